What follows belongs to an exercise in optimizing a design on an open flow for small area; a production flow would make more cautious choices.
In this exercise RTL edits were held to simulation tests only and were not proved equivalent to the original.
Order is by start time. A run may have started before the one above it ended, and the first run may already hold edits.
The series may have gaps, and a smaller design here may also do less where the tests do not look.

## flow/design.v

```verilog
module dds_multichannel_avalon #(
   parameter int unsigned N_CH      = 4,
   parameter int unsigned INC_WIDTH = 32,
   parameter int unsigned PHASE_W   = 14,
   parameter int unsigned DWELL_W   = 16,
   parameter int unsigned ADDR_W    = 5
) (
   input  logic                      i_clk,
   input  logic                      i_rst_n,
   input  logic                      chipselect,
   input  logic                      write,
   input  logic                      read,
   input  logic [ADDR_W-1:0]         address,
   input  logic [31:0]               writedata,
   output logic [31:0]               readdata,
   output logic [N_CH*PHASE_W-1:0]   o_phase,
   output logic [N_CH-1:0]           o_valid,
   output logic                      o_irq
);
   localparam int unsigned CH_W = ADDR_W - 3;
   typedef enum logic [1:0] {StIdle, StDwell, StDone} sweep_st_e;
   logic [2:0]      reg_sel;
   logic [CH_W-1:0] ch_sel;
   logic            wr_en, cmd_wr;
   logic [N_CH-1:0] hit, commit, clear;
   logic [31:0]     rd_val;
   logic [4:0]           ctrl_sh [N_CH];
   logic [INC_WIDTH-1:0] inc_sh  [N_CH];
   logic [INC_WIDTH-1:0] ofs_sh  [N_CH];
   logic [INC_WIDTH-1:0] step_sh [N_CH];
   logic [INC_WIDTH-1:0] lim_sh  [N_CH];
   logic [DWELL_W-1:0]   dwell_sh[N_CH];
   logic [4:0]           ctrl_q  [N_CH];
   logic [INC_WIDTH-1:0] start_q [N_CH];
   logic [INC_WIDTH-1:0] ofs_q   [N_CH];
   logic [INC_WIDTH-1:0] step_q  [N_CH];
   logic [INC_WIDTH-1:0] lim_q   [N_CH];
   logic [DWELL_W-1:0]   dwell_q [N_CH];
   logic [INC_WIDTH-1:0] acc_q   [N_CH];
   logic [PHASE_W-1:0]   phase_q [N_CH];
   sweep_st_e            state_q [N_CH];
   sweep_st_e            state_d [N_CH];
   logic [INC_WIDTH-1:0] cur_q   [N_CH];
   logic [INC_WIDTH-1:0] cur_d   [N_CH];
   logic [DWELL_W-1:0]   cnt_q   [N_CH];
   logic [DWELL_W-1:0]   cnt_d   [N_CH];
   logic [N_CH-1:0]      done_q, done_d, over;
   logic [INC_WIDTH:0]   nxt     [N_CH];
   assign reg_sel = address[2:0];
   assign ch_sel  = address[ADDR_W-1:3];
   assign wr_en   = chipselect & write;
   assign cmd_wr  = wr_en & (reg_sel == 3'd7) & (|hit);
   always_comb begin
      hit    = '0;
      commit = '0;
      clear  = '0;
      for (int k = 0; k < N_CH; k++) begin
         hit[k]    = (ch_sel == CH_W'(k));
         commit[k] = cmd_wr & (writedata[2] | (hit[k] & writedata[0]));
         clear[k]  = cmd_wr & writedata[1] & (writedata[2] | hit[k]);
      end
   end
   always_comb begin
      rd_val = '0;
      for (int k = 0; k < N_CH; k++) begin
         if (hit[k]) begin
            case (reg_sel)
               3'd0: rd_val = 32'(ctrl_sh[k]);
               3'd1: rd_val = 32'(inc_sh[k]);
               3'd2: rd_val = 32'(ofs_sh[k]);
               3'd3: rd_val = 32'(step_sh[k]);
               3'd4: rd_val = 32'(lim_sh[k]);
               3'd5: rd_val = 32'(dwell_sh[k]);
               3'd6: rd_val = 32'(cur_q[k]);
               3'd7: rd_val = {29'd0, done_q[k], state_q[k] == StDwell, ctrl_q[k][0]};
            endcase
         end
      end
   end
   always_ff @(posedge i_clk or negedge i_rst_n) begin
      if (!i_rst_n) begin
         readdata <= '0;
         for (int k = 0; k < N_CH; k++) begin
            ctrl_sh[k]  <= '0;
            inc_sh[k]   <= '0;
            ofs_sh[k]   <= '0;
            step_sh[k]  <= '0;
            lim_sh[k]   <= '0;
            dwell_sh[k] <= '0;
            ctrl_q[k]   <= '0;
            start_q[k]  <= '0;
            ofs_q[k]    <= '0;
            step_q[k]   <= '0;
            lim_q[k]    <= '0;
            dwell_q[k]  <= '0;
            acc_q[k]    <= '0;
            phase_q[k]  <= '0;
         end
      end else begin
         if (chipselect && read) readdata <= rd_val;
         for (int k = 0; k < N_CH; k++) begin
            if (wr_en && hit[k]) begin
               case (reg_sel)
                  3'd0:    ctrl_sh[k]  <= writedata[4:0];
                  3'd1:    inc_sh[k]   <= writedata[INC_WIDTH-1:0];
                  3'd2:    ofs_sh[k]   <= writedata[INC_WIDTH-1:0];
                  3'd3:    step_sh[k]  <= writedata[INC_WIDTH-1:0];
                  3'd4:    lim_sh[k]   <= writedata[INC_WIDTH-1:0];
                  3'd5:    dwell_sh[k] <= writedata[DWELL_W-1:0];
                  default: ;
               endcase
            end
            if (commit[k]) begin
               ctrl_q[k]  <= ctrl_sh[k];
               start_q[k] <= inc_sh[k];
               ofs_q[k]   <= ofs_sh[k];
               step_q[k]  <= step_sh[k];
               lim_q[k]   <= lim_sh[k];
               dwell_q[k] <= dwell_sh[k];
            end
            if (clear[k]) acc_q[k] <= '0;
            else if (ctrl_q[k][0]) acc_q[k] <= acc_q[k] + cur_q[k];
            if (ctrl_q[k][0]) begin
               phase_q[k] <= PHASE_W'((acc_q[k] + ofs_q[k]) >> (INC_WIDTH - PHASE_W));
            end
         end
      end
   end
   always_ff @(posedge i_clk or negedge i_rst_n) begin
      if (!i_rst_n) begin
         done_q <= '0;
         for (int k = 0; k < N_CH; k++) begin
            state_q[k] <= StIdle;
            cur_q[k]   <= '0;
            cnt_q[k]   <= '0;
         end
      end else begin
         done_q <= done_d;
         for (int k = 0; k < N_CH; k++) begin
            state_q[k] <= state_d[k];
            cur_q[k]   <= cur_d[k];
            cnt_q[k]   <= cnt_d[k];
         end
      end
   end
   always_comb begin
      done_d = done_q;
      over   = '0;
      for (int k = 0; k < N_CH; k++) begin
         state_d[k] = state_q[k];
         cur_d[k]   = cur_q[k];
         cnt_d[k]   = cnt_q[k];
         nxt[k]     = ctrl_q[k][2] ? ({1'b0, cur_q[k]} - {1'b0, step_q[k]})
                                   : ({1'b0, cur_q[k]} + {1'b0, step_q[k]});
         over[k]    = ctrl_q[k][2] ? (nxt[k][INC_WIDTH] || (nxt[k][INC_WIDTH-1:0] < lim_q[k]))
                                   : (nxt[k] > {1'b0, lim_q[k]});
         if (commit[k]) begin
            state_d[k] = (ctrl_sh[k][0] && ctrl_sh[k][1]) ? StDwell : StIdle;
            cur_d[k]   = inc_sh[k];
            cnt_d[k]   = '0;
            done_d[k]  = 1'b0;
         end else if (ctrl_q[k][0] && ctrl_q[k][1] && state_q[k] == StDwell) begin
            if (cnt_q[k] != dwell_q[k]) begin
               cnt_d[k] = cnt_q[k] + 1'b1;
            end else begin
               cnt_d[k] = '0;
               if (step_q[k] != '0) begin
                  if (!over[k]) begin
                     cur_d[k] = nxt[k][INC_WIDTH-1:0];
                  end else begin
                     done_d[k] = 1'b1;
                     if (ctrl_q[k][3]) begin
                        cur_d[k] = start_q[k];
                     end else begin
                        cur_d[k]   = lim_q[k];
                        state_d[k] = StDone;
                     end
                  end
               end
            end
         end
      end
   end
   always_comb begin
      o_phase = '0;
      o_valid = '0;
      o_irq   = 1'b0;
      for (int k = 0; k < N_CH; k++) begin
         o_phase[k*PHASE_W +: PHASE_W] = phase_q[k];
         o_valid[k] = ctrl_q[k][0];
         o_irq      = o_irq | (done_q[k] & ctrl_q[k][4]);
      end
   end
endmodule
```

## flow/run.sh

```bash
#!/bin/bash
# synth_recipe.tcl (not shown) runs the flow's synth.tcl, then flattens the netlist and writes it again
# the make line also repeats each setting of config.mk as NAME=value (left out here)
make -C /OpenROAD-flow-scripts/flow DESIGN_CONFIG=/design/flow/config.mk WORK_HOME=/design/flow/orfs CLKGATE_MAP_FILE= SYNTH_SCRIPT=/design/flow/synth_recipe.tcl finish
```

## flow/config.mk

```make
export PLATFORM = sky130hd
export DESIGN_NAME = dds_multichannel_avalon
export DESIGN_NICKNAME = dds_multichannel_avalon
export VERILOG_FILES = /design/flow/design.v
export SDC_FILE = /design/flow/constraint.sdc
export NUM_CORES = 4
export LEC_CHECK = 0
export CAP_MARGIN = 20
export CORE_MARGIN = 2
export CORE_UTILIZATION = 40
export SLEW_MARGIN = 20
```

## flow/constraint.sdc

```tcl
create_clock -name core_clock -period 8.0 [get_ports {i_clk}]
set_input_delay 1.6000 -clock core_clock [delete_from_list [all_inputs] [get_ports {i_clk}]]
set_output_delay 1.6000 -clock core_clock [all_outputs]
set_load 0.01 [all_outputs]
```

==> run_results.csv, run 1 <==
group,metric,value,unit
timing,rsz0062_at_grt,"false",
clock_network,cts_tree,"done",
detailed_routing,drt_iter0_drc,8050,
setup_path,slowest_delay,0.58,ns
synth,synth-edff-count,0,
setup_path,worst_path_most_repeated_cell,"o21ai_0",
grt,grt_pass1_wl,523000,um
synth,avgSynthCellArea,9.44,um^2
floorplanning,core,0.230,mm^2
detailed_routing,first_pass_iters,6,
place,dpl.hpwl,253000,um
clock_network,hold_buffers,0,
clock_network,cts.sinks,1612,
clock_network,clk_pin_slew,0.06,ns
detailed_routing,vias,77900,
floorplanning,dieArea,0.236,mm^2
detailed_routing,routedWlPerCell,27.3,um
grt,grt_overflow_total,0,
grt,antenna_found_initial,32,
detailed_routing,drc_errors,0,
flow_run,max_cap_viol_count,0,
synth,ys_seq_area_frac,0.434,
timing,setup_viol,0,
timing,clock-skew-final,0.0304,ns
clock_network,post-cts-setup-buffers,0,
synth,synth.distinct_cells,102,
outcome,status,"complete, no violations",
place,placed_cells,12700,
final_layout,finalCoreUtilization,0.451,
timing,fmax,136,MHz
clock_network,numCtsBuffers,184,
clock_network,clock-root-buffer,"clkbuf_16",
timing,worst_slew_pin_slew,1.18,ns
timing,hold_viol,0,
final_layout,drive_gt1_frac,0.133,
synth,yosys_warnings,22,
place,routabilityCongestion,0.964,
place,port_buffers,134,
setup_path,worst_setup_path_start_kind,"register",
timing,finalCriticalPeriod,7.38,ns
timing,fin_crit_sh,0.922,
detailed_routing,final_antenna_net_count,0,
grt,track_usage,0.297,
floorplanning,fp.dieH,486,um
floorplanning,ioPinCount,135,
floorplanning,die_w,486,um
setup_path,crit_slowest_cell,"or4_1",
setup_path,worstReg2RegStart,"step_q[2][9]$_DFFE_PN0P_",
timing,relSlewSlack,0.208,
final_layout,final_cells,13000,
final_layout,area_growth,12.0,%
setup_path,startpoint,"step_q[2][9]$_DFFE_PN0P_",
clock_network,h-tree-depth,4,
timing,fin_setup_tns,0,ns
setup_path,arrival,8.10,ns
timing,timing.hold.ws,0.472,ns
setup_path,path_class,"reg2reg",
final_layout,nNetsFinal,10400,
grt,grt_max_degree,166,
setup_path,end_kind,"register",
synth,postSynthNetCount,10400,
setup_path,path_buf_inv,0,
synth,syn-cell-area,0.0929,mm^2
hold_path,min_from,"start_q[1][16]$_DFFE_PN0P_",
detailed_routing,viasPerCell,6.00,
floorplanning,rows,176,
detailed_routing,routed_wl,355000,um
setup_path,critPathMaxFanout,10,
floorplanning,start_util,0.403,
synth,async_flop_share,1.00,
grt,grt_pass1_vias,75600,
synth,syn_inst,9842,
clock_network,clkLatencyLatePin,0.87,ns
hold_path,hold_class,"reg2reg",
setup_path,critical_path.top_delay_family,"compound AO/OA/AOI/OAI gates",
timing,final_max_slew_viol_count,0,
setup_path,required,8.72,ns
synth,ys_ff_latch,1612,
clock_network,clockBufferDepth,3,
synth,ys.flop_type,"dfrtp_1",
flip-flops by register name, summed over array words and instances, names as in the netlist, 32 cells and up:
| signal | flops |
|---|---|
| acc_q | 128 |
| cur_q | 128 |
| inc_sh | 128 |
| lim_q | 128 |
| lim_sh | 128 |
| ofs_q | 128 |
| ofs_sh | 128 |
| start_q | 128 |
| step_q | 128 |
| step_sh | 128 |
| cnt_q | 64 |
| dwell_q | 64 |
| dwell_sh | 64 |
| phase_q | 56 |
| readdata | 32 |
worst reg2reg max path, stage by stage, from the launching register on:
cell and delay (ns):
dfrtp_1 0.40, or4_1 0.58, nor4_2 0.51, and4bb_2 0.37, nand2_1 0.15, nor4_4 0.36
nor2_1 0.10, xnor2_1 0.15, ha_1 0.38, a21o_1 0.19, a21o_1 0.16, a21oi_1 0.20
o21ai_0 0.14, a21oi_1 0.19, o21ai_0 0.10, a211oi_1 0.51, ha_1 0.36, nand3_1 0.13
nor4_1 0.10, a221oi_1 0.27, o21ai_0 0.13, a211oi_1 0.24, mux2i_1 0.43, o2111a_1 0.45
nor2_4 0.17, o211a_1 0.17, o311ai_0 0.31
kinds of logic (layout without fill, tap and decap cells):
group,count (synthesis),in the layout,share of synthesized area
compound gates,2194,2194,0.152
xor+xnor,450,450,0.0424
fa+ha+maj,516,516,0.0702
buf+inv,797,910,0.0333
flops,1612,1612,0.434
mux,985,985,0.116
other cells,0,12,0
simple gates,3288,3289,0.152
cells in the final DEF (no fill, tap or decap), drive strengths merged, types with 35 or more instances in the layout:
cell           synthesis  final
nand2               1989   1989
dfrtp               1612   1612
mux2                 723    723
o21ai                594    594
nor2                 529    530
ha                   508    508
a21oi                497    497
xnor2                297    297
clkbuf               436    264
mux2i                261    261
inv                  248    256
buf                  111    209
nand3                203    203
a21o                 199    199
xor2                 153    153
a22oi                134    134
clkdlybuf4s50          0    121
nor3                 105    105
o211ai                94     94
a31oi                 81     81
a211oi                80     80
o21a                  79     79
and3                  72     72
a221oi                63     63
nand2b                61     61
nand4                 59     59
nor2b                 58     58
a41oi                 52     52
nor4                  49     49
or3                   40     40
o21bai                39     39
and2                  39     39
clkinv                 2     39
o31ai                 35     35
stage by stage:
stage	area, um^2	setup slack, ns
floorplan	92900	1.87
global placement	97800	0.574
detailed placement	97900	0.441
CTS	104000	0.405
global route	104000	0.0551
finish	104000	0.624
synth_stat cells (15+ instances only):
cell type,number,area share
xnor2_1,297,0.028
a221oi_1,62,0.0058
a21o_1,199,0.016
mux2_2,722,0.088
inv_1,247,0.010
or3_1,40,0.0027
and3_1,72,0.0048
nand2_1,1989,0.080
a41oi_1,52,0.0049
nor3_1,105,0.0057
nor2b_1,58,0.0039
nand3_1,202,0.011
a221o_1,17,0.0018
nand2b_1,61,0.0041
mux2i_1,261,0.028
o21bai_1,39,0.0032
o21ai_0,587,0.032
nand4_1,59,0.0040
nor2_1,527,0.021
o21a_1,79,0.0064
dfrtp_1,1612,0.43
o211ai_1,94,0.0076
and2_1,38,0.0026
ha_1,508,0.068
a211oi_1,80,0.0065
a22oi_1,134,0.011
or2_2,16,0.0011
nor4_1,45,0.0030
buf_4,15,0.0012
a21oi_1,497,0.027
o22ai_1,27,0.0018
clkbuf_1,436,0.018
a22o_1,15,0.0014
o2111ai_1,27,0.0025
buf_1,82,0.0033
o31ai_1,34,0.0027
a31oi_1,81,0.0055
xor2_1,153,0.014
nor3b_1,18,0.0015
per-layer routing:
layer	track usage	up-vias	routed length, um
li1	-	34800	-
met1	0.404	39100	151000
met2	0.441	3359	153000
met3	0.0638	668	30100
met4	0.156	4	21100
met5	0	-	27
repair_timing:
action,in CTS,in global routing
endpoints found under the setup margin,0,43
gates resized for setup,0,4
endpoints found under the hold margin,0,0
cell type report:
class                   instances  area (um^2)
diodes                         12         30.0
clock buffers                 263         5260
clock inverters                66          795
fillers                     21900       126000
inverters                     250          938
multi-input cells            7434        49700
flip-flops and latches       1612        40300
well taps                    3026         3790
repair buffers                331         3090
final timing paths:
path	end	slack, ns	cells after the start
setup / recovery	cur_q[2][25]$_DFFE_PN0P_	0.62	26
hold / removal	start_q[1][16]$_DFFE_PN0P_	0.47	2
setup reg to reg	cur_q[2][25]$_DFFE_PN0P_	0.62	26
hold reg to reg	start_q[1][16]$_DFFE_PN0P_	0.47	2
max in group asynchronous	acc_q[3][27]$_DFFE_PN0P_	5.52	2
min in group asynchronous	acc_q[2][10]$_DFFE_PN0P_	0.70	1
Power of run 1 is not shown: the default activity estimate is doubtful for this run.
==> inputs of run 2 (changes only) <==
==> flow/design.v (replaced) <==
module dds_multichannel_avalon #(
   parameter int unsigned N_CH      = 4,
   parameter int unsigned INC_WIDTH = 32,
   parameter int unsigned PHASE_W   = 14,
   parameter int unsigned DWELL_W   = 16,
   parameter int unsigned ADDR_W    = 5
) (
   input  logic                      i_clk,
   input  logic                      i_rst_n,
   input  logic                      chipselect,
   input  logic                      write,
   input  logic                      read,
   input  logic [ADDR_W-1:0]         address,
   input  logic [31:0]               writedata,
   output logic [31:0]               readdata,
   output logic [N_CH*PHASE_W-1:0]   o_phase,
   output logic [N_CH-1:0]           o_valid,
   output logic                      o_irq
);
   localparam int unsigned CH_W = ADDR_W - 3;
   localparam int unsigned IW   = INC_WIDTH;
   logic [2:0]      reg_sel;
   logic [CH_W-1:0] ch_sel;
   logic            wr_en, rd_en, cmd_wr;
   logic [N_CH-1:0] hit, commit, clear;
   logic [31:0]     rd_val;
   logic init_q;
   logic [4:0]         ctrl_sh [N_CH];
   logic [IW-1:0]      inc_sh  [N_CH];
   logic [IW-1:0]      ofs_sh  [N_CH];
   logic [IW-1:0]      step_sh [N_CH];
   logic [IW-1:0]      lim_sh  [N_CH];
   logic [DWELL_W-1:0] dwell_sh[N_CH];
   logic [N_CH-1:0]    en_q;
   logic [N_CH-1:0]    dir_q, auto_q, irqen_q;
   logic [IW-1:0]      start_q [N_CH];
   logic [IW-1:0]      ofs_q   [N_CH];
   logic [IW-1:0]      step_q  [N_CH];
   logic [IW-1:0]      lim_q   [N_CH];
   logic [DWELL_W-1:0] dwell_q [N_CH];
   logic [IW-1:0]      acc_q   [N_CH];
   logic [PHASE_W-1:0] phase_q [N_CH];
   logic [IW-1:0]      cur_q   [N_CH];
   logic [DWELL_W-1:0] cnt_q   [N_CH];
   logic [N_CH-1:0]    dwell_st_q, done_q;
   assign reg_sel = address[2:0];
   assign ch_sel  = address[ADDR_W-1:3];
   assign wr_en   = chipselect & write;
   assign rd_en   = chipselect & read;
   assign cmd_wr  = wr_en & (reg_sel == 3'd7) & (|hit);
   always_comb begin
      hit    = '0;
      commit = '0;
      clear  = '0;
      for (int k = 0; k < N_CH; k++) begin
         hit[k]    = (ch_sel == CH_W'(k));
         commit[k] = cmd_wr & (writedata[2] | (hit[k] & writedata[0]));
         clear[k]  = cmd_wr & writedata[1] & (writedata[2] | hit[k]);
      end
   end
   always_comb begin
      rd_val = '0;
      for (int k = 0; k < N_CH; k++) begin
         if (hit[k]) begin
            case (reg_sel)
               3'd0: rd_val = 32'(ctrl_sh[k]);
               3'd1: rd_val = init_q ? 32'(inc_sh[k])   : '0;
               3'd2: rd_val = init_q ? 32'(ofs_sh[k])   : '0;
               3'd3: rd_val = init_q ? 32'(step_sh[k])  : '0;
               3'd4: rd_val = init_q ? 32'(lim_sh[k])   : '0;
               3'd5: rd_val = init_q ? 32'(dwell_sh[k]) : '0;
               3'd6: rd_val = init_q ? 32'(cur_q[k])    : '0;
               3'd7: rd_val = {29'd0, done_q[k], dwell_st_q[k], en_q[k]};
            endcase
         end
      end
   end
   always_ff @(posedge i_clk or negedge i_rst_n) begin
      if (!i_rst_n) begin
         init_q     <= 1'b0;
         readdata   <= '0;
         en_q       <= '0;
         dwell_st_q <= '0;
         done_q     <= '0;
         for (int k = 0; k < N_CH; k++) begin
            ctrl_sh[k] <= '0;
            phase_q[k] <= '0;
         end
      end else begin
         init_q <= 1'b1;
         if (rd_en) readdata <= rd_val;
         for (int k = 0; k < N_CH; k++) begin
            if (wr_en && hit[k] && reg_sel == 3'd0) ctrl_sh[k] <= writedata[4:0];
            if (en_q[k]) phase_q[k] <= PHASE_W'((acc_q[k] + ofs_q[k]) >> (IW - PHASE_W));
         end
         for (int k = 0; k < N_CH; k++) begin
            if (commit[k]) begin
               en_q[k]       <= ctrl_sh[k][0];
               dwell_st_q[k] <= ctrl_sh[k][0] & ctrl_sh[k][1];
               done_q[k]     <= 1'b0;
            end else if (tick[k]) begin
               if (over[k]) begin
                  done_q[k] <= 1'b1;
                  if (!auto_q[k]) dwell_st_q[k] <= 1'b0;
               end
            end
         end
      end
   end
   logic [IW:0]     nxt  [N_CH];
   logic [N_CH-1:0] over, tick;
   always_comb begin
      for (int k = 0; k < N_CH; k++) begin
         nxt[k]  = dir_q[k] ? ({1'b0, cur_q[k]} - {1'b0, step_q[k]})
                            : ({1'b0, cur_q[k]} + {1'b0, step_q[k]});
         over[k] = dir_q[k] ? (nxt[k][IW] || (nxt[k][IW-1:0] < lim_q[k]))
                            : (nxt[k] > {1'b0, lim_q[k]});
         tick[k] = dwell_st_q[k] && cnt_q[k] == dwell_q[k] && step_q[k] != '0;
      end
   end
   always_ff @(posedge i_clk) begin
      for (int k = 0; k < N_CH; k++) begin
         if (wr_en && hit[k]) begin
            case (reg_sel)
               3'd1:    inc_sh[k]   <= writedata[IW-1:0];
               3'd2:    ofs_sh[k]   <= writedata[IW-1:0];
               3'd3:    step_sh[k]  <= writedata[IW-1:0];
               3'd4:    lim_sh[k]   <= writedata[IW-1:0];
               3'd5:    dwell_sh[k] <= writedata[DWELL_W-1:0];
               default: ;
            endcase
         end
         if (!init_q) begin
            if (!(wr_en && hit[k] && reg_sel == 3'd1)) inc_sh[k]   <= '0;
            if (!(wr_en && hit[k] && reg_sel == 3'd2)) ofs_sh[k]   <= '0;
            if (!(wr_en && hit[k] && reg_sel == 3'd3)) step_sh[k]  <= '0;
            if (!(wr_en && hit[k] && reg_sel == 3'd4)) lim_sh[k]   <= '0;
            if (!(wr_en && hit[k] && reg_sel == 3'd5)) dwell_sh[k] <= '0;
         end
         if (commit[k]) begin
            dir_q[k]   <= ctrl_sh[k][2];
            auto_q[k]  <= ctrl_sh[k][3];
            irqen_q[k] <= ctrl_sh[k][4];
            start_q[k] <= inc_sh[k];
            ofs_q[k]   <= ofs_sh[k];
            step_q[k]  <= step_sh[k];
            lim_q[k]   <= lim_sh[k];
            dwell_q[k] <= dwell_sh[k];
         end
         if (commit[k] || cnt_q[k] == dwell_q[k]) cnt_q[k] <= '0;
         else cnt_q[k] <= cnt_q[k] + 1'b1;
         if (clear[k] || !init_q) acc_q[k] <= '0;
         else if (en_q[k]) acc_q[k] <= acc_q[k] + cur_q[k];
         if (!init_q) begin
            cur_q[k] <= '0;
         end else if (commit[k]) begin
            cur_q[k] <= inc_sh[k];
         end else if (tick[k]) begin
            if (!over[k])
               cur_q[k] <= nxt[k][IW-1:0];
            else if (auto_q[k])
               cur_q[k] <= start_q[k];
            else
               cur_q[k] <= lim_q[k];
         end
      end
   end
   always_comb begin
      o_phase = '0;
      o_valid = '0;
      o_irq   = 1'b0;
      for (int k = 0; k < N_CH; k++) begin
         o_phase[k*PHASE_W +: PHASE_W] = phase_q[k];
         o_valid[k] = en_q[k];
         o_irq      = o_irq | (done_q[k] & irqen_q[k]);
      end
   end
endmodule
==> run_results.csv, run 2 <==
group,metric,value,unit
detailed_routing,drc_errors,0,
floorplanning,dieArea,0.216,mm^2
floorplanning,die_w,464,um
clock_network,h-tree-depth,4,
setup_path,critPathMaxFanout,14,
setup_path,worstReg2RegStart,"step_q[3][5]$_DFFE_PP_",
setup_path,reg2reg_slack,0.39,ns
clock_network,clk_pin_slew,0.07,ns
setup_path,required,8.69,ns
timing,fin_crit_sh,0.951,
synth,yosys_warnings,17,
timing,final_max_slew_viol_count,0,
setup_path,worst_setup_path_start_kind,"register",
clock_network,cts_tree,"done",
setup_path,critPathCapture,"cur_q[3][10]$_SDFFE_PN0P_",
synth,synth-edff-count,588,
timing,rsz0062_at_grt,"false",
timing,finalCriticalPeriod,7.61,ns
grt,track_usage,0.292,
timing,fin_setup_tns,0,ns
floorplanning,ioPinCount,135,
final_layout,drive_gt1_frac,0.0774,
clock_network,clkLatencyLatePin,0.86,ns
synth,syn-cell-area,0.0848,mm^2
synth,ys.flop_type,"dfxtp_1",
timing,hold_viol,0,
synth,yosys.area.top_type,"dfxtp_1",
final_layout,nNetsFinal,9757,
hold_path,holdPathStages,0,
clock_network,clockBufferDepth,3,
final_layout,final_cells,12200,
synth,syn_inst,9240,
setup_path,path_class,"reg2reg",
clock_network,numCtsBuffers,178,
timing,relSlewSlack,0.181,
synth,ys_ff_latch,1605,
grt,grt_max_degree,189,
clock_network,post-cts-setup-buffers,0,
timing,fmax,131,MHz
detailed_routing,viasPerCell,5.91,
synth,avgSynthCellArea,9.18,um^2
timing,clock-skew-final,0.0644,ns
clock_network,cts.sinks,1605,
synth,ys_seq_area_frac,0.455,
place,port_buffers,134,
setup_path,r2r_end,"cur_q[3][10]$_SDFFE_PN0P_",
synth,synth.distinct_cells,95,
clock_network,hold_buffers,0,
floorplanning,core,0.211,mm^2
grt,grt_pass1_wl,468000,um
setup_path,startpoint,"step_q[3][5]$_DFFE_PP_",
detailed_routing,drt_iter0_drc,7784,
flow_run,max_cap_viol_count,0,
timing,setup_viol,0,
grt,grt_overflow_total,0,
synth,postSynthNetCount,9798,
outcome,status,"complete, no violations",
hold_path,hold_class,"reg2reg",
timing,worst_slew_pin_slew,1.23,ns
detailed_routing,first_pass_iters,6,
detailed_routing,vias,72100,
final_layout,area_growth,12.8,%
place,routabilityCongestion,0.967,
clock_network,clock-root-buffer,"clkbuf_16",
setup_path,arrival,8.30,ns
floorplanning,start_util,0.401,
detailed_routing,routed_wl,325000,um
synth,async_flop_share,0.0754,
place,placed_cells,11800,
floorplanning,rows,169,
grt,antenna_found_initial,30,
setup_path,reg2regPathDepth,25,
synth,netlist.area_leader.share,0.211,
timing,timing.hold.ws,0.448,ns
detailed_routing,final_antenna_net_count,0,
floorplanning,fp.dieH,464,um
final_layout,mostFrequentLayoutCell,"nand2_1",
detailed_routing,routedWlPerCell,26.7,um
synth,synthTopCellsByArea,"dfxtp_1 21%, edfxtp_1 21%, ha_1 7.5%",
setup_path,end_kind,"register",
synth,yosysMostFrequentCell,"nand2_1",
final_layout,mostFrequentLayoutCells,"1601 x nand2_1, 959 x o21ai_0, 896 x dfxtp_1, 588 x edfxtp_1, 512 x nor2_1",
synth,synth.top_cells.by_count,"1602 x nand2_1, 963 x o21ai_0, 896 x dfxtp_1",
final_layout,n_fill_cell,20100,
grt,grt_pass1_vias,67800,
place,dpl.hpwl,226000,um
==> run 2: metrics by stage <==
stage	util	area (um^2)	worst slack, ns
final	0.452	95600	0.390
after global routing	0.452	95600	0.0510
after CTS	0.452	95500	0.426
after detailed placement	0.423	89400	0.526
after global placement	0.423	89400	0.550
after floorplan	-	84800	0.256
==> run 2: kinds of logic (layout without fill, tap and decap cells) <==
group	after synthesis	after routing	synth area share
AOI/OAI and AO/OA	2534	2535	0.187
xor gates and xnor gates	512	512	0.0529
adders and majority gates	516	516	0.0768
buffers and inverters	807	923	0.0364
DFF	1605	1605	0.455
muxes	342	342	0.0421
other	1	13	0.0000442
and+or+nand+nor	2923	2923	0.150
==> run 2: area by class of cell <==
type	count	area [um^2]	area share
Tap cell	2821	3530	0.0369
Clock inverter	81	947	0.00990
Inverter	267	1020	0.0107
Multi-Input combinational cell	6829	43400	0.454
Sequential cell	1605	38600	0.404
Clock buffer	257	5130	0.0536
Timing Repair Buffer	318	2920	0.0306
Antenna cell	12	30.0	0.000314
==> run 2: how the worst min path moves through the flow <==
| stage | startpoint | end | slack, ns |
|---|---|---|---|
| after floorplan | dwell_sh[0][10]$_DFF_P_ | dwell_q[0][10]$_DFFE_PP_ | 0.42 |
| after global placement | step_sh[3][24]$_DFF_P_ | step_q[3][24]$_DFFE_PP_ | 0.44 |
| after detailed placement | lim_sh[3][30]$_DFF_P_ | lim_q[3][30]$_DFFE_PP_ | 0.44 |
| after CTS | dwell_sh[1][14]$_DFF_P_ | dwell_q[1][14]$_DFFE_PP_ | 0.44 |
| after global routing | step_sh[1][24]$_DFF_P_ | step_q[1][24]$_DFFE_PP_ | 0.46 |
| final | lim_sh[2][9]$_DFF_P_ | lim_q[2][9]$_DFFE_PP_ | 0.45 |
==> run 2: layer usage <==
metal / share of wire / GRT usage
met4: 0.063 / 0.166
met1: 0.41 / 0.377
met5: 0.00014 / 0
met2: 0.44 / 0.456
met3: 0.083 / 0.0553
==> run 2: critical path: stages, from the launching register on <==
cell and delay [ns]:
edfxtp_1 0.42, or4_1 0.61, nor4_1 0.64, nand2_1 0.11, nor2_1 0.25, and3_1 0.32
a21oi_1 0.12, xnor2_1 0.14, ha_1 0.35, a21o_1 0.20, a21oi_1 0.18, nor2b_1 0.10
o21bai_1 0.17, or3_1 0.40, a221oi_1 0.40, xnor2_1 0.21, ha_1 0.31, a211oi_1 0.27
nand2_1 0.13, o41ai_1 0.34, o21bai_1 0.14, a211o_1 0.34, mux2i_4 0.49, buf_4 0.42
mux2i_1 0.25, o22ai_1 0.10
==> run 2: timing repair <==
action                                  4_1_cts  5_1_grt
gates resized for setup                       0        3
endpoints found under the setup margin        0       25
endpoints found under the hold margin         0        0
Power of run 2 is not shown: the default activity estimate is doubtful for this run.
==> inputs of run 3 (changes only) <==
==> flow/design.v (replaced) <==
module dds_multichannel_avalon #(
   parameter int unsigned N_CH      = 4,
   parameter int unsigned INC_WIDTH = 32,
   parameter int unsigned PHASE_W   = 14,
   parameter int unsigned DWELL_W   = 16,
   parameter int unsigned ADDR_W    = 5
) (
   input  logic                      i_clk,
   input  logic                      i_rst_n,
   input  logic                      chipselect,
   input  logic                      write,
   input  logic                      read,
   input  logic [ADDR_W-1:0]         address,
   input  logic [31:0]               writedata,
   output logic [31:0]               readdata,
   output logic [N_CH*PHASE_W-1:0]   o_phase,
   output logic [N_CH-1:0]           o_valid,
   output logic                      o_irq
);
   localparam int unsigned CH_W = ADDR_W - 3;
   localparam int unsigned IW   = 32;
   localparam int unsigned HW   = 16;
   logic [2:0]      reg_sel;
   logic [CH_W-1:0] ch_sel;
   logic            wr_en, rd_en, cmd_wr;
   logic [N_CH-1:0] hit, commit, clear;
   logic [N_CH-1:0] irq_ch;
   logic [31:0]     rd_val;
   logic [31:0]     rd_ch [N_CH];
   logic init_q;
   assign reg_sel = address[2:0];
   assign ch_sel  = address[ADDR_W-1:3];
   assign wr_en   = chipselect & write;
   assign rd_en   = chipselect & read;
   assign cmd_wr  = wr_en & (reg_sel == 3'd7) & (|hit);
   always_comb begin
      hit    = '0;
      commit = '0;
      clear  = '0;
      for (int k = 0; k < N_CH; k++) begin
         hit[k]    = (ch_sel == CH_W'(k));
         commit[k] = cmd_wr & (writedata[2] | (hit[k] & writedata[0]));
         clear[k]  = cmd_wr & writedata[1] & (writedata[2] | hit[k]);
      end
   end
   always_ff @(posedge i_clk or negedge i_rst_n) begin
      if (!i_rst_n) begin
         init_q   <= 1'b0;
         readdata <= '0;
      end else begin
         init_q <= 1'b1;
         if (rd_en) readdata <= rd_val;
      end
   end
   always_comb begin
      rd_val = '0;
      for (int k = 0; k < N_CH; k++) rd_val = rd_val | rd_ch[k];
   end
   for (genvar k = 0; k < N_CH; k++) begin : g_ch
      logic [4:0]         ctrl_sh;
      logic [IW-1:0]      inc_sh, ofs_sh, step_sh, lim_sh;
      logic [DWELL_W-1:0] dwell_sh;
      logic               en_q, dir_q, auto_q, irqen_q, stepnz_q;
      logic [IW-1:0]      start_q, ofs_q, lim_q;
      logic [IW-1:0]      sd_q;        
      logic [DWELL_W-1:0] dwell_q;
      logic [HW-1:0]      acc_lo, acc_hi;
      logic               acc_c;
      logic               kq;          
      logic [PHASE_W-1:0] phase_q;
      logic [IW-1:0]      cur_q;
      logic [DWELL_W-1:0] cnt_q;       
      logic               dwell_st_q;  
      logic               done_q;
      logic               we;
      logic [HW-1:0]      inc_lo, inc_hi, sum_lo, sum_hi, acc_lo_d, acc_hi_d;
      logic               c_lo, c_hi, zero;
      logic [HW-1:0]      ofs_lo_d;
      logic [HW:0]        kc;
      logic [PHASE_W-1:0] ph_sum;
      logic               ph_co;
      logic [HW-1:0]      ph_y0;
      logic [HW:0]        ph_t;
      logic [IW-1:0]      nxt;
      logic               nxt_co, over, tick, cy32;
      logic [IW-1:0]      cs_s, cs_k;
      assign we = wr_en & hit[k];
      assign zero   = clear[k] | ~init_q;
      assign inc_lo = cur_q[HW-1:0] & {HW{en_q}};
      assign inc_hi = cur_q[IW-1:HW] & {HW{en_q}};
      dds_rca #(.W(HW)) u_acc_lo (.a(acc_lo), .b(inc_lo), .ci(1'b0), .s(sum_lo), .co(c_lo));
      dds_rca #(.W(HW)) u_acc_hi (.a(acc_hi), .b(inc_hi), .ci(acc_c), .s(sum_hi), .co(c_hi));
      assign acc_lo_d = sum_lo & {HW{~zero}};
      assign acc_hi_d = sum_hi & {HW{~zero}};
      assign ofs_lo_d = commit[k] ? ofs_sh[HW-1:0] : ofs_q[HW-1:0];
      always_comb begin
         kc[0] = 1'b0;
         for (int i = 0; i < HW; i++)
            kc[i+1] = (acc_lo_d[i] & ofs_lo_d[i]) | (acc_lo_d[i] & kc[i]) | (ofs_lo_d[i] & kc[i]);
      end
      dds_rca #(.W(HW)) u_ph (.a(acc_hi), .b(ofs_q[IW-1:HW]), .ci(acc_c), .s(ph_y0),
                              .co(ph_co));
      always_comb begin
         ph_t[0] = kq;
         for (int i = 0; i < HW; i++) ph_t[i+1] = ph_t[i] & ph_y0[i];
      end
      assign ph_sum = ph_y0[HW-1:2] ^ ph_t[HW-1:2];
      dds_bk #(.W(IW)) u_nxt (.a(cur_q), .b(sd_q), .ci(dir_q), .s(nxt), .co(nxt_co));
      always_comb begin
         for (int i = 0; i < IW; i++) begin
            cs_s[i] = cur_q[i] ^ sd_q[i] ^ ~lim_q[i];
            cs_k[i] = (cur_q[i] & sd_q[i]) | (cur_q[i] & ~lim_q[i]) | (sd_q[i] & ~lim_q[i]);
         end
      end
      dds_ctree #(.W(IW)) u_ovr (.a(cs_s), .b({cs_k[IW-2:0], dir_q}), .ci(dir_q), .co(cy32));
      assign over = (dir_q ? (cs_k[IW-1] & cy32) : (cs_k[IW-1] | cy32)) ^ dir_q;
      assign tick = dwell_st_q & (cnt_q == '0) & stepnz_q;
      always_ff @(posedge i_clk or negedge i_rst_n) begin
         if (!i_rst_n) begin
            ctrl_sh    <= '0;
            en_q       <= 1'b0;
            dwell_st_q <= 1'b0;
            done_q     <= 1'b0;
            phase_q    <= '0;
         end else begin
            if (we && reg_sel == 3'd0) ctrl_sh <= writedata[4:0];
            if (en_q) phase_q <= ph_sum;
            if (commit[k]) begin
               en_q       <= ctrl_sh[0];
               dwell_st_q <= ctrl_sh[0] & ctrl_sh[1];
               done_q     <= 1'b0;
            end else if (tick && over) begin
               done_q <= 1'b1;
               if (!auto_q) dwell_st_q <= 1'b0;
            end
         end
      end
      always_ff @(posedge i_clk) begin
         if (we && reg_sel == 3'd1) inc_sh <= writedata;
         else if (!init_q)          inc_sh <= '0;
         if (we && reg_sel == 3'd2) ofs_sh <= writedata;
         else if (!init_q)          ofs_sh <= '0;
         if (we && reg_sel == 3'd3) step_sh <= writedata;
         else if (!init_q)          step_sh <= '0;
         if (we && reg_sel == 3'd4) lim_sh <= writedata;
         else if (!init_q)          lim_sh <= '0;
         if (we && reg_sel == 3'd5) dwell_sh <= writedata[DWELL_W-1:0];
         else if (!init_q)          dwell_sh <= '0;
         if (commit[k]) begin
            dir_q    <= ctrl_sh[2];
            auto_q   <= ctrl_sh[3];
            irqen_q  <= ctrl_sh[4];
            start_q  <= inc_sh;
            ofs_q    <= ofs_sh;
            sd_q     <= step_sh ^ {IW{ctrl_sh[2]}};
            stepnz_q <= |step_sh;
            lim_q    <= lim_sh;
            dwell_q  <= dwell_sh;
         end
         acc_lo <= acc_lo_d;
         acc_hi <= acc_hi_d;
         acc_c  <= c_lo & ~zero;
         kq     <= kc[HW];
         if (commit[k])         cnt_q <= dwell_sh;
         else if (cnt_q == '0)  cnt_q <= dwell_q;
         else                   cnt_q <= cnt_q - 1'b1;
         if (!init_q)           cur_q <= '0;
         else if (commit[k])    cur_q <= inc_sh;
         else if (tick) begin
            if (!over)          cur_q <= nxt;
            else if (auto_q)    cur_q <= start_q;
            else                cur_q <= lim_q;
         end
      end
      always_comb begin
         rd_ch[k] = '0;
         if (hit[k]) begin
            case (reg_sel)
               3'd0: rd_ch[k] = 32'(ctrl_sh);
               3'd1: rd_ch[k] = init_q ? inc_sh         : '0;
               3'd2: rd_ch[k] = init_q ? ofs_sh         : '0;
               3'd3: rd_ch[k] = init_q ? step_sh        : '0;
               3'd4: rd_ch[k] = init_q ? lim_sh         : '0;
               3'd5: rd_ch[k] = init_q ? 32'(dwell_sh)  : '0;
               3'd6: rd_ch[k] = init_q ? cur_q          : '0;
               3'd7: rd_ch[k] = {29'd0, done_q, dwell_st_q, en_q};
            endcase
         end
      end
      assign o_phase[k*PHASE_W +: PHASE_W] = phase_q;
      assign o_valid[k] = en_q;
      assign irq_ch[k]  = done_q & irqen_q;
   end
   assign o_irq = |irq_ch;
endmodule
module dds_rca #(
   parameter int unsigned W = 8
) (
   input  logic [W-1:0] a,
   input  logic [W-1:0] b,
   input  logic         ci,
   output logic [W-1:0] s,
   output logic         co
);
   logic [W:0] c;
   always_comb begin
      c[0] = ci;
      for (int i = 0; i < W; i++) begin
         s[i]   = a[i] ^ b[i] ^ c[i];
         c[i+1] = (a[i] & b[i]) | (a[i] & c[i]) | (b[i] & c[i]);
      end
   end
   assign co = c[W];
endmodule
module dds_bk #(
   parameter int unsigned W = 32
) (
   input  logic [W-1:0] a,
   input  logic [W-1:0] b,
   input  logic         ci,
   output logic [W-1:0] s,
   output logic         co
);
   logic [W-1:0] p, g, gg, pp;
   logic [W:0]   c;
   always_comb begin
      p  = a ^ b;
      g  = a & b;
      gg = g;
      pp = p;
      gg[0] = g[0] | (p[0] & ci);
      for (int d = 1; d < W; d = d * 2) begin
         for (int i = 2 * d - 1; i < W; i = i + 2 * d) begin
            gg[i] = gg[i] | (pp[i] & gg[i-d]);
            pp[i] = pp[i] & pp[i-d];
         end
      end
      for (int d = W / 4; d >= 1; d = d / 2) begin
         for (int i = 3 * d - 1; i < W; i = i + 2 * d) begin
            gg[i] = gg[i] | (pp[i] & gg[i-d]);
            pp[i] = pp[i] & pp[i-d];
         end
      end
      c[0] = ci;
      for (int i = 0; i < W; i++) c[i+1] = gg[i];
      s = p ^ c[W-1:0];
   end
   assign co = c[W];
endmodule
module dds_ctree #(
   parameter int unsigned W = 32
) (
   input  logic [W-1:0] a,
   input  logic [W-1:0] b,
   input  logic         ci,
   output logic         co
);
   localparam int unsigned N = W + 1;
   logic [N-1:0] g, p;
   always_comb begin
      g[0] = ci;
      p[0] = 1'b0;
      for (int i = 0; i < W; i++) begin
         g[i+1] = a[i] & b[i];
         p[i+1] = a[i] | b[i];
      end
      for (int d = 1; d < N; d = d * 2) begin
         for (int i = N - 1; i >= d; i = i - 2 * d) begin
            g[i] = g[i] | (p[i] & g[i-d]);
            p[i] = p[i] & p[i-d];
         end
      end
   end
   assign co = g[N-1];
endmodule
--- a/flow/config.mk
+++ b/flow/config.mk
@@ -8,4 +8,6 @@
 export CAP_MARGIN = 20
 export CORE_MARGIN = 2
 export CORE_UTILIZATION = 40
+export CTS_CLUSTER_DIAMETER = 80
+export CTS_CLUSTER_SIZE = 25
 export SLEW_MARGIN = 20
==> run_results.csv, run 3 <==
group,metric,value,unit
detailed_routing,routedWlPerCell,25.2,um
final_layout,finalCoreUtilization,0.440,
setup_path,reg2reg_slack,0.26,ns
timing,relSlewSlack,0.141,
synth,synthTopCellsByArea,"edfxtp_1 24%, dfxtp_1 20%, fa_1 9.1%",
detailed_routing,vias,62900,
clock_network,numCtsBuffers,102,
setup_path,worst_setup_path_start_kind,"register",
grt,grt_overflow_total,0,
final_layout,area_growth,9.56,%
clock_network,clk_pin_slew,0.11,ns
synth,postSynthNetCount,8988,
setup_path,r2r_end,"g_ch[1].kq$_DFF_P_",
hold_path,min_from,"g_ch[2].lim_sh[22]$_DFF_P_",
clock_network,cts_tree,"done",
clock_network,clkLatencyLatePin,0.80,ns
flow_run,max_cap_viol_count,0,
setup_path,slowest_delay,0.50,ns
synth,syn_inst,8390,
timing,clock-skew-final,0.0497,ns
timing,worst_slew_pin_slew,1.29,ns
setup_path,crit_slowest_cell,"fa_1",
final_layout,nNetsFinal,8834,
detailed_routing,drt_iter0_drc,6966,
synth,synth-edff-count,656,
detailed_routing,met1_length,116000,um
place,port_buffers,134,
synth,async_flop_share,0.0748,
synth,ys_seq_area_frac,0.476,
floorplanning,core,0.207,mm^2
final_layout,mostFrequentLayoutCell,"nand2_1",
place,place_ws,-0.0557,ns
detailed_routing,drc_errors,0,
timing,fmax,129,MHz
hold_path,holdPathEnd,"g_ch[2].lim_q[22]$_DFFE_PP_",
floorplanning,die_w,460,um
floorplanning,dieArea,0.211,mm^2
synth,syn-cell-area,0.0830,mm^2
final_layout,mostFrequentLayoutCells,"1534 x nand2_1, 839 x dfxtp_1, 830 x o21ai_0, 656 x edfxtp_1, 584 x inv_1",
final_layout,stdcell_area,0.0910,mm^2
clock_network,h-tree-depth,3,
setup_path,path_class,"reg2reg",
final_layout,n_fill_cell,19400,
synth,avgSynthCellArea,9.90,um^2
timing,hold_viol,0,
setup_path,worst_path_most_repeated_cell,"fa_1",
timing,finalCriticalPeriod,7.74,ns
detailed_routing,route.top_layer_used,"met5",
synth,synth.top_cells.by_count,"1536 x nand2_1, 840 x dfxtp_1, 838 x o21ai_0",
place,routabilityCongestion,0.928,
grt,track_usage,0.259,
synth,yosys_warnings,5,
synth,ys_ff_latch,1617,
setup_path,critPathMaxFanout,4,
synth,yosys.area.top_type,"edfxtp_1",
detailed_routing,first_pass_iters,9,
final_layout,final_cells,11000,
floorplanning,fp.dieH,460,um
grt,antenna_found_initial,16,
clock_network,cts.sinks,1617,
timing,fin_crit_sh,0.967,
grt,grt_max_degree,144,
detailed_routing,final_antenna_net_count,0,
final_layout,seq_area,0.0396,mm^2
timing,setup_viol,0,
final_layout,drive_gt1_frac,0.0738,
floorplanning,ioPinCount,135,
detailed_routing,route.met3.wl,22900,um
synth,synth.distinct_cells,96,
setup_path,required,8.70,ns
timing,final_max_slew_viol_count,0,
detailed_routing,viasPerCell,5.70,
floorplanning,rows,167,
floorplanning,start_util,0.402,
place,placed_cells,10800,
setup_path,worstReg2RegStart,"g_ch[1].en_q$_DFFE_PN0P_",
place,placed_cell_area,0.0871,mm^2
synth,netlist.area_leader.share,0.237,
synth,ys.flop_type,"dfxtp_1",
timing,rsz0062_at_grt,"false",
hold_path,hold_class,"reg2reg",
grt,grt_pass1_wl,410000,um
detailed_routing,met2_length,124000,um
grt,grt_pass1_vias,60800,
place,dpl.hpwl,188000,um
setup_path,arrival,8.44,ns
final_layout,multiInputGateArea,0.0395,mm^2
synth,yosysMostFrequentCell,"nand2_1",
setup_path,end_kind,"register",
setup_path,path_cells,"and2_1 -> ha_1 -> fa_1 -> inv_1 -> fa_1 -> fa_1 -> fa_1 -> fa_1 -> fa_1 -> fa_2 -> fa_2 -> fa_2 -> fa_1 -> fa_1 -> fa_1 -> fa_1 -> fa_1 -> fa_1 -> o21ai_2 -> nand4_1 -> nor3_1 -> a21o_1",
clock_network,clockBufferDepth,3,
detailed_routing,routed_wl,278000,um
hold_path,holdPathStages,0,
timing,finalWorstSetupSlack,0.265,ns
clock_network,clock-root-buffer,"clkbuf_16",
setup_path,reg2regPathDepth,22,
outcome,status,"complete, no violations",
-- run 3: metrics by stage --
step	TNS, ns	hold WS [ns]
3_3_place_gp	0	0.435
4_1_cts	0	0.433
5_1_grt	0	0.442
3_5_place_dp	-0.0557	0.440
6_report	0	0.437
2_1_floorplan	0	0.423
-- run 3: cell families (layout without fill, tap and decap cells) --
logic type                 after synthesis  after routing  synth area share
buffers and inverters                 1145           1076            0.0528
DFF                                   1617           1617             0.476
and+or+nand+nor                       2468           2468             0.128
xor gates and xnor gates               251            251            0.0265
adders and majority gates              576            576             0.120
AOI/OAI and AO/OA                     1980           1980             0.149
other                                    1              6         0.0000452
muxes                                  352            352            0.0473
-- run 3: layout make-up --
class	count	area share
clock inverters	70	0.00974
well taps	2704	0.0372
flip-flops and latches	1617	0.435
clock buffers	119	0.0304
diodes	5	0.000138
multi-input cells	5628	0.434
repair buffers	297	0.0290
inverters	590	0.0246
-- run 3: metal layers --
metal  track usage  vias up
met1         0.356    31000
met2         0.404     2728
met3        0.0393      468
met4         0.119        2
met5             0        -
li1              -    28600
-- run 3: what timing repair did --
action | in CTS | in global routing
gates resized for setup | 5 | 16
setup endpoints to repair | 3 | 4
pin swaps | 1 | 5
setup buffers | 0 | 3
hold buffers | 0 | 0
gates cloned | 0 | 0
-- run 3: worst max path at each step --
stage                              end  slack, ns                     start
floorplan           g_ch[2].kq$_DFF_P_       0.21  g_ch[2].en_q$_DFFE_PN0P_
global placement    g_ch[1].kq$_DFF_P_       0.15  g_ch[1].en_q$_DFFE_PN0P_
detailed placement  g_ch[0].kq$_DFF_P_      -0.06  g_ch[0].en_q$_DFFE_PN0P_
CTS                 g_ch[2].kq$_DFF_P_       0.01  g_ch[2].en_q$_DFFE_PN0P_
global route        g_ch[0].kq$_DFF_P_       0.03  g_ch[0].en_q$_DFFE_PN0P_
finish              g_ch[1].kq$_DFF_P_       0.26  g_ch[1].en_q$_DFFE_PN0P_
-- run 3: critical path: cells and delay by family, from the launching register on --
kind	cells	cell delay, ns
flops	1	0.40
buf+inv	1	0.05
simple gates	3	0.48
fa+ha+maj	16	6.40
compound gates	2	0.30
Power of run 3 is not shown: the default activity estimate is doubtful for this run.
==> inputs of run 4 (changes only) <==
--- a/flow/design.v
+++ b/flow/design.v
@@ -66,7 +66,6 @@
       logic [DWELL_W-1:0] dwell_q;
       logic [HW-1:0]      acc_lo, acc_hi;
       logic               acc_c;
-      logic               kq;          
       logic [PHASE_W-1:0] phase_q;
       logic [IW-1:0]      cur_q;
       logic [DWELL_W-1:0] cnt_q;       
@@ -75,15 +74,13 @@
       logic               we;
       logic [HW-1:0]      inc_lo, inc_hi, sum_lo, sum_hi, acc_lo_d, acc_hi_d;
       logic               c_lo, c_hi, zero;
-      logic [HW-1:0]      ofs_lo_d;
-      logic [HW:0]        kc;
+      logic               kq;
       logic [PHASE_W-1:0] ph_sum;
       logic               ph_co;
       logic [HW-1:0]      ph_y0;
       logic [HW:0]        ph_t;
       logic [IW-1:0]      nxt;
-      logic               nxt_co, over, tick, cy32;
-      logic [IW-1:0]      cs_s, cs_k;
+      logic               nxt_co, over, tick, cmp_co;
       assign we = wr_en & hit[k];
       assign zero   = clear[k] | ~init_q;
       assign inc_lo = cur_q[HW-1:0] & {HW{en_q}};
@@ -92,12 +89,7 @@
       dds_rca #(.W(HW)) u_acc_hi (.a(acc_hi), .b(inc_hi), .ci(acc_c), .s(sum_hi), .co(c_hi));
       assign acc_lo_d = sum_lo & {HW{~zero}};
       assign acc_hi_d = sum_hi & {HW{~zero}};
-      assign ofs_lo_d = commit[k] ? ofs_sh[HW-1:0] : ofs_q[HW-1:0];
-      always_comb begin
-         kc[0] = 1'b0;
-         for (int i = 0; i < HW; i++)
-            kc[i+1] = (acc_lo_d[i] & ofs_lo_d[i]) | (acc_lo_d[i] & kc[i]) | (ofs_lo_d[i] & kc[i]);
-      end
+      dds_ctree #(.W(HW)) u_k (.a(acc_lo), .b(ofs_q[HW-1:0]), .ci(1'b0), .co(kq));
       dds_rca #(.W(HW)) u_ph (.a(acc_hi), .b(ofs_q[IW-1:HW]), .ci(acc_c), .s(ph_y0),
                               .co(ph_co));
       always_comb begin
@@ -106,14 +98,8 @@
       end
       assign ph_sum = ph_y0[HW-1:2] ^ ph_t[HW-1:2];
       dds_bk #(.W(IW)) u_nxt (.a(cur_q), .b(sd_q), .ci(dir_q), .s(nxt), .co(nxt_co));
-      always_comb begin
-         for (int i = 0; i < IW; i++) begin
-            cs_s[i] = cur_q[i] ^ sd_q[i] ^ ~lim_q[i];
-            cs_k[i] = (cur_q[i] & sd_q[i]) | (cur_q[i] & ~lim_q[i]) | (sd_q[i] & ~lim_q[i]);
-         end
-      end
-      dds_ctree #(.W(IW)) u_ovr (.a(cs_s), .b({cs_k[IW-2:0], dir_q}), .ci(dir_q), .co(cy32));
-      assign over = (dir_q ? (cs_k[IW-1] & cy32) : (cs_k[IW-1] | cy32)) ^ dir_q;
+      dds_ctree #(.W(IW)) u_ovr (.a(nxt), .b(~lim_q), .ci(dir_q), .co(cmp_co));
+      assign over = (nxt_co ^ dir_q) | (cmp_co ^ dir_q);
       assign tick = dwell_st_q & (cnt_q == '0) & stepnz_q;
       always_ff @(posedge i_clk or negedge i_rst_n) begin
          if (!i_rst_n) begin
@@ -160,7 +146,6 @@
          acc_lo <= acc_lo_d;
          acc_hi <= acc_hi_d;
          acc_c  <= c_lo & ~zero;
-         kq     <= kc[HW];
          if (commit[k])         cnt_q <= dwell_sh;
          else if (cnt_q == '0)  cnt_q <= dwell_q;
          else                   cnt_q <= cnt_q - 1'b1;
==> run_results.csv, run 4 <==
group,metric,value,unit
detailed_routing,routedWlPerCell,25.4,um
grt,use_met2,0.396,
clock_network,clock-root-buffer,"clkbuf_16",
clock_network,post-cts-setup-buffers,0,
timing,setup_viol,0,
place,dpl.hpwl,175000,um
place,port_buffers,134,
synth,netlist.area_leader.share,0.252,
grt,grt_pass1_vias,57000,
synth,synth.distinct_cells,91,
timing,relSlewSlack,0.180,
detailed_routing,first_pass_iters,7,
synth,synth-edff-count,656,
grt,busiest_layer,"met2",
detailed_routing,viasPerCell,5.79,
setup_path,critPathMaxFanout,17,
clock_network,clockBufferDepth,3,
detailed_routing,drc_errors,0,
synth,syn_inst,7697,
synth,async_flop_share,0.0750,
timing,finalCriticalPeriod,7.42,ns
timing,fin_setup_tns,0,ns
synth,syn-cell-area,0.0782,mm^2
clock_network,cts.sinks,1613,
detailed_routing,final_antenna_net_count,0,
timing,clock-skew-final,0.0606,ns
floorplanning,start_util,0.402,
synth,ys.flop_type,"dfxtp_1",
timing,rsz0062_at_grt,"false",
synth,yosys.area.top_type,"edfxtp_1",
clock_network,hold_buffers,0,
hold_path,hold_class,"reg2reg",
grt,grt_max_degree,191,
timing,final_max_slew_viol_count,0,
timing,hold_viol,0,
grt,grt_util_met3,0.0462,
setup_path,arrival,8.04,ns
synth,yosys_warnings,6,
floorplanning,rows,162,
final_layout,area_growth,9.31,%
synth,ys_ff_latch,1613,
grt,antenna_found_initial,21,
grt,track_usage,0.256,
synth,ys_seq_area_frac,0.505,
final_layout,nNetsFinal,8031,
setup_path,required,8.63,ns
clock_network,cts_tree,"done",
synth,synth.top_cells.by_count,"1468 x nand2_1, 836 x dfxtp_1, 768 x o21ai_0",
clock_network,clkLatencyLatePin,0.78,ns
synth,postSynthNetCount,8171,
synth,avgSynthCellArea,10.2,um^2
final_layout,mostFrequentLayoutCells,"1467 x nand2_1, 836 x dfxtp_1, 764 x o21ai_0, 656 x edfxtp_1, 419 x inv_1",
grt,grt_overflow_total,0,
timing,worst_slew_pin_slew,1.23,ns
synth,synthTopCellsByArea,"edfxtp_1 25%, dfxtp_1 21%, nand2_1 7.0%",
outcome,status,"complete, no violations",
grt,gr-usage-met1,0.338,
final_layout,mostFrequentLayoutCell,"nand2_1",
floorplanning,fp.dieH,446,um
floorplanning,die_w,446,um
clock_network,ctsResizeCount,0,
detailed_routing,drt_iter0_drc,6298,
clock_network,numCtsBuffers,92,
floorplanning,core,0.195,mm^2
floorplanning,ioPinCount,135,
floorplanning,dieArea,0.199,mm^2
grt,grt_pass1_wl,382000,um
setup_path,path_class,"reg2reg",
detailed_routing,routed_wl,258000,um
timing,fin_crit_sh,0.927,
clock_network,clk_pin_slew,0.10,ns
clock_network,h-tree-depth,3,
flow_run,max_cap_viol_count,0,
detailed_routing,vias,59000,
setup_path,worst_setup_path_start_kind,"register",
final_layout,drive_gt1_frac,0.0715,
place,routabilityCongestion,0.927,
setup_path,end_kind,"register",
synth,yosysMostFrequentCell,"nand2_1",
timing,fmax,135,MHz
run 4: final cells by class:
cell class,count,area (um^2)
fill,18200,109000
clock inverter,56,679
antenna,12,30.0
inverter,421,1580
tap,2542,3180
sequential,1613,39500
timing repair buffer,289,2580
multi-input combinational,5140,35400
clock buffer,118,2520
run 4: final timing paths:
| path | to | cells past startpoint | startpoint | slack (ns) |
|---|---|---|---|---|
| min in group asynchronous | g_ch[3].done_q$_DFFE_PN0P_ | 1 | i_rst_n | 0.78 |
| max | g_ch[1].acc_hi[14]$_DFF_P_ | 19 | g_ch[1].en_q$_DFFE_PN0P_ | 0.58 |
| min reg2reg | g_ch[2].ofs_q[9]$_DFFE_PP_ | 0 | g_ch[2].ofs_sh[9]$_DFF_P_ | 0.45 |
| max in group asynchronous | g_ch[1].en_q$_DFFE_PN0P_ | 2 | i_rst_n | 5.98 |
| min | g_ch[2].ofs_q[9]$_DFFE_PP_ | 0 | g_ch[2].ofs_sh[9]$_DFF_P_ | 0.45 |
| max reg2reg | g_ch[1].acc_hi[14]$_DFF_P_ | 19 | g_ch[1].en_q$_DFFE_PN0P_ | 0.58 |
run 4: critical path: stages, from the launching register on:
cell     delay [ns]
dfrtp_2        0.61
nand2_1        0.14
fa_1           0.42
fa_1           0.43
fa_1           0.43
fa_1           0.42
fa_1           0.42
fa_1           0.42
fa_1           0.43
fa_1           0.42
fa_1           0.43
fa_1           0.44
fa_1           0.43
fa_1           0.43
fa_1           0.44
fa_1           0.39
inv_1          0.08
fa_1           0.41
inv_1          0.06
nor2_1         0.04
run 4: layer usage:
metal,part of all wire,up-vias
met5,0.00013,-
met4,0.063,4
met3,0.086,513
met2,0.44,2568
met1,0.41,29100
li1,-,26900
run 4: per-stage QoR:
stage | setup slack, ns | hold WS (ns) | area (um^2) | utilization | std cells
floorplan | 0.393 | 0.409 | 78200 | - | 7697
global placement | 0.601 | 0.418 | 82200 | 0.422 | 10000
detailed placement | 0.539 | 0.422 | 82200 | 0.422 | 10000
CTS | 0.535 | 0.448 | 85400 | 0.439 | 10200
global route | 0.262 | 0.470 | 85400 | 0.439 | 10200
finish | 0.584 | 0.452 | 85400 | 0.439 | 10200
run 4: cells by family (layout without fill, tap and decap cells):
kind of cell,Yosys count,after routing,synth area share
simple gates,2278,2278,0.124
buf+inv,944,884,0.0459
fa+ha+maj,481,481,0.0994
flops,1613,1613,0.505
mux,278,278,0.0403
compound gates,1851,1851,0.158
other cells,1,13,0.0000480
xor+xnor,251,251,0.0281
Power of run 4 is not shown: the default activity estimate is doubtful for this run.
==> inputs of run 5 (changes only) <==
--- a/flow/config.mk
+++ b/flow/config.mk
@@ -7,7 +7,7 @@
 export LEC_CHECK = 0
 export CAP_MARGIN = 20
 export CORE_MARGIN = 2
-export CORE_UTILIZATION = 40
+export CORE_UTILIZATION = 75
 export CTS_CLUSTER_DIAMETER = 80
 export CTS_CLUSTER_SIZE = 25
 export SLEW_MARGIN = 20
==> run_results.csv, run 5 <==
group,metric,value,unit
final_layout,n_fill_cell,6491,
synth,syn_inst,7697,
setup_path,r2r_end,"g_ch[3].acc_hi[15]$_DFF_P_",
hold_path,hold_class,"reg2reg",
detailed_routing,first_pass_iters,8,
timing,final_max_slew_viol_count,0,
setup_path,reg2reg_slack,0.54,ns
floorplanning,dieArea,0.107,mm^2
final_layout,mostFrequentLayoutCell,"nand2_1",
synth,yosys.area.top_type,"edfxtp_1",
floorplanning,die_w,327,um
synth,synth.top_cells.by_count,"1468 x nand2_1, 836 x dfxtp_1, 768 x o21ai_0",
timing,worst_slew_pin_slew,1.36,ns
floorplanning,start_util,0.755,
place,placed_cell_area,0.0807,mm^2
synth,synthTopCellsByArea,"edfxtp_1 25%, dfxtp_1 21%, nand2_1 7.0%",
clock_network,clock-root-buffer,"clkbuf_16",
grt,antenna_found_initial,16,
clock_network,hold_buffers,0,
floorplanning,rows,118,
place,dpl.hpwl,165000,um
clock_network,post-cts-setup-buffers,0,
outcome,status,"complete, no violations",
synth,yosysMostFrequentCell,"nand2_1",
detailed_routing,vias,62200,
floorplanning,core,0.103,mm^2
timing,finalCriticalPeriod,7.46,ns
setup_path,end_kind,"register",
clock_network,numCtsBuffers,75,
setup_path,worstReg2RegStart,"g_ch[3].en_q$_DFFE_PN0P_",
synth,netlist.area_leader.share,0.252,
timing,relSlewSlack,0.0907,
timing,setup_viol,0,
hold_path,holdPathEnd,"g_ch[1].lim_q[6]$_DFFE_PP_",
timing,clock-skew-final,0.0279,ns
final_layout,area_growth,6.23,%
clock_network,cts_tree,"done",
setup_path,path_class,"reg2reg",
synth,ys_seq_area_frac,0.505,
setup_path,reg2regPathDepth,20,
synth,async_flop_share,0.0750,
setup_path,arrival,8.04,ns
setup_path,required,8.57,ns
place,port_buffers,134,
synth,postSynthNetCount,8171,
synth,avgSynthCellArea,10.2,um^2
final_layout,nNetsFinal,8010,
clock_network,clkLatencyLatePin,0.70,ns
grt,track_usage,0.454,
clock_network,clk_pin_slew,0.10,ns
detailed_routing,final_antenna_net_count,0,
timing,hold_viol,0,
clock_network,h-tree-depth,3,
floorplanning,fp.dieH,327,um
synth,ys.flop_type,"dfxtp_1",
place,routabilityCongestion,0.980,
setup_path,critPathMaxFanout,9,
timing,fin_crit_sh,0.933,
synth,yosys_warnings,6,
clock_network,ctsResizeCount,0,
hold_path,min_from,"g_ch[1].lim_sh[6]$_DFF_P_",
detailed_routing,routed_wl,246000,um
setup_path,worst_setup_path_start_kind,"register",
hold_path,holdPathStages,0,
grt,grt_pass1_wl,366000,um
synth,syn-cell-area,0.0782,mm^2
detailed_routing,drt_iter0_drc,9291,
timing,fin_setup_tns,0,ns
grt,grt_max_degree,152,
clock_network,cts.sinks,1613,
synth,ys_ff_latch,1613,
flow_run,max_cap_viol_count,0,
floorplanning,ioPinCount,135,
grt,grt_pass1_vias,59900,
timing,fmax,134,MHz
detailed_routing,viasPerCell,6.92,
clock_network,clockBufferDepth,3,
synth,synth-edff-count,656,
timing,rsz0062_at_grt,"false",
final_layout,mostFrequentLayoutCells,"1467 x nand2_1, 836 x dfxtp_1, 764 x o21ai_0, 656 x edfxtp_1, 419 x inv_1",
final_layout,stdcell_area,0.0830,mm^2
grt,grt_overflow_total,0,
detailed_routing,routedWlPerCell,27.4,um
final_layout,drive_gt1_frac,0.0605,
detailed_routing,drc_errors,0,
timing,timing.hold.ws,0.456,ns
synth,synth.distinct_cells,91,
[run 5: cell counts after synthesis]
Identical to the previous run, type by type.
[run 5: cell type report]
cell class	count	area [um^2]	area share
sequential	1613	39500	0.475
clock inverter	4	41.3	0.000497
clock buffer	135	2230	0.0269
multi-input combinational	5140	35400	0.426
timing repair buffer	285	2590	0.0312
tap	1380	1730	0.0208
inverter	421	1580	0.0190
antenna	8	20.0	0.000241
[run 5: per-layer routing]
metal  GRT usage  vias up  share of wire  routed length [um]
met5           0        -        0.00026                  63
met4       0.269        6          0.069               16800
met3       0.123      901           0.15               36100
met2       0.666     4736           0.43              105000
li1            -    26800              -                   -
met1       0.612    29700           0.36               87400
[run 5: how the worst max path moves through the flow]
stage	end	from	cells past startpoint
after floorplan	g_ch[1].auto_q$_DFFE_PP_	address[3]	6
after global placement	g_ch[3].acc_hi[14]$_DFF_P_	g_ch[3].en_q$_DFFE_PN0P_	19
after detailed placement	g_ch[1].acc_hi[15]$_DFF_P_	g_ch[1].en_q$_DFFE_PN0P_	20
after CTS	g_ch[1].acc_hi[15]$_DFF_P_	g_ch[1].en_q$_DFFE_PN0P_	20
after global routing	g_ch[1].acc_hi[15]$_DFF_P_	g_ch[1].en_q$_DFFE_PN0P_	20
final	g_ch[3].acc_hi[15]$_DFF_P_	g_ch[3].en_q$_DFFE_PN0P_	20
[run 5: kinds of logic after synthesis]
group,count (synthesis),share of synthesized area
and+or+nand+nor,2278,0.124
AOI/OAI and AO/OA,1851,0.158
adders and majority gates,481,0.0994
other,1,0.0000480
xor gates and xnor gates,251,0.0281
DFF,1613,0.505
muxes,278,0.0403
buffers and inverters,944,0.0459
[run 5: critical path: stages, from the launching register on]
cell	delay, ns
dfrtp_2	0.53
nand2_1	0.11
fa_1	0.39
fa_1	0.42
fa_1	0.45
fa_1	0.45
fa_1	0.47
fa_1	0.44
fa_1	0.44
fa_1	0.45
fa_1	0.43
fa_1	0.43
fa_1	0.44
fa_1	0.43
fa_1	0.45
fa_1	0.40
inv_1	0.08
fa_1	0.18
xnor2_1	0.14
xnor2_1	0.14
nor2_1	0.06
[run 5: stage by stage]
stage,utilization,setup slack (ns),instances
floorplan,-,0.393,7697
global placement,0.780,0.616,8834
detailed placement,0.780,0.558,8834
CTS,0.802,0.532,8973
global route,0.802,0.232,8979
finish,0.802,0.536,8986
Power of run 5 is not shown: the default activity estimate is doubtful for this run.
==> inputs of run 6 (changes only) <==
--- a/flow/config.mk
+++ b/flow/config.mk
@@ -7,7 +7,7 @@
 export LEC_CHECK = 0
 export CAP_MARGIN = 20
 export CORE_MARGIN = 2
-export CORE_UTILIZATION = 75
+export CORE_UTILIZATION = 85
 export CTS_CLUSTER_DIAMETER = 80
 export CTS_CLUSTER_SIZE = 25
 export SLEW_MARGIN = 20
==> run_results.csv, run 6 <==
group,metric,value,unit
outcome,status,"complete, no violations",
setup_path,critPathMaxFanout,9,
clock_network,clockBufferDepth,3,
clock_network,post-cts-setup-buffers,0,
final_layout,area_growth,5.86,%
floorplanning,fp.dieH,307,um
synth,async_flop_share,0.0750,
grt,grt_overflow_total,0,
floorplanning,die_w,307,um
timing,final_max_slew_viol_count,0,
hold_path,hold_class,"reg2reg",
detailed_routing,drc_errors,0,
detailed_routing,routed_wl,265000,um
final_layout,stdcell_area,0.0828,mm^2
floorplanning,core,0.0914,mm^2
grt,track_usage,0.557,
synth,avgSynthCellArea,10.2,um^2
setup_path,crit_slowest_cell,"fa_1",
timing,fin_setup_tns,0,ns
setup_path,worst_setup_path_start_kind,"register",
final_layout,drive_gt1_frac,0.0604,
final_layout,mostFrequentLayoutCell,"nand2_1",
synth,ys_ff_latch,1613,
timing,fmax,129,MHz
synth,syn-cell-area,0.0782,mm^2
final_layout,mostFrequentLayoutCells,"1467 x nand2_1, 836 x dfxtp_1, 764 x o21ai_0, 656 x edfxtp_1, 419 x inv_1",
timing,timing.hold.ws,0.456,ns
timing,hold_viol,0,
synth,ys.flop_type,"dfxtp_1",
timing,clock-skew-final,0.0408,ns
setup_path,required,8.57,ns
final_layout,multiInputGateArea,0.0354,mm^2
clock_network,clock-root-buffer,"clkbuf_16",
final_layout,nNetsFinal,8009,
setup_path,slowest_delay,0.49,ns
setup_path,worst_path_most_repeated_cell,"fa_1",
setup_path,path_class,"reg2reg",
clock_network,ctsResizeCount,0,
synth,synth.distinct_cells,91,
synth,synthTopCellsByArea,"edfxtp_1 25%, dfxtp_1 21%, nand2_1 7.0%",
timing,fin_crit_sh,0.971,
clock_network,numCtsBuffers,74,
detailed_routing,routedWlPerCell,30.2,um
floorplanning,dieArea,0.0944,mm^2
synth,syn_inst,7697,
grt,grt_pass1_wl,395000,um
synth,synth-edff-count,656,
timing,setup_viol,0,
clock_network,clk_pin_slew,0.10,ns
clock_network,cts_tree,"done",
timing,rsz0062_at_grt,"false",
flow_run,max_cap_viol_count,0,
place,port_buffers,134,
floorplanning,rows,111,
detailed_routing,final_antenna_net_count,0,
synth,postSynthNetCount,8171,
synth,netlist.area_leader.share,0.252,
setup_path,path_cells,"nand2_1 -> fa_1 -> fa_1 -> fa_1 -> fa_1 -> fa_1 -> fa_1 -> fa_1 -> fa_1 -> fa_1 -> fa_1 -> fa_1 -> fa_1 -> fa_1 -> fa_1 -> inv_1 -> fa_1 -> inv_1 -> nor2_1",
grt,grt_pass1_vias,66000,
setup_path,path_buf_inv,2,
synth,ys_seq_area_frac,0.505,
synth,yosys.area.top_type,"edfxtp_1",
final_layout,n_fill_cell,3651,
timing,worst_slew_pin_slew,1.36,ns
grt,antenna_found_initial,21,
place,placed_cell_area,0.0804,mm^2
detailed_routing,drt_iter0_drc,13900,
clock_network,cts.sinks,1613,
place,dpl.hpwl,171000,um
clock_network,clkLatencyLatePin,0.71,ns
timing,relSlewSlack,0.0950,
synth,yosys_warnings,6,
place,routabilityCongestion,1.00,
detailed_routing,first_pass_iters,14,
setup_path,arrival,8.33,ns
setup_path,critical_path.top_delay_family,"adder cells",
detailed_routing,viasPerCell,7.59,
timing,finalCriticalPeriod,7.76,ns
floorplanning,ioPinCount,135,
floorplanning,start_util,0.855,
synth,synth.top_cells.by_count,"1468 x nand2_1, 836 x dfxtp_1, 768 x o21ai_0",
final_layout,seq_area,0.0395,mm^2
clock_network,h-tree-depth,3,
synth,yosysMostFrequentCell,"nand2_1",
grt,grt_max_degree,214,
setup_path,end_kind,"register",
clock_network,hold_buffers,0,
detailed_routing,vias,66800,
run 6: cell families (layout without fill, tap and decap cells):
family	after synthesis	in the layout	synth area share
AND/OR/NAND/NOR	2278	2278	0.124
XOR/XNOR	251	251	0.0281
other	1	12	0.0000480
multiplexers	278	278	0.0403
adder cells (fa/ha/maj)	481	481	0.0994
AO/OA/AOI/OAI	1851	1851	0.158
buffers and inverters	944	844	0.0459
flip-flops	1613	1613	0.505
run 6: through the flow:
| stage | utilization | setup slack (ns) | std cells |
|---|---|---|---|
| floorplan | - | 0.393 | 7697 |
| global placement | 0.880 | 0.678 | 8633 |
| detailed placement | 0.880 | 0.378 | 8637 |
| CTS | 0.904 | 0.323 | 8775 |
| global route | 0.905 | 0.0320 | 8783 |
| finish | 0.906 | 0.236 | 8794 |
run 6: final timing paths:
kind	startpoint	endpoint	slack, ns	depth (start not counted)
setup / recovery	g_ch[2].en_q$_DFFE_PN0P_	g_ch[2].acc_hi[14]$_DFF_P_	0.24	19
setup reg to reg	g_ch[2].en_q$_DFFE_PN0P_	g_ch[2].acc_hi[14]$_DFF_P_	0.24	19
hold reg to reg	g_ch[0].ofs_sh[0]$_DFF_P_	g_ch[0].ofs_q[0]$_DFFE_PP_	0.46	0
min in group asynchronous	i_rst_n	g_ch[1].phase_q[0]$_DFFE_PN0P_	1.00	1
hold / removal	g_ch[0].ofs_sh[0]$_DFF_P_	g_ch[0].ofs_q[0]$_DFFE_PP_	0.46	0
max in group asynchronous	i_rst_n	g_ch[2].en_q$_DFFE_PN0P_	5.49	2
run 6: area by class of cell:
type	count	area share
timing repair buffer	285	0.0315
clock buffer	131	0.0256
multi-input combinational	5140	0.427
clock inverter	7	0.000937
sequential	1613	0.477
inverter	421	0.0191
antenna	11	0.000333
tap	1186	0.0179
run 6: routing by layer:
metal	wire [um]	track usage	up-vias
met5	133	0	-
met4	26500	0.440	20
li1	-	-	26800
met2	110000	0.793	7036
met3	48200	0.224	2052
met1	80300	0.675	30900
Power of run 6 is not shown: the default activity estimate is doubtful for this run.
==> inputs of run 7 (changes only) <==
--- a/flow/config.mk
+++ b/flow/config.mk
@@ -7,7 +7,7 @@
 export LEC_CHECK = 0
 export CAP_MARGIN = 20
 export CORE_MARGIN = 2
-export CORE_UTILIZATION = 85
+export CORE_UTILIZATION = 75
 export CTS_CLUSTER_DIAMETER = 80
-export CTS_CLUSTER_SIZE = 25
+export CTS_CLUSTER_SIZE = 28
 export SLEW_MARGIN = 20
==> run_results.csv, run 7 <==
group,metric,value,unit
synth,syn_inst,7697,
setup_path,slowest_delay,0.53,ns
clock_network,clkLatencyLatePin,0.69,ns
setup_path,path_cells,"nand2_1 -> fa_1 -> fa_1 -> fa_1 -> fa_1 -> fa_1 -> fa_1 -> fa_1 -> fa_1 -> fa_1 -> fa_1 -> fa_1 -> fa_1 -> fa_1 -> fa_1 -> inv_1 -> fa_1 -> xnor2_1 -> xnor2_1 -> nor2_1",
detailed_routing,drt_iter0_drc,9582,
synth,postSynthNetCount,8171,
grt,grt_pass1_wl,364000,um
grt,grt_overflow_total,0,
detailed_routing,viasPerCell,6.93,
flow_run,max_cap_viol_count,0,
synth,async_flop_share,0.0750,
clock_network,ctsResizeCount,0,
synth,synth.distinct_cells,91,
setup_path,worst_setup_path_start_kind,"register",
timing,fin_setup_tns,0,ns
final_layout,drive_gt1_frac,0.0605,
timing,hold_viol,0,
timing,finalCriticalPeriod,7.49,ns
setup_path,worst_path_most_repeated_cell,"fa_1",
final_layout,mostFrequentLayoutCell,"nand2_1",
clock_network,cts_tree,"done",
synth,synthTopCellsByArea,"edfxtp_1 25%, dfxtp_1 21%, nand2_1 7.0%",
final_layout,area_growth,6.02,%
clock_network,hold_buffers,0,
grt,grt_max_degree,152,
place,dpl.hpwl,165000,um
synth,ys.flop_type,"dfxtp_1",
timing,rsz0062_at_grt,"false",
timing,final_max_slew_viol_count,0,
clock_network,clock-root-buffer,"clkbuf_16",
setup_path,required,8.56,ns
grt,antenna_found_initial,18,
timing,clock-skew-final,0.0321,ns
outcome,status,"complete, no violations",
setup_path,arrival,8.05,ns
synth,synth-edff-count,656,
clock_network,clockBufferDepth,3,
final_layout,n_fill_cell,6482,
final_layout,multiInputGateArea,0.0354,mm^2
place,port_buffers,134,
synth,yosys.area.top_type,"edfxtp_1",
timing,fin_crit_sh,0.937,
setup_path,path_class,"reg2reg",
synth,avgSynthCellArea,10.2,um^2
floorplanning,die_w,327,um
clock_network,post-cts-setup-buffers,0,
synth,ys_ff_latch,1613,
hold_path,hold_class,"reg2reg",
detailed_routing,drc_errors,0,
floorplanning,start_util,0.755,
grt,track_usage,0.452,
setup_path,path_buf_inv,1,
final_layout,mostFrequentLayoutCells,"1467 x nand2_1, 836 x dfxtp_1, 764 x o21ai_0, 656 x edfxtp_1, 419 x inv_1",
floorplanning,dieArea,0.107,mm^2
synth,syn-cell-area,0.0782,mm^2
detailed_routing,routedWlPerCell,27.2,um
final_layout,nNetsFinal,8005,
detailed_routing,final_antenna_net_count,0,
floorplanning,ioPinCount,135,
final_layout,seq_area,0.0395,mm^2
clock_network,h-tree-depth,3,
synth,synth.top_cells.by_count,"1468 x nand2_1, 836 x dfxtp_1, 768 x o21ai_0",
clock_network,numCtsBuffers,69,
setup_path,crit_slowest_cell,"dfrtp_2",
floorplanning,rows,118,
synth,ys_seq_area_frac,0.505,
floorplanning,core,0.103,mm^2
floorplanning,fp.dieH,327,um
detailed_routing,first_pass_iters,6,
detailed_routing,vias,62200,
timing,setup_viol,0,
timing,worst_slew_pin_slew,1.38,ns
timing,fmax,133,MHz
synth,yosysMostFrequentCell,"nand2_1",
synth,yosys_warnings,6,
grt,grt_pass1_vias,59400,
setup_path,critPathMaxFanout,9,
detailed_routing,routed_wl,244000,um
clock_network,cts.sinks,1613,
clock_network,clk_pin_slew,0.11,ns
setup_path,critical_path.top_delay_family,"adder cells",
setup_path,end_kind,"register",
place,routabilityCongestion,0.980,
synth,netlist.area_leader.share,0.252,
timing,relSlewSlack,0.0770,
==> run 7: cell counts after synthesis <==
Identical to the previous run, type by type.
==> run 7: kinds of logic (layout without fill, tap and decap cells) <==
family          after synthesis  count (layout)  synth area share
compound gates             1851            1851             0.158
flops                      1613            1613             0.505
simple gates               2278            2278             0.124
xor+xnor                    251             251            0.0281
mux                         278             278            0.0403
fa+ha+maj                   481             481            0.0994
buf+inv                     944             830            0.0459
other cells                   1               7         0.0000480
==> run 7: layout make-up <==
class,instances,share of cell area
clock inverters,7,0.000921
clock buffers,116,0.0244
well taps,1380,0.0208
flip-flops and latches,1613,0.476
inverters,421,0.0191
multi-input cells,5140,0.427
repair buffers,286,0.0315
diodes,6,0.000181
==> run 7: final timing paths <==
kind | to | slack, ns | cells after the start | startpoint
max reg2reg | g_ch[3].acc_hi[15]$_DFF_P_ | 0.51 | 20 | g_ch[3].en_q$_DFFE_PN0P_
min in group asynchronous | g_ch[3].done_q$_DFFE_PN0P_ | 0.91 | 1 | i_rst_n
min | g_ch[3].lim_q[11]$_DFFE_PP_ | 0.47 | 0 | g_ch[3].lim_sh[11]$_DFF_P_
max | g_ch[3].acc_hi[15]$_DFF_P_ | 0.51 | 20 | g_ch[3].en_q$_DFFE_PN0P_
min reg2reg | g_ch[3].lim_q[11]$_DFFE_PP_ | 0.47 | 0 | g_ch[3].lim_sh[11]$_DFF_P_
max in group asynchronous | init_q$_DFF_PN0_ | 5.88 | 2 | i_rst_n
==> run 7: through the flow <==
| step | setup WS, ns | utilization | cells | instance area (um^2) | hold slack, ns |
|---|---|---|---|---|---|
| after floorplan | 0.393 | - | 7697 | 78200 | 0.409 |
| after CTS | 0.511 | 0.800 | 8957 | 82800 | 0.468 |
| after global routing | 0.264 | 0.801 | 8963 | 82900 | 0.479 |
| after detailed placement | 0.558 | 0.780 | 8834 | 80700 | 0.442 |
| final | 0.507 | 0.801 | 8969 | 82900 | 0.468 |
| after global placement | 0.616 | 0.780 | 8834 | 80700 | 0.420 |
==> run 7: worst register-to-register path: cells and delay by family, from the launching register on <==
kind          cells  cell delay, ns
xor+xnor          2            0.29
simple gates      2            0.17
buf+inv           1            0.08
flops             1            0.53
fa+ha+maj        15            6.31
==> run 7: metal layers <==
layer	up-vias	global-route usage	share of wire	wire length, um
li1	26700	-	-	-
met1	29800	0.613	0.36	87100
met2	4712	0.665	0.43	105000
met3	911	0.116	0.15	35800
met4	8	0.261	0.068	16700
met5	-	0	0.00023	55
Power of run 7 is not shown: the default activity estimate is doubtful for this run.

## re-timing with driven ports
How much do the figures lean on ideal ports? The routed layouts below were timed once more, with nothing changed but the port constraints. Step 1 sets driving cells, clkbuf_16 on the clock port and buf_2 on the other inputs (assumed; they add their load-dependent delay and slew). Step 2 also shifts input and output timing later by t, the mid clock arrival at the registers, as if the neighbouring blocks saw the same clock. Three values: ideal, step 1, step 2; two values: the first two.
run	t (ns)	setup slack, ns	hold WS [ns]	slew at the worst register clock pin (ns)	worst slew at a driven data input, ns
run 1	0.963	0.624 / 0.624 / 0.624	0.472 / 0.472 / 0.472	0.07 / 0.07	0.20
run 2	0.920	0.390 / 0.390 / 0.390	0.448 / 0.448 / 0.448	0.07 / 0.07	0.20
run 3	0.861	0.265 / 0.265 / 0.265	0.437 / 0.437 / 0.437	0.11 / 0.11	0.07
run 4	0.841	0.584 / 0.584 / 0.584	0.452 / 0.452 / 0.452	0.11 / 0.11	0.15
run 5	0.770	0.536 / 0.536 / 0.536	0.456 / 0.456 / 0.456	0.11 / 0.11	0.12
run 6	0.770	0.236 / 0.236 / 0.236	0.456 / 0.456 / 0.456	0.11 / 0.11	0.12
run 7	0.760	0.507 / 0.507 / 0.507	0.468 / 0.468 / 0.468	0.12 / 0.12	0.13
After both steps every run listed still meets setup and hold.
